Context: an optimization exercise on an open-source flow, tuned for a short achievable clock period and few clock cycles. The choices shown serve that exercise and are no tape-out recipe.
Where RTL was checked, it was by simulation tests only, not by an equivalence proof against the original.
Runs are listed by start time; runs that overlapped did not see each other's results, and the first one shown may already differ from the original design.
Some runs may be left out. An edit can pass the tests and still lose a function that they never use.
Only the layout flow was run in run 1; the RTL was not checked for function there.

## flow/design.v

```verilog
module cpu4_mc_datapath #(
    parameter logic [31:0] RESET_PC        = 32'h0000_0000,
    parameter bit          HALT_ON_ILLEGAL = 1'b1,
    parameter int          NREGS           = 32
) (
    input  logic        clk,
    input  logic        resetn,
    output logic        mem_req,
    output logic        mem_we,
    output logic [31:0] mem_addr,
    output logic [31:0] mem_wdata,
    input  logic [31:0] mem_rdata,
    input  logic        mem_ready,
    output logic [31:0] pc,
    output logic [3:0]  state,
    output logic        halted
);
    localparam logic [5:0] OP_R = 6'h00, OP_J = 6'h02, OP_BEQ = 6'h04,
                           OP_ADDI = 6'h08, OP_LW = 6'h23, OP_SW = 6'h2B;
    localparam logic [5:0] F_ADD = 6'h20, F_SUB = 6'h22, F_AND = 6'h24,
                           F_OR = 6'h25, F_SLT = 6'h2A;
    logic [31:0] rf [1:31];
    logic [31:0] pc_r;
    logic        req_r, halt_r;
    logic        x_mem, x_sw, x_ld, x_wen, x_beq, x_j;
    logic        x_sub, x_and, x_or, x_slt;
    logic [4:0]  x_dst;
    logic [31:0] a, b;
    logic [15:0] x_imm;
    logic [25:0] x_jt;
    logic [5:0]  d_op, d_fn;
    logic [4:0]  d_rs, d_rt, d_rd;
    logic        d_r, d_addi, d_lw, d_sw, d_beq, d_j, d_ill;
    logic [31:0] d_simm;
    assign d_op   = mem_rdata[31:26];
    assign d_fn   = mem_rdata[5:0];
    assign d_rs   = mem_rdata[25:21];
    assign d_rt   = mem_rdata[20:16];
    assign d_rd   = mem_rdata[15:11];
    assign d_simm = {{16{mem_rdata[15]}}, mem_rdata[15:0]};
    assign d_r    = (d_op == OP_R) && ((d_fn == F_ADD) || (d_fn == F_SUB) || (d_fn == F_AND) ||
                                       (d_fn == F_OR)  || (d_fn == F_SLT));
    assign d_addi = (d_op == OP_ADDI);
    assign d_lw   = (d_op == OP_LW);
    assign d_sw   = (d_op == OP_SW);
    assign d_beq  = (d_op == OP_BEQ);
    assign d_j    = (d_op == OP_J);
    assign d_ill  = !(d_r || d_addi || d_lw || d_sw || d_beq || d_j);
    logic [31:0] alu, maddr, btgt, jtgt, fa, x_simm;
    logic        slt, taken;
    assign x_simm = {{16{x_imm[15]}}, x_imm};
    assign slt    = (a[31] != b[31]) ? a[31] : (a - b) >> 31 != 0;
    always_comb begin
        if (x_sub)      alu = a - b;
        else if (x_and) alu = a & b;
        else if (x_or)  alu = a | b;
        else if (x_slt) alu = {31'b0, slt};
        else            alu = a + b;
    end
    assign maddr = a + x_simm;
    assign btgt  = pc_r + {x_simm[29:0], 2'b00};
    assign jtgt  = {pc_r[31:28], x_jt, 2'b00};
    assign taken = x_beq && (a == b);
    assign fa    = taken ? btgt : (x_j ? jtgt : pc_r);
    assign mem_req   = req_r;
    assign mem_we    = x_sw;
    assign mem_addr  = x_mem ? maddr : fa;
    assign mem_wdata = b;
    assign pc        = pc_r;
    assign halted    = halt_r;
    assign state     = {halt_r, halt_r, 2'b00};
    logic fetch_go, fetch_done, mem_done;
    assign fetch_go   = req_r && !x_mem;
    assign fetch_done = fetch_go && mem_ready;
    assign mem_done   = req_r && x_mem && mem_ready;
    logic [31:0] ra, rb;
    always_comb begin
        ra = '0;
        rb = '0;
        for (int i = 1; i < 32; i++) begin
            if (d_rs == 5'(i)) ra = rf[i];
            if (d_rt == 5'(i)) rb = rf[i];
        end
        if (x_wen && (d_rs == x_dst)) ra = alu;
        if (x_wen && (d_rt == x_dst)) rb = alu;
        if (d_addi) rb = d_simm;
    end
    always_ff @(posedge clk or negedge resetn) begin
        if (!resetn) begin
            for (int i = 1; i < 32; i++) rf[i] <= '0;
        end else begin
            for (int i = 1; i < 32; i++) begin
                if (x_wen && x_dst == 5'(i)) rf[i] <= alu;
                else if (mem_done && x_ld && x_dst == 5'(i)) rf[i] <= mem_rdata;
            end
        end
    end
    always_ff @(posedge clk or negedge resetn) begin
        if (!resetn) begin
            req_r  <= 1'b0;
            halt_r <= 1'b0;
            pc_r   <= RESET_PC;
            x_mem  <= 1'b0; x_sw <= 1'b0; x_ld <= 1'b0; x_wen <= 1'b0;
            x_beq  <= 1'b0; x_j  <= 1'b0;
            x_sub  <= 1'b0; x_and <= 1'b0; x_or <= 1'b0; x_slt <= 1'b0;
            x_dst  <= '0;
            x_imm  <= '0;
            x_jt   <= '0;
            a      <= '0;
            b      <= '0;
        end else begin
            req_r <= !halt_r && !(fetch_done && d_ill && HALT_ON_ILLEGAL);
            if (mem_done) begin
                x_mem <= 1'b0; x_sw <= 1'b0; x_ld <= 1'b0;
            end
            if (fetch_go) begin
                pc_r <= mem_ready ? fa + 32'd4 : fa;
                if (mem_ready) begin
                    halt_r <= d_ill && HALT_ON_ILLEGAL;
                    x_mem <= d_lw || d_sw;
                    x_sw  <= d_sw;
                    x_ld  <= d_lw && (d_rt != 5'd0);
                    x_wen <= (d_r && d_rd != 5'd0) || (d_addi && d_rt != 5'd0);
                    x_beq <= d_beq;
                    x_j   <= d_j;
                    x_sub <= d_r && d_fn == F_SUB;
                    x_and <= d_r && d_fn == F_AND;
                    x_or  <= d_r && d_fn == F_OR;
                    x_slt <= d_r && d_fn == F_SLT;
                    x_dst <= d_r ? d_rd : d_rt;
                    x_imm <= mem_rdata[15:0];
                    x_jt  <= mem_rdata[25:0];
                    a     <= ra;
                    b     <= rb;
                end else begin
                    x_wen <= 1'b0; x_beq <= 1'b0; x_j <= 1'b0;
                end
            end
        end
    end
endmodule
```

## flow/run.sh

```bash
#!/bin/bash
# synth_recipe.tcl (not shown) runs the flow's synth.tcl, then flattens the netlist and writes it again
# the make line also repeats each setting of config.mk as NAME=value (left out here)
make -C /OpenROAD-flow-scripts/flow DESIGN_CONFIG=/design/flow/config.mk WORK_HOME=/design/flow/orfs CLKGATE_MAP_FILE= SYNTH_SCRIPT=/design/flow/synth_recipe.tcl finish
```

## flow/config.mk

```make
export PLATFORM = sky130hd
export DESIGN_NAME = cpu4_mc_datapath
export DESIGN_NICKNAME = cpu4_mc_datapath
export VERILOG_FILES = /design/flow/design.v
export SDC_FILE = /design/flow/constraint.sdc
export NUM_CORES = 4
export LEC_CHECK = 0
export CAP_MARGIN = 20
export CORE_MARGIN = 2
export CORE_UTILIZATION = 25
export PLACE_DENSITY = 0.3
export SLEW_MARGIN = 20
```

## flow/constraint.sdc

```tcl
create_clock -name core_clock -period 10.0 [get_ports {clk}]
set_input_delay 2.0000 -clock core_clock [delete_from_list [all_inputs] [get_ports {clk}]]
set_output_delay 2.0000 -clock core_clock [all_outputs]
set_load 0.01 [all_outputs]
```

==> flow_metrics.env, run 1 <==
export IMPL_status="finished clean"
export IMPL_finalNetCount=8900
export IMPL_avgSynthCellArea_um2=8.121
export IMPL_grt_remaining_overflow=0
export IMPL_ys_types=102
export IMPL_std_cell_rows=197
export IMPL_grt_pass1_vias=72210
export IMPL_core_area_um2=287900
export IMPL_mostFrequentLayoutCell="o21ai_0"
export IMPL_ioPinCount=138
export IMPL_port_buffers=135
export IMPL_grt_met3_usage_pct=5.238
export IMPL_vias=76580
export IMPL_synth_edff_count=0
export IMPL_die_x_um=541.6
export IMPL_drv_slew=0
export IMPL_clock_sinks=1131
export IMPL_cts_tree="built"
export IMPL_yosysWarnings=2
export IMPL_slowest_delay_ns=0.78
export IMPL_clockBufferDepth=4
export IMPL_end_kind="output port"
export IMPL_ys_async_sr_fraction_pct=100.0
export IMPL_clk_latency_ns=0.90
export IMPL_required_ns=8.00
export IMPL_cp_start_kind="flop"
export IMPL_clockRootBuffer="clkbuf_16"
export IMPL_gp_congestion=0.9463
export IMPL_report_final_setup_viol=0
export IMPL_fp_dieArea_um2=293400
export IMPL_syn2layout_area_growth_pct=15.97
export IMPL_min_period_ns=7.705
export IMPL_initial_core_util_pct=25.10
export IMPL_htreeDepth=4
export IMPL_cts_hold_buf=0
export IMPL_antenna_found_initial=29
export IMPL_rsz0062_at_grt="false"
export IMPL_grt_pass1_wl_um=698200
export IMPL_drc=0
export IMPL_viasPerCell=6.071
export IMPL_crit_fanout=35
export IMPL_cp_cell_sequence="inv_1, ha_1, nor2_1, nand4b_1, or3_1, buf_4, a2111oi_0, a21oi_1, o211ai_1, mux2i_1, clkdlybuf4s50_1"
export IMPL_drt_iter0_drc=9240
export IMPL_clk_pin_slew_ns=0.06
export IMPL_globalRouteMet1Util_pct=43.29
export IMPL_path_class="flop to output port"
export IMPL_ys_ff_latch=1131
export IMPL_clock_fmax_mhz=129.8
export IMPL_ys_flop_type="dfrtp_1"
export IMPL_die_y_um=541.6
export IMPL_grt_met2_usage_pct=58.23
export IMPL_drive_gt1_share_pct=10.26
export IMPL_busiest_layer="met2"
export IMPL_cts_buffers_inserted=160
export IMPL_cts_post_setup_buffers_inserted=0
export IMPL_min_period_over_period_pct=77.05
export IMPL_slew_headroom_pct=13.60
export IMPL_grt_use_total_pct=34.57
export IMPL_first_pass_iters=10
export IMPL_yosysSeqAreaShare_pct=39.17
export IMPL_tightest_slew_ns=1.263
export IMPL_finClkSkew_ns=0.07749
export IMPL_dp_hpwl_um=377900
export IMPL_drtAntennaViolNets=0
export IMPL_drt_wl_total_um=522300
export IMPL_fillers=30870
export IMPL_wire_per_inst_um=41.41
export IMPL_syn_area_um2=72260
export IMPL_grt_max_degree=123
export IMPL_final_hold_viol_count=0
export IMPL_cp_arrival_ns=5.71
export IMPL_setup_tns_ns=0
export IMPL_layout_common_cells="o21ai_0 (1540), nand2_1 (1239), dfrtp_1 (1127)"
export IMPL_cp_slowest_cell="dfrtp_1"
export IMPL_syn_instance_count=8898
export IMPL_hold_path_class="flop to flop"
export IMPL_drv_cap=0
export IMPL_cts_resized=0
-- sequential cells by signal, indices dropped and copies added (netlist names) --
| register | flops |
|---|---|
| a | 32 |
| b | 32 |
| halt_r | 1 |
| pc_r | 32 |
| req_r | 1 |
| rf | 992 |
| x_and | 1 |
| x_beq | 1 |
| x_dst | 5 |
| x_imm | 15 |
| x_j | 1 |
| x_jt | 11 |
| x_ld | 1 |
| x_mem | 1 |
| x_or | 1 |
| x_slt | 1 |
| x_sub | 1 |
| x_sw | 1 |
| x_wen | 1 |
-- logic make-up after synthesis --
| group | share of synthesized area [%] |
|---|---|
| xor+xnor | 1.515 |
| other cells | 0.005190 |
| flops | 39.17 |
| compound gates | 33.38 |
| fa+ha+maj | 2.840 |
| buf+inv | 5.248 |
| simple gates | 14.33 |
| mux | 3.517 |
-- Yosys cell counts, types with 14 or more instances --
library cell | count | area share (%)
a2111oi_0 | 32 | 0.39
a211o_1 | 14 | 0.17
a211oi_1 | 276 | 2.9
a21o_1 | 259 | 2.7
a21oi_1 | 478 | 3.3
a221o_1 | 16 | 0.22
a221oi_1 | 131 | 1.6
a222oi_1 | 50 | 0.69
a22o_1 | 43 | 0.52
a22oi_1 | 207 | 2.2
a31oi_1 | 80 | 0.69
and3_1 | 21 | 0.18
buf_1 | 59 | 0.31
buf_2 | 31 | 0.21
clkbuf_1 | 749 | 3.9
dfrtp_1 | 1131 | 39
ha_1 | 156 | 2.7
inv_1 | 134 | 0.70
mux2_2 | 46 | 0.72
mux2i_1 | 138 | 1.9
mux4_2 | 28 | 0.87
nand2_1 | 1276 | 6.6
nand2b_1 | 49 | 0.42
nand3_1 | 115 | 0.80
nand3b_1 | 15 | 0.16
nand4_1 | 48 | 0.42
nor2_1 | 547 | 2.8
nor2b_1 | 50 | 0.43
nor3_1 | 118 | 0.82
nor4_1 | 25 | 0.22
o2111ai_1 | 14 | 0.17
o211ai_1 | 57 | 0.59
o21a_1 | 27 | 0.28
o21ai_0 | 1545 | 11
o21ai_1 | 102 | 0.71
o21bai_1 | 23 | 0.24
o221ai_1 | 60 | 0.73
o22ai_1 | 316 | 2.7
o31ai_1 | 32 | 0.33
or2_2 | 32 | 0.28
or3_1 | 26 | 0.23
xnor2_1 | 80 | 0.97
xor2_1 | 45 | 0.55
-- worst max-delay path, delay by kind of cell, from the launching register on --
family                   cells  cell delay, ns
AND/OR/NAND/NOR              3            0.95
multiplexers                 1            0.26
buffers and inverters        3            1.31
adder cells (fa/ha/maj)      1            0.60
AO/OA/AOI/OAI                3            0.84
flip-flops                   1            0.78
-- final cells by class --
class,instances,area [um^2],area share (%)
Antenna cell,12,30.03,0.03583
Multi-Input combinational cell,6782,40900,48.80
Clock inverter,39,419.2,0.5002
Timing Repair Buffer,493,4156,4.960
Tap cell,3781,4731,5.645
Sequential cell,1131,28310,33.78
Inverter,136,511.7,0.6107
Clock buffer,239,4743,5.660
-- routing by layer --
metal / vias to the layer above / wire, um
met2: 3803 / 248800
met5: - / 161
met4: 18 / 28340
met3: 901 / 32550
li1: 32440 / -
met1: 39420 / 212500
-- worst paths after layout --
path,from,end,slack (ns),depth (start not counted)
min in group asynchronous,resetn,rf[7][2],1.04,1
hold reg to reg,rf[13][23],rf[13][23],0.49,2
hold / removal,rf[13][23],rf[13][23],0.49,2
setup / recovery,b[21],mem_addr[24],2.29,11
max in group asynchronous,resetn,x_wen,6.85,3
setup reg to reg,a[1],b[0],2.96,25
-- metrics by stage --
step	hold slack, ns	cells	utilization [%]	worst slack, ns	instance area, um^2
after floorplan	0.4443	8899	-	4.853	72260
after global placement	0.4714	12320	27.26	2.313	78470
after detailed placement	0.4729	12320	27.28	2.643	78540
after CTS	0.4876	12600	29.07	2.274	83700
after global routing	0.5264	12600	29.10	2.108	83770
final	0.4855	12610	29.11	2.295	83800
Power of run 1 is not shown: the default activity estimate is doubtful for this run.
==> run 2, diff against run 1 <==
==> flow/design.v (replaced) <==
module cpu4_mc_datapath #(
    parameter logic [31:0] RESET_PC        = 32'h0000_0000,
    parameter bit          HALT_ON_ILLEGAL = 1'b1,
    parameter int          NREGS           = 32
) (
    input  logic        clk,
    input  logic        resetn,
    output logic        mem_req,
    output logic        mem_we,
    output logic [31:0] mem_addr,
    output logic [31:0] mem_wdata,
    input  logic [31:0] mem_rdata,
    input  logic        mem_ready,
    output logic [31:0] pc,
    output logic [3:0]  state,
    output logic        halted
);
    localparam logic [5:0] OP_R = 6'h00, OP_J = 6'h02, OP_BEQ = 6'h04,
                           OP_ADDI = 6'h08, OP_LW = 6'h23, OP_SW = 6'h2B;
    localparam logic [5:0] F_ADD = 6'h20, F_SUB = 6'h22, F_AND = 6'h24,
                           F_OR = 6'h25, F_SLT = 6'h2A;
    logic [31:0] rf [1:31];
    logic [31:0] pc_r;           
    logic        req_r, halt_r;
    logic [31:0] maddr_r, btgt_r, jt_r;
    logic        s_m, s_t, s_j, s_p;
    logic        x_mem, x_sw, x_ld, x_wen, x_agen;
    logic [15:0] x_imm;
    logic        x_sub, x_and, x_or, x_slt;
    logic [4:0]  x_dst;
    logic [31:0] a, b;
    logic [5:0]  d_op, d_fn;
    logic [4:0]  d_rs, d_rt, d_rd;
    logic        d_r, d_addi, d_lw, d_sw, d_beq, d_j, d_ill;
    logic [31:0] d_simm;
    assign d_op   = mem_rdata[31:26];
    assign d_fn   = mem_rdata[5:0];
    assign d_rs   = mem_rdata[25:21];
    assign d_rt   = mem_rdata[20:16];
    assign d_rd   = mem_rdata[15:11];
    assign d_simm = {{16{mem_rdata[15]}}, mem_rdata[15:0]};
    assign d_r    = (d_op == OP_R) && ((d_fn == F_ADD) || (d_fn == F_SUB) || (d_fn == F_AND) ||
                                       (d_fn == F_OR)  || (d_fn == F_SLT));
    assign d_addi = (d_op == OP_ADDI);
    assign d_lw   = (d_op == OP_LW);
    assign d_sw   = (d_op == OP_SW);
    assign d_beq  = (d_op == OP_BEQ);
    assign d_j    = (d_op == OP_J);
    assign d_ill  = !(d_r || d_addi || d_lw || d_sw || d_beq || d_j);
    logic [31:0] alu;
    cpu4_alu u_alu (.a(a), .b(b), .op_sub(x_sub), .op_and(x_and), .op_or(x_or), .op_slt(x_slt),
                    .y(alu));
    assign mem_req   = req_r;
    assign mem_we    = x_sw;
    assign mem_addr  = ({32{s_m}} & maddr_r) | ({32{s_t}} & btgt_r) |
                       ({32{s_j}} & jt_r)    | ({32{s_p}} & pc_r);
    assign mem_wdata = b;
    assign pc        = pc_r;
    assign halted    = halt_r;
    assign state     = {halt_r, halt_r, 2'b00};
    logic fetch_done, mem_done;
    assign fetch_done = req_r && !x_mem && mem_ready;
    assign mem_done   = req_r && x_mem && mem_ready;
    logic [31:0] ra, rb, rs_sum, ra_rf, rb_rf, sum_rf;
    logic [31:0] pcn, jtgt, btgt;
    logic        fwd_a, fwd_b;
    assign fwd_a = x_wen && (d_rs == x_dst);
    assign fwd_b = x_wen && (d_rt == x_dst);
    logic [31:0]      dec_s, dec_t;
    logic [32*32-1:0] rf_flat;
    cpu4_dec5 u_dec_s (.i(d_rs), .o(dec_s));
    cpu4_dec5 u_dec_t (.i(d_rt), .o(dec_t));
    assign rf_flat[31:0]  = '0;
    for (genvar i = 1; i < 32; i++) begin : g_rf
        assign rf_flat[32*i +: 32] = rf[i];
    end
    cpu4_sel32 u_sel_a (.sel(dec_s), .d(rf_flat),  .o(ra_rf));
    cpu4_sel32 u_sel_b (.sel(dec_t), .d(rf_flat),  .o(rb_rf));
    cpu4_add32 u_madd (.x(ra_rf), .y(d_simm), .cin(1'b0), .s(sum_rf));
    assign ra     = fwd_a ? alu : ra_rf;
    assign rb     = fwd_b ? alu : rb_rf;
    assign rs_sum = sum_rf;
    logic eq_ab;
    cpu4_eq32 u_eq (.a(ra), .b(rb), .eq(eq_ab));
    logic [31:0] fa;
    assign fa   = s_t ? btgt_r : (s_j ? jt_r : pc_r);
    assign pcn  = fa + 32'd4;
    assign jtgt = {pcn[31:28], mem_rdata[25:0], 2'b00};
    assign btgt = pcn + {d_simm[29:0], 2'b00};
    always_ff @(posedge clk or negedge resetn) begin
        if (!resetn) begin
            for (int i = 1; i < 32; i++) rf[i] <= '0;
        end else begin
            for (int i = 1; i < 32; i++) begin
                if (x_wen && x_dst == 5'(i)) rf[i] <= alu;
                else if (mem_done && x_ld && x_dst == 5'(i)) rf[i] <= mem_rdata;
            end
        end
    end
    logic d_mem, d_agen;
    assign d_mem  = d_lw || d_sw;
    assign d_agen = d_mem && fwd_a;
    always_ff @(posedge clk or negedge resetn) begin
        if (!resetn) begin
            req_r   <= 1'b0;
            halt_r  <= 1'b0;
            pc_r    <= RESET_PC;
            maddr_r <= '0;
            btgt_r  <= '0;
            jt_r    <= '0;
            s_m     <= 1'b0; s_t <= 1'b0; s_j <= 1'b0; s_p <= 1'b1;
            x_mem   <= 1'b0; x_sw <= 1'b0; x_ld <= 1'b0; x_wen <= 1'b0; x_agen <= 1'b0;
            x_sub   <= 1'b0; x_and <= 1'b0; x_or <= 1'b0; x_slt <= 1'b0;
            x_dst   <= '0;
            x_imm   <= '0;
            a       <= '0;
            b       <= '0;
        end else begin
            req_r <= !halt_r && !(fetch_done && ((d_ill && HALT_ON_ILLEGAL) || d_agen));
            if (x_agen) begin
                x_agen  <= 1'b0;
                maddr_r <= a + {{16{x_imm[15]}}, x_imm};
                req_r   <= 1'b1;
            end
            if (mem_done) begin
                x_mem <= 1'b0; x_sw <= 1'b0; x_ld <= 1'b0;
                s_m   <= 1'b0; s_p  <= 1'b1;
            end
            if (fetch_done) begin
                halt_r  <= d_ill && HALT_ON_ILLEGAL;
                pc_r    <= pcn;
                maddr_r <= rs_sum;
                btgt_r  <= btgt;
                jt_r    <= jtgt;
                s_m     <= d_mem;
                s_t     <= d_beq && eq_ab;
                s_j     <= d_j;
                s_p     <= !(d_mem || d_j || (d_beq && eq_ab));
                x_mem   <= d_mem;
                x_agen  <= d_agen;
                x_sw    <= d_sw;
                x_ld    <= d_lw && (d_rt != 5'd0);
                x_wen   <= (d_r && d_rd != 5'd0) || (d_addi && d_rt != 5'd0);
                x_sub   <= d_r && d_fn == F_SUB;
                x_and   <= d_r && d_fn == F_AND;
                x_or    <= d_r && d_fn == F_OR;
                x_slt   <= d_r && d_fn == F_SLT;
                x_dst   <= d_r ? d_rd : d_rt;
                x_imm   <= mem_rdata[15:0];
                a       <= ra;
                b       <= d_addi ? d_simm : rb;
            end else begin
                x_wen <= 1'b0;
            end
        end
    end
endmodule
module cpu4_add32 (
    input  logic [31:0] x,
    input  logic [31:0] y,
    input  logic        cin,
    output logic [31:0] s
);
    logic [31:0] g, p, p0, gn, pn;
    always_comb begin
        g  = x & y;
        p  = x ^ y;
        p0 = p;
        g[0] = g[0] | (p[0] & cin);
        for (int d = 1; d < 32; d = d * 2) begin
            gn = g;
            pn = p;
            for (int i = d; i < 32; i++) begin
                gn[i] = g[i] | (p[i] & g[i-d]);
                pn[i] = p[i] & p[i-d];
            end
            g = gn;
            p = pn;
        end
        s = p0 ^ {g[30:0], cin};
    end
endmodule
module cpu4_dec5 (
    input  logic [4:0]  i,
    output logic [31:0] o
);
    always_comb for (int k = 0; k < 32; k++) o[k] = (i == 5'(k));
endmodule
module cpu4_sel32 (
    input  logic [31:0]      sel,
    input  logic [32*32-1:0] d,
    output logic [31:0]      o
);
    always_comb begin
        o = '0;
        for (int k = 0; k < 32; k++) o = o | ({32{sel[k]}} & d[32*k +: 32]);
    end
endmodule
module cpu4_eq32 (
    input  logic [31:0] a,
    input  logic [31:0] b,
    output logic        eq
);
    assign eq = (a == b);
endmodule
module cpu4_alu (
    input  logic [31:0] a,
    input  logic [31:0] b,
    input  logic        op_sub,
    input  logic        op_and,
    input  logic        op_or,
    input  logic        op_slt,
    output logic [31:0] y
);
    logic [31:0] sum, diff;
    logic        op_add, lt;
    cpu4_add32 u_add (.x(a), .y(b),  .cin(1'b0), .s(sum));
    cpu4_add32 u_sub (.x(a), .y(~b), .cin(1'b1), .s(diff));
    assign op_add = !(op_sub || op_and || op_or || op_slt);
    assign lt     = (a[31] != b[31]) ? a[31] : diff[31];
    assign y = ({32{op_add}} & sum) | ({32{op_sub}} & diff) | ({32{op_and}} & (a & b)) |
               ({32{op_or}} & (a | b)) | {31'b0, op_slt & lt};
endmodule
--- a/flow/config.mk
+++ b/flow/config.mk
@@ -7,6 +7,8 @@
 export LEC_CHECK = 0
 export CAP_MARGIN = 20
 export CORE_MARGIN = 2
-export CORE_UTILIZATION = 25
-export PLACE_DENSITY = 0.3
+export CORE_UTILIZATION = 30
+export PLACE_DENSITY = 0.4
+export SETUP_SLACK_MARGIN = 5
 export SLEW_MARGIN = 20
+export SYNTH_HIERARCHICAL = 1
==> run 2 against run 1 <==
  * Via count is 14% lower
  * Register-to-register slack improved by 1.8 ns
  * Fmax grew 37%
  * Utilization up 7.6 points
  * Critical path type is now input pin to flop
  * First-iteration DRC count shrank 18%
==> flow_metrics.env, run 2 <==
export IMPL_viasPerCell=5.864
export IMPL_synth_compound_area_share_pct=27.47
export IMPL_layout_common_cells="nand2_1 (1529), o21ai_0 (1365), dfrtp_1 (1182)"
export IMPL_clock_sinks=1193
export IMPL_initial_core_util_pct=30.21
export IMPL_finClkSkew_ns=0.03470
export IMPL_synth_simple_area_share_pct=15.79
export IMPL_utilization_pct=36.71
export IMPL_min_period_ns=5.624
export IMPL_ys_ff_latch=1193
export IMPL_yosysWarnings=11
export IMPL_first_pass_iters=9
export IMPL_syn_area_um2=68790
export IMPL_synthMuxAreaShare_pct=2.650
export IMPL_drtAntennaViolNets=0
export IMPL_clock_fmax_mhz=177.8
export IMPL_drv_cap=0
export IMPL_ys_flop_type="dfrtp_1"
export IMPL_clk_pin_slew_ns=0.06
export IMPL_ioPinCount=138
export IMPL_crit_fanout=7
export IMPL_cp_start_kind="input pin"
export IMPL_top_register="rf"
export IMPL_synthTopCellsByArea="dfrtp_1 (43%), a22oi_1 (12%), o21ai_0 (10%)"
export IMPL_ff2ff_path_depth=19
export IMPL_port_buffers=133
export IMPL_std_cell_rows=175
export IMPL_cp_slowest_cell="or4_4"
export IMPL_drive_gt1_share_pct=14.79
export IMPL_timing_rr_start="b[24]"
export IMPL_min_period_over_period_pct=56.24
export IMPL_endpoint="maddr_r[30]"
export IMPL_clk_latency_ns=0.83
export IMPL_finalNetCount=8285
export IMPL_antenna_found_initial=18
export IMPL_syn2layout_area_growth_pct=21.52
export IMPL_report_final_setup_viol=0
export IMPL_synth_comb_area_leader="compound AO/OA/AOI/OAI gates"
export IMPL_tightest_slew_ns=1.195
export IMPL_status="finished clean"
export IMPL_drc=0
export IMPL_grt_pass1_wl_um=491300
export IMPL_yosys_area_share_adder_pct=3.052
export IMPL_vias=65820
export IMPL_cts_hold_buf=0
export IMPL_fillers=23190
export IMPL_yosysSeqAreaShare_pct=43.40
export IMPL_grt_remaining_overflow=0
export IMPL_cts_buffers_inserted=152
export IMPL_die_x_um=482.8
export IMPL_required_ns=10.73
export IMPL_mostFrequentLayoutCell="nand2_1"
export IMPL_yosysTopAreaCellShare_pct=43.36
export IMPL_drt_iter0_drc=7560
export IMPL_cp_cell_sequence="buf_12, or3b_4, buf_6, nor2_4, buf_12, buf_8, a22oi_2, nand4_1, or4_4, fa_2, fa_2, a21oi_4, o211ai_1, a21oi_1, a211oi_2, buf_4, a41o_1, nor3_4, a21oi_1, o21ai_1"
export IMPL_drv_slew=0
export IMPL_grt_max_degree=160
export IMPL_path_class="input pin to flop"
export IMPL_hold_path_class="flop to flop"
export IMPL_clockBufferDepth=3
export IMPL_cp_arrival_ns=6.36
export IMPL_rsz0062_at_grt="true"
export IMPL_synth_most_common_cell="nand2_1"
export IMPL_drt_wl_total_um=352100
export IMPL_grt_use_total_pct=29.26
export IMPL_setup_tns_ns=0
export IMPL_synth_edff_count=0
export IMPL_wire_per_inst_um=31.37
export IMPL_avgSynthCellArea_um2=8.634
export IMPL_fp_dieArea_um2=233100
export IMPL_crit_start="mem_rdata[22]"
export IMPL_yosys_area_share_xor_xnor_pct=2.597
export IMPL_end_kind="flop"
export IMPL_largest_reg_flops=992
export IMPL_clockRootBuffer="clkbuf_16"
export IMPL_ys_types=89
export IMPL_ys_async_sr_fraction_pct=100.0
export IMPL_core_area_um2=227700
export IMPL_slew_headroom_pct=19.81
export IMPL_syn_instance_count=7967
export IMPL_r2r_slack_ns=4.77
export IMPL_rr_endpoint="s_p"
export IMPL_synth_top_area_cell="dfrtp_1"
export IMPL_htreeDepth=4
export IMPL_grt_pass1_vias=62810
export IMPL_synth_commonest_cells="nand2_1 (1574), o21ai_0 (1388), dfrtp_1 (1192)"
export IMPL_final_hold_viol_count=0
export IMPL_cts_tree="built"
export IMPL_gp_congestion=0.9601
export IMPL_die_y_um=482.8
export IMPL_dp_hpwl_um=234800
export IMPL_slowest_delay_ns=0.67
==> run 2: cell count changes after synthesis, moves of 128 or more <==
cell      delta
nand4_1    +245
o21ai_0    -157
o22ai_1    -308
nor2_1     -350
a22oi_1    +847
a21o_1     -200
nand2_1    +298
a21oi_1    -262
clkbuf_1   -225
a211oi_1   -255
a221oi_1   -128
==> run 2: worst min path at each step <==
stage	to	start	slack [ns]	cells after the start
CTS	btgt_r[24]	btgt_r[24]	0.48	2
detailed placement	btgt_r[24]	btgt_r[24]	0.47	2
finish	btgt_r[24]	btgt_r[24]	0.48	2
global placement	btgt_r[3]	btgt_r[3]	0.46	2
global route	btgt_r[11]	btgt_r[11]	0.50	2
floorplan	x_and	x_and	0.44	2
==> run 2: final cells by class <==
type / count / area (um^2) / area share, %
Timing Repair Buffer: 579 / 6334 / 7.577
Antenna cell: 9 / 22.52 / 0.02694
Sequential cell: 1193 / 29870 / 35.74
Inverter: 91 / 341.6 / 0.4086
Multi-Input combinational cell: 6070 / 38250 / 45.75
Clock inverter: 45 / 466.7 / 0.5583
Tap cell: 3009 / 3765 / 4.504
Clock buffer: 228 / 4546 / 5.438
==> run 2: critical path, delay by kind of cell <==
family,cells,cell delay (ns)
compound gates,8,1.35
fa+ha+maj,2,0.79
buf+inv,5,0.70
simple gates,5,1.49
==> run 2: metal layers <==
layer | share of wire (%) | vias up | global-route usage, % | wire [um]
li1 | - | 29480 | - | -
met1 | 42 | 32830 | 39.05 | 148900
met2 | 45 | 2859 | 45.62 | 158600
met3 | 7.9 | 636 | 6.356 | 27930
met4 | 4.7 | 8 | 12.38 | 16650
met5 | 0.019 | - | 0 | 68
==> run 2: stage by stage <==
stage | setup slack, ns | area, um^2 | hold WS (ns) | std cells
after floorplan | 4.784 | 69420 | 0.4446 | 8035
after global placement | 2.189 | 73500 | 0.4624 | 10690
after detailed placement | 2.147 | 73560 | 0.4675 | 10690
after CTS | 4.536 | 81820 | 0.4809 | 11110
after global routing | 4.299 | 83580 | 0.5045 | 11220
final | 4.376 | 83590 | 0.4781 | 11220
==> run 2: logic make-up after synthesis <==
| group | count (synthesis) |
|---|---|
| multiplexers | 174 |
| other | 3 |
| XOR/XNOR | 204 |
| buffers and inverters | 775 |
| AO/OA/AOI/OAI | 3034 |
| AND/OR/NAND/NOR | 2421 |
| adder cells (fa/ha/maj) | 163 |
| flip-flops | 1193 |
==> run 2: repair_timing <==
action | in CTS | in global routing
gates resized for setup | 435 | 155
endpoints found under the hold margin | 0 | 0
setup endpoints to repair | 126 | 39
pin swaps | 173 | 121
setup buffers | 135 | 91
cloned | 15 | 12
==> run 2: modules after synthesis, one instance, submodules excluded <==
| module | flip-flops and latches | area [um^2] |
|---|---|---|
| cpu4_mc_datapath | 1193 | 50330 |
| cpu4_sel32 | 0 | 5381 |
| cpu4_add32 | 0 | 1977 |
| cpu4_alu | 0 | 970.9 |
| cpu4_eq32 | 0 | 346.6 |
| cpu4_dec5 | 0 | 221.5 |
Testbench counts for the RTL of run 2, summed over its fixed seeds: cycles 24,774.
Power of run 2 is not shown: the default activity estimate is doubtful for this run.
==> run 3, diff against run 2 <==
--- a/flow/design.v
+++ b/flow/design.v
@@ -22,7 +22,9 @@
     logic [31:0] rf [1:31];
     logic [31:0] pc_r;           
     logic        req_r, halt_r;
-    logic [31:0] maddr_r, btgt_r, jt_r;
+    logic [31:0] btgt_r, jt_r;
+    logic [7:0]  mlo_r;          
+    logic        m_c8;           
     logic        s_m, s_t, s_j, s_p;
     logic        x_mem, x_sw, x_ld, x_wen, x_agen;
     logic [15:0] x_imm;
@@ -50,18 +52,31 @@
     logic [31:0] alu;
     cpu4_alu u_alu (.a(a), .b(b), .op_sub(x_sub), .op_and(x_and), .op_or(x_or), .op_slt(x_slt),
                     .y(alu));
+    logic [15:0] a_inc, a_dec;
+    cpu4_incdec16 u_incdec (.x(a[31:16]), .inc(a_inc), .dec(a_dec));
+    logic [7:0] m_mid;
+    logic       m_c16;
+    cpu4_add8c u_mmid (.x(a[15:8]), .y(x_imm[15:8]), .ci(m_c8), .s(m_mid), .co(m_c16));
+    logic s_mi, s_md, s_ms;
+    assign s_mi = s_m && m_c16 && !x_imm[15];
+    assign s_md = s_m && !m_c16 && x_imm[15];
+    assign s_ms = s_m && (m_c16 == x_imm[15]);
     assign mem_req   = req_r;
     assign mem_we    = x_sw;
-    assign mem_addr  = ({32{s_m}} & maddr_r) | ({32{s_t}} & btgt_r) |
-                       ({32{s_j}} & jt_r)    | ({32{s_p}} & pc_r);
+    assign mem_addr[15:0]  = ({16{s_m}} & {m_mid, mlo_r}) | ({16{s_t}} & btgt_r[15:0]) |
+                             ({16{s_j}} & jt_r[15:0])     | ({16{s_p}} & pc_r[15:0]);
+    assign mem_addr[31:16] = ({16{s_mi}} & a_inc)         | ({16{s_md}} & a_dec) |
+                             ({16{s_ms}} & a[31:16])      | ({16{s_t}} & btgt_r[31:16]) |
+                             ({16{s_j}} & jt_r[31:16])    | ({16{s_p}} & pc_r[31:16]);
     assign mem_wdata = b;
     assign pc        = pc_r;
     assign halted    = halt_r;
     assign state     = {halt_r, halt_r, 2'b00};
-    logic fetch_done, mem_done;
-    assign fetch_done = req_r && !x_mem && mem_ready;
+    logic fetch_go, fetch_done, mem_done;
+    assign fetch_go   = req_r && !x_mem;
+    assign fetch_done = fetch_go && mem_ready;
     assign mem_done   = req_r && x_mem && mem_ready;
-    logic [31:0] ra, rb, rs_sum, ra_rf, rb_rf, sum_rf;
+    logic [31:0] ra, rb, ra_rf, rb_rf;
     logic [31:0] pcn, jtgt, btgt;
     logic        fwd_a, fwd_b;
     assign fwd_a = x_wen && (d_rs == x_dst);
@@ -70,16 +85,20 @@
     logic [32*32-1:0] rf_flat;
     cpu4_dec5 u_dec_s (.i(d_rs), .o(dec_s));
     cpu4_dec5 u_dec_t (.i(d_rt), .o(dec_t));
-    assign rf_flat[31:0]  = '0;
+    assign rf_flat[31:0] = '0;
     for (genvar i = 1; i < 32; i++) begin : g_rf
         assign rf_flat[32*i +: 32] = rf[i];
     end
-    cpu4_sel32 u_sel_a (.sel(dec_s), .d(rf_flat),  .o(ra_rf));
-    cpu4_sel32 u_sel_b (.sel(dec_t), .d(rf_flat),  .o(rb_rf));
-    cpu4_add32 u_madd (.x(ra_rf), .y(d_simm), .cin(1'b0), .s(sum_rf));
-    assign ra     = fwd_a ? alu : ra_rf;
-    assign rb     = fwd_b ? alu : rb_rf;
-    assign rs_sum = sum_rf;
+    cpu4_sel32 u_sel_a (.sel(dec_s), .d(rf_flat), .o(ra_rf));
+    cpu4_sel32 u_sel_b (.sel(dec_t), .d(rf_flat), .o(rb_rf));
+    assign ra = fwd_a ? alu : ra_rf;
+    assign rb = fwd_b ? alu : rb_rf;
+    logic [7:0] f_lo;
+    logic       f_c8;
+    cpu4_add8c u_mlo (.x(ra_rf[7:0]), .y(mem_rdata[7:0]), .ci(1'b0), .s(f_lo), .co(f_c8));
+    logic [7:0] g_lo;
+    logic       g_c8;
+    cpu4_add8c u_glo (.x(a[7:0]), .y(x_imm[7:0]), .ci(1'b0), .s(g_lo), .co(g_c8));
     logic eq_ab;
     cpu4_eq32 u_eq (.a(ra), .b(rb), .eq(eq_ab));
     logic [31:0] fa;
@@ -102,53 +121,58 @@
     assign d_agen = d_mem && fwd_a;
     always_ff @(posedge clk or negedge resetn) begin
         if (!resetn) begin
-            req_r   <= 1'b0;
-            halt_r  <= 1'b0;
-            pc_r    <= RESET_PC;
-            maddr_r <= '0;
-            btgt_r  <= '0;
-            jt_r    <= '0;
-            s_m     <= 1'b0; s_t <= 1'b0; s_j <= 1'b0; s_p <= 1'b1;
-            x_mem   <= 1'b0; x_sw <= 1'b0; x_ld <= 1'b0; x_wen <= 1'b0; x_agen <= 1'b0;
-            x_sub   <= 1'b0; x_and <= 1'b0; x_or <= 1'b0; x_slt <= 1'b0;
-            x_dst   <= '0;
-            x_imm   <= '0;
-            a       <= '0;
-            b       <= '0;
+            req_r  <= 1'b0;
+            halt_r <= 1'b0;
+            pc_r   <= RESET_PC;
+            mlo_r  <= '0;
+            m_c8   <= 1'b0;
+            btgt_r <= '0;
+            jt_r   <= '0;
+            s_m    <= 1'b0; s_t <= 1'b0; s_j <= 1'b0; s_p <= 1'b1;
+            x_mem  <= 1'b0; x_sw <= 1'b0; x_ld <= 1'b0; x_wen <= 1'b0; x_agen <= 1'b0;
+            x_sub  <= 1'b0; x_and <= 1'b0; x_or <= 1'b0; x_slt <= 1'b0;
+            x_dst  <= '0;
+            x_imm  <= '0;
+            a      <= '0;
+            b      <= '0;
         end else begin
             req_r <= !halt_r && !(fetch_done && ((d_ill && HALT_ON_ILLEGAL) || d_agen));
             if (x_agen) begin
-                x_agen  <= 1'b0;
-                maddr_r <= a + {{16{x_imm[15]}}, x_imm};
-                req_r   <= 1'b1;
+                x_agen <= 1'b0;
+                mlo_r  <= g_lo;
+                m_c8   <= g_c8;
+                req_r  <= 1'b1;
             end
             if (mem_done) begin
                 x_mem <= 1'b0; x_sw <= 1'b0; x_ld <= 1'b0;
                 s_m   <= 1'b0; s_p  <= 1'b1;
             end
+            if (fetch_go) begin
+                mlo_r <= f_lo;
+                m_c8  <= f_c8;
+                x_imm <= mem_rdata[15:0];
+                a     <= ra;
+                b     <= d_addi ? d_simm : rb;
+            end
             if (fetch_done) begin
-                halt_r  <= d_ill && HALT_ON_ILLEGAL;
-                pc_r    <= pcn;
-                maddr_r <= rs_sum;
-                btgt_r  <= btgt;
-                jt_r    <= jtgt;
-                s_m     <= d_mem;
-                s_t     <= d_beq && eq_ab;
-                s_j     <= d_j;
-                s_p     <= !(d_mem || d_j || (d_beq && eq_ab));
-                x_mem   <= d_mem;
-                x_agen  <= d_agen;
-                x_sw    <= d_sw;
-                x_ld    <= d_lw && (d_rt != 5'd0);
-                x_wen   <= (d_r && d_rd != 5'd0) || (d_addi && d_rt != 5'd0);
-                x_sub   <= d_r && d_fn == F_SUB;
-                x_and   <= d_r && d_fn == F_AND;
-                x_or    <= d_r && d_fn == F_OR;
-                x_slt   <= d_r && d_fn == F_SLT;
-                x_dst   <= d_r ? d_rd : d_rt;
-                x_imm   <= mem_rdata[15:0];
-                a       <= ra;
-                b       <= d_addi ? d_simm : rb;
+                halt_r <= d_ill && HALT_ON_ILLEGAL;
+                pc_r   <= pcn;
+                btgt_r <= btgt;
+                jt_r   <= jtgt;
+                s_m    <= d_mem;
+                s_t    <= d_beq && eq_ab;
+                s_j    <= d_j;
+                s_p    <= !(d_mem || d_j || (d_beq && eq_ab));
+                x_mem  <= d_mem;
+                x_agen <= d_agen;
+                x_sw   <= d_sw;
+                x_ld   <= d_lw && (d_rt != 5'd0);
+                x_wen  <= (d_r && d_rd != 5'd0) || (d_addi && d_rt != 5'd0);
+                x_sub  <= d_r && d_fn == F_SUB;
+                x_and  <= d_r && d_fn == F_AND;
+                x_or   <= d_r && d_fn == F_OR;
+                x_slt  <= d_r && d_fn == F_SLT;
+                x_dst  <= d_r ? d_rd : d_rt;
             end else begin
                 x_wen <= 1'b0;
             end
@@ -221,3 +245,38 @@
     assign y = ({32{op_add}} & sum) | ({32{op_sub}} & diff) | ({32{op_and}} & (a & b)) |
                ({32{op_or}} & (a | b)) | {31'b0, op_slt & lt};
 endmodule
+module cpu4_add8c (
+    input  logic [7:0] x,
+    input  logic [7:0] y,
+    input  logic       ci,
+    output logic [7:0] s,
+    output logic       co
+);
+    logic [7:0] g, p, p0, gn, pn;
+    always_comb begin
+        g  = x & y;
+        p  = x ^ y;
+        p0 = p;
+        g[0] = g[0] | (p[0] & ci);
+        for (int d = 1; d < 8; d = d * 2) begin
+            gn = g;
+            pn = p;
+            for (int i = d; i < 8; i++) begin
+                gn[i] = g[i] | (p[i] & g[i-d]);
+                pn[i] = p[i] & p[i-d];
+            end
+            g = gn;
+            p = pn;
+        end
+        s  = p0 ^ {g[6:0], ci};
+        co = g[7];
+    end
+endmodule
+module cpu4_incdec16 (
+    input  logic [15:0] x,
+    output logic [15:0] inc,
+    output logic [15:0] dec
+);
+    assign inc = x + 16'd1;
+    assign dec = x - 16'd1;
+endmodule
==> run 3 against run 2 <==
  * Still clean on timing, DRC and antenna
  * Clock skew increased by 0.018 ns
  * Fmax decreased by 1.2%
  * Count of clock-buffer cells in the layout decreased by 18
  * Via count decreased by 3.9%
  * Final cell count decreased by 5.2%
  * Hold slack got worse by 0.0061 ns
  * Critical path depth decreased by 7
  * Non-clock buffer count decreased by 34
  * Global-route usage increased by 0.64 points
  * Critical path type is now flop to output port
  * Critical endpoint is now mem_addr[29]
==> flow_metrics.env, run 3 <==
export IMPL_status="finished clean"
export IMPL_dp_hpwl_um=220200
export IMPL_clockRootBuffer="clkbuf_16"
export IMPL_ff2ff_path_depth=21
export IMPL_yosysSeqAreaShare_pct=44.99
export IMPL_vias=63280
export IMPL_cts_buffers_inserted=151
export IMPL_clk_latency_ns=0.84
export IMPL_synthTopCellsByArea="dfrtp_1 (45%), a22oi_1 (12%), o21ai_0 (9.9%)"
export IMPL_yosysWarnings=12
export IMPL_busiest_layer="met2"
export IMPL_ys_async_sr_fraction_pct=100.0
export IMPL_clockBufferDepth=3
export IMPL_slowest_delay_ns=0.45
export IMPL_layout_common_cells="nand2_1 (1495), o21ai_0 (1299), dfrtp_1 (1170)"
export IMPL_globalRouteMet1Util_pct=41.20
export IMPL_required_ns=8.00
export IMPL_drtAntennaViolNets=0
export IMPL_yosys_area_share_xor_xnor_pct=2.695
export IMPL_grt_use_total_pct=29.90
export IMPL_viasPerCell=5.949
export IMPL_drv_slew=0
export IMPL_setup_tns_ns=0
export IMPL_die_x_um=472.9
export IMPL_drt_iter0_drc=8661
export IMPL_crit_family="compound AO/OA/AOI/OAI gates"
export IMPL_synth_most_common_cell="nand2_1"
export IMPL_synthMuxAreaShare_pct=2.894
export IMPL_synth_top_area_cell="dfrtp_1"
export IMPL_cp_arrival_ns=3.69
export IMPL_grt_max_degree=149
export IMPL_drv_cap=0
export IMPL_drc=0
export IMPL_port_buffers=133
export IMPL_fp_dieArea_um2=223700
export IMPL_min_path_cells=2
export IMPL_ys_types=88
export IMPL_min_period_ns=5.692
export IMPL_synth_comb_area_leader="compound AO/OA/AOI/OAI gates"
export IMPL_clock_fmax_mhz=175.7
export IMPL_synth_simple_area_share_pct=15.74
export IMPL_path_class="flop to output port"
export IMPL_report_final_setup_viol=0
export IMPL_clock_sinks=1186
export IMPL_fin_cells=10640
export IMPL_yosysTopAreaCellShare_pct=44.95
export IMPL_top_regs="rf: 992 flops, a: 32 flops, b: 32 flops"
export IMPL_initial_core_util_pct=30.11
export IMPL_rsz0062_at_grt="true"
export IMPL_syn2layout_area_growth_pct=20.98
export IMPL_top_register="rf"
export IMPL_cp_cell_sequence="fa_2, inv_2, fa_2, nor2b_4, o21ai_2, a21oi_2, a211oi_2, a21oi_2, buf_6, and3b_2, a222oi_1, nand2_1, buf_2"
export IMPL_slew_headroom_pct=22.86
export IMPL_end_kind="output port"
export IMPL_synth_edff_count=0
export IMPL_cp_num_cells=13
export IMPL_clk_pin_slew_ns=0.06
export IMPL_std_cell_rows=172
export IMPL_syn_area_um2=65970
export IMPL_htreeDepth=4
export IMPL_holdCritStartpoint="btgt_r[2]"
export IMPL_ys_ff_latch=1186
export IMPL_mostFrequentLayoutCell="nand2_1"
export IMPL_finClkSkew_ns=0.05307
export IMPL_grt_remaining_overflow=0
export IMPL_ioPinCount=138
export IMPL_grt_met2_usage_pct=46.37
export IMPL_min_period_over_period_pct=56.92
export IMPL_placed_cells=10130
export IMPL_first_pass_iters=9
export IMPL_die_y_um=472.9
export IMPL_crit_start="a[8]"
export IMPL_tightest_slew_ns=1.133
export IMPL_core_area_um2=219100
export IMPL_cp_slowest_cell="dfrtp_2"
export IMPL_grt_pass1_vias=59860
export IMPL_fillers=22150
export IMPL_final_hold_viol_count=0
export IMPL_crit_buf_inv=3
export IMPL_drive_gt1_share_pct=14.75
export IMPL_syn_instance_count=7503
export IMPL_hold_path_class="flop to flop"
export IMPL_synth_compound_area_share_pct=26.36
export IMPL_yosys_area_share_adder_pct=2.515
export IMPL_avgSynthCellArea_um2=8.792
export IMPL_crit_fanout=5
export IMPL_gp_congestion=0.9391
export IMPL_timing_rr_start="b[0]"
export IMPL_largest_reg_flops=992
export IMPL_antenna_found_initial=51
export IMPL_cts_tree="built"
export IMPL_synth_commonest_cells="nand2_1 (1535), o21ai_0 (1303), dfrtp_1 (1185)"
export IMPL_cp_start_kind="flop"
export IMPL_wire_per_inst_um=32.41
export IMPL_grt_met3_usage_pct=6.640
export IMPL_grt_pass1_wl_um=479200
export IMPL_holdWs_ns=0.4721
export IMPL_drt_wl_total_um=344800
export IMPL_ys_flop_type="dfrtp_1"
export IMPL_finalNetCount=7789
==> run 3: cell types whose count changed in the layout (fill, tap and decap cells not counted), moves of 20 or more <==
cell / delta
a22oi_2: -27
a31oi_1: -20
or4_4: -38
buf_8: -23
clkdlybuf4s50_1: -21
or4_1: +34
a21oi_1: -92
ha_4: -23
nand2_1: -34
a22oi_1: +34
o21ai_0: -66
a21o_1: -29
==> run 3: final cells by class <==
cell class | count | area, um^2 | area share (%)
well taps | 2871 | 3592 | 4.501
clock buffers | 210 | 4404 | 5.519
clock inverters | 64 | 805.8 | 1.010
flip-flops and latches | 1186 | 29700 | 37.22
multi-input cells | 5663 | 35200 | 44.11
diodes | 17 | 42.54 | 0.05331
repair buffers | 545 | 5748 | 7.203
inverters | 81 | 307.8 | 0.3857
==> run 3: worst paths after layout <==
kind / slack (ns) / end
hold reg to reg: 0.47 / btgt_r[2]
min in group asynchronous: 1.09 / jt_r[10]
setup reg to reg: 4.81 / s_p
max in group asynchronous: 6.64 / rf[22][14]
setup / recovery: 4.31 / mem_addr[29]
hold / removal: 0.47 / btgt_r[2]
==> run 3: kinds of logic (layout without fill, tap and decap cells) <==
kind of cell / Yosys count / after routing
buffers and inverters: 727 / 900
adders and majority gates: 126 / 126
AOI/OAI and AO/OA: 2765 / 2765
other: 3 / 89
muxes: 181 / 181
DFF: 1186 / 1186
xor gates and xnor gates: 203 / 203
and+or+nand+nor: 2312 / 2316
==> run 3: timing repair <==
action	in CTS	in global routing
setup buffers	135	55
cloned	21	4
hold buffers	0	0
resized for setup	403	113
pin swaps	91	78
setup endpoints to repair	227	34
==> run 3: per-layer routing <==
metal | part of all wire (%) | wire (um)
met1 | 43 | 148600
met2 | 44 | 152900
met3 | 8.9 | 30720
met4 | 3.6 | 12270
met5 | 0.073 | 251
==> run 3: metrics by stage <==
step           cell area, um^2  utilization [%]  setup WS, ns
2_1_floorplan            66230                -         5.072
3_3_place_gp             70740            32.29         1.956
3_5_place_dp             70770            32.30         1.974
6_report                 79800            36.43         4.308
4_1_cts                  78680            35.91         4.219
5_1_grt                  79760            36.41         4.192
==> run 3: modules after synthesis (local to each module, per instance) <==
module            cells  flops+latches
cpu4_eq32            43              0
cpu4_dec5            47              0
cpu4_alu            156              0
cpu4_add32          232              0
cpu4_add8c           41              0
cpu4_mc_datapath   5004           1186
cpu4_sel32          768              0
cpu4_incdec16        83              0
==> run 3: worst min-delay path, cell delays in order, from the launching register on <==
cell and delay, ns:
dfrtp_1 0.34, nand2_1 0.05, nand2_1 0.06
Testbench counts for the RTL of run 3, summed over its fixed seeds: cycles 24,774.
Power of run 3 is not shown: the default activity estimate is doubtful for this run.
==> run 4, diff against run 3 <==
--- a/flow/design.v
+++ b/flow/design.v
@@ -26,6 +26,7 @@
     logic [7:0]  mlo_r;          
     logic        m_c8;           
     logic        s_m, s_t, s_j, s_p;
+    logic        s_b;            
     logic        x_mem, x_sw, x_ld, x_wen, x_agen;
     logic [15:0] x_imm;
     logic        x_sub, x_and, x_or, x_slt;
@@ -57,17 +58,21 @@
     logic [7:0] m_mid;
     logic       m_c16;
     cpu4_add8c u_mmid (.x(a[15:8]), .y(x_imm[15:8]), .ci(m_c8), .s(m_mid), .co(m_c16));
+    logic x_eq, t_eff, p_eff;
+    cpu4_eq32 u_eq (.a(a), .b(b), .eq(x_eq));
+    assign t_eff = s_t || (s_b && x_eq);
+    assign p_eff = s_p || (s_b && !x_eq);
     logic s_mi, s_md, s_ms;
     assign s_mi = s_m && m_c16 && !x_imm[15];
     assign s_md = s_m && !m_c16 && x_imm[15];
     assign s_ms = s_m && (m_c16 == x_imm[15]);
     assign mem_req   = req_r;
     assign mem_we    = x_sw;
-    assign mem_addr[15:0]  = ({16{s_m}} & {m_mid, mlo_r}) | ({16{s_t}} & btgt_r[15:0]) |
-                             ({16{s_j}} & jt_r[15:0])     | ({16{s_p}} & pc_r[15:0]);
+    assign mem_addr[15:0]  = ({16{s_m}} & {m_mid, mlo_r}) | ({16{t_eff}} & btgt_r[15:0]) |
+                             ({16{s_j}} & jt_r[15:0])     | ({16{p_eff}} & pc_r[15:0]);
     assign mem_addr[31:16] = ({16{s_mi}} & a_inc)         | ({16{s_md}} & a_dec) |
-                             ({16{s_ms}} & a[31:16])      | ({16{s_t}} & btgt_r[31:16]) |
-                             ({16{s_j}} & jt_r[31:16])    | ({16{s_p}} & pc_r[31:16]);
+                             ({16{s_ms}} & a[31:16])      | ({16{t_eff}} & btgt_r[31:16]) |
+                             ({16{s_j}} & jt_r[31:16])    | ({16{p_eff}} & pc_r[31:16]);
     assign mem_wdata = b;
     assign pc        = pc_r;
     assign halted    = halt_r;
@@ -99,20 +104,20 @@
     logic [7:0] g_lo;
     logic       g_c8;
     cpu4_add8c u_glo (.x(a[7:0]), .y(x_imm[7:0]), .ci(1'b0), .s(g_lo), .co(g_c8));
-    logic eq_ab;
-    cpu4_eq32 u_eq (.a(ra), .b(rb), .eq(eq_ab));
     logic [31:0] fa;
-    assign fa   = s_t ? btgt_r : (s_j ? jt_r : pc_r);
+    assign fa   = t_eff ? btgt_r : (s_j ? jt_r : pc_r);
     assign pcn  = fa + 32'd4;
     assign jtgt = {pcn[31:28], mem_rdata[25:0], 2'b00};
-    assign btgt = pcn + {d_simm[29:0], 2'b00};
+    logic [31:0] bsum;
+    cpu4_add32 u_bt (.x({2'b00, fa[31:2]}), .y({2'b00, d_simm[29:0]}), .cin(1'b1), .s(bsum));
+    assign btgt = {bsum[29:0], fa[1:0]};
     always_ff @(posedge clk or negedge resetn) begin
         if (!resetn) begin
             for (int i = 1; i < 32; i++) rf[i] <= '0;
         end else begin
             for (int i = 1; i < 32; i++) begin
                 if (x_wen && x_dst == 5'(i)) rf[i] <= alu;
-                else if (mem_done && x_ld && x_dst == 5'(i)) rf[i] <= mem_rdata;
+                else if (x_ld && x_dst == 5'(i)) rf[i] <= mem_rdata;
             end
         end
     end
@@ -128,7 +133,7 @@
             m_c8   <= 1'b0;
             btgt_r <= '0;
             jt_r   <= '0;
-            s_m    <= 1'b0; s_t <= 1'b0; s_j <= 1'b0; s_p <= 1'b1;
+            s_m    <= 1'b0; s_t <= 1'b0; s_j <= 1'b0; s_p <= 1'b1; s_b <= 1'b0;
             x_mem  <= 1'b0; x_sw <= 1'b0; x_ld <= 1'b0; x_wen <= 1'b0; x_agen <= 1'b0;
             x_sub  <= 1'b0; x_and <= 1'b0; x_or <= 1'b0; x_slt <= 1'b0;
             x_dst  <= '0;
@@ -160,9 +165,10 @@
                 btgt_r <= btgt;
                 jt_r   <= jtgt;
                 s_m    <= d_mem;
-                s_t    <= d_beq && eq_ab;
+                s_t    <= 1'b0;
+                s_b    <= d_beq;
                 s_j    <= d_j;
-                s_p    <= !(d_mem || d_j || (d_beq && eq_ab));
+                s_p    <= !(d_mem || d_j || d_beq);
                 x_mem  <= d_mem;
                 x_agen <= d_agen;
                 x_sw   <= d_sw;
@@ -175,34 +181,65 @@
                 x_dst  <= d_r ? d_rd : d_rt;
             end else begin
                 x_wen <= 1'b0;
+                if (fetch_go) begin
+                    s_t <= t_eff;
+                    s_p <= p_eff;
+                    s_b <= 1'b0;
+                end
             end
         end
     end
 endmodule
+module cpu4_pg #(parameter int W = 32) (
+    input  logic [W-1:0] x,
+    input  logic [W-1:0] y,
+    output logic [W-1:0] g,
+    output logic [W-1:0] p
+);
+    assign g = x & y;
+    assign p = x ^ y;
+endmodule
+module cpu4_pfx #(parameter int W = 32) (
+    input  logic [W-1:0] g,
+    input  logic [W-1:0] p,
+    input  logic         cin,
+    output logic [W-1:0] G
+);
+    logic [W-1:0] gg, pp, gn, pn;
+    always_comb begin
+        gg = g;
+        pp = p;
+        gg[0] = g[0] | (p[0] & cin);
+        for (int d = 1; d < W; d = d * 2) begin
+            gn = gg;
+            pn = pp;
+            for (int i = d; i < W; i++) begin
+                gn[i] = gg[i] | (pp[i] & gg[i-d]);
+                pn[i] = pp[i] & pp[i-d];
+            end
+            gg = gn;
+            pp = pn;
+        end
+        G = gg;
+    end
+endmodule
+module cpu4_xorw #(parameter int W = 32) (
+    input  logic [W-1:0] a,
+    input  logic [W-1:0] b,
+    output logic [W-1:0] y
+);
+    assign y = a ^ b;
+endmodule
 module cpu4_add32 (
     input  logic [31:0] x,
     input  logic [31:0] y,
     input  logic        cin,
     output logic [31:0] s
 );
-    logic [31:0] g, p, p0, gn, pn;
-    always_comb begin
-        g  = x & y;
-        p  = x ^ y;
-        p0 = p;
-        g[0] = g[0] | (p[0] & cin);
-        for (int d = 1; d < 32; d = d * 2) begin
-            gn = g;
-            pn = p;
-            for (int i = d; i < 32; i++) begin
-                gn[i] = g[i] | (p[i] & g[i-d]);
-                pn[i] = p[i] & p[i-d];
-            end
-            g = gn;
-            p = pn;
-        end
-        s = p0 ^ {g[30:0], cin};
-    end
+    logic [31:0] g, p, G;
+    cpu4_pg  #(32) u_pg  (.x(x), .y(y), .g(g), .p(p));
+    cpu4_pfx #(32) u_pfx (.g(g), .p(p), .cin(cin), .G(G));
+    cpu4_xorw #(32) u_s  (.a(p), .b({G[30:0], cin}), .y(s));
 endmodule
 module cpu4_dec5 (
     input  logic [4:0]  i,
@@ -210,15 +247,43 @@
 );
     always_comb for (int k = 0; k < 32; k++) o[k] = (i == 5'(k));
 endmodule
+module cpu4_sel8 (
+    input  logic [7:0]      sel,
+    input  logic [8*32-1:0] d,
+    output logic [31:0]     o
+);
+    always_comb begin
+        o = '0;
+        for (int k = 0; k < 8; k++) o = o | ({32{sel[k]}} & d[32*k +: 32]);
+    end
+endmodule
+module cpu4_nor2w (
+    input  logic [31:0] a,
+    input  logic [31:0] b,
+    output logic [31:0] y
+);
+    assign y = ~(a | b);
+endmodule
+module cpu4_nand2w (
+    input  logic [31:0] a,
+    input  logic [31:0] b,
+    output logic [31:0] y
+);
+    assign y = ~(a & b);
+endmodule
 module cpu4_sel32 (
     input  logic [31:0]      sel,
     input  logic [32*32-1:0] d,
     output logic [31:0]      o
 );
-    always_comb begin
-        o = '0;
-        for (int k = 0; k < 32; k++) o = o | ({32{sel[k]}} & d[32*k +: 32]);
-    end
+    logic [31:0] q0, q1, q2, q3, n0, n1;
+    cpu4_sel8   u_q0 (.sel(sel[7:0]),   .d(d[0*256 +: 256]), .o(q0));
+    cpu4_sel8   u_q1 (.sel(sel[15:8]),  .d(d[1*256 +: 256]), .o(q1));
+    cpu4_sel8   u_q2 (.sel(sel[23:16]), .d(d[2*256 +: 256]), .o(q2));
+    cpu4_sel8   u_q3 (.sel(sel[31:24]), .d(d[3*256 +: 256]), .o(q3));
+    cpu4_nor2w  u_n0 (.a(q0), .b(q1), .y(n0));
+    cpu4_nor2w  u_n1 (.a(q2), .b(q3), .y(n1));
+    cpu4_nand2w u_o  (.a(n0), .b(n1), .y(o));
 endmodule
 module cpu4_eq32 (
     input  logic [31:0] a,
@@ -252,25 +317,11 @@
     output logic [7:0] s,
     output logic       co
 );
-    logic [7:0] g, p, p0, gn, pn;
-    always_comb begin
-        g  = x & y;
-        p  = x ^ y;
-        p0 = p;
-        g[0] = g[0] | (p[0] & ci);
-        for (int d = 1; d < 8; d = d * 2) begin
-            gn = g;
-            pn = p;
-            for (int i = d; i < 8; i++) begin
-                gn[i] = g[i] | (p[i] & g[i-d]);
-                pn[i] = p[i] & p[i-d];
-            end
-            g = gn;
-            p = pn;
-        end
-        s  = p0 ^ {g[6:0], ci};
-        co = g[7];
-    end
+    logic [7:0] g, p, G;
+    cpu4_pg  #(8) u_pg  (.x(x), .y(y), .g(g), .p(p));
+    cpu4_pfx #(8) u_pfx (.g(g), .p(p), .cin(ci), .G(G));
+    cpu4_xorw #(8) u_s  (.a(p), .b({G[6:0], ci}), .y(s));
+    assign co = G[7];
 endmodule
 module cpu4_incdec16 (
     input  logic [15:0] x,
==> run 4 against run 3 <==
  * First-iteration DRC count shrank 22%
  * Critical path depth shrank 2
  * Final cell count shrank 0.15%
  * Area after synthesis grew 0.38%
  * Utilization shrank 1.1 points
  * Wire length shrank 11%
  * Fmax grew 3.7%
  * Design area shrank 2.9%
  * Register-to-register slack gained 0.38 ns
  * Via count shrank 3.7%
  * Sequential share of layout area grew 1.2 points
  * Critical path type unchanged
  * Highest routed layer is now met4
==> flow_metrics.env, run 4 <==
export IMPL_status="finished clean"
export IMPL_hold_path_class="flop to flop"
export IMPL_r2r_slack_ns=5.19
export IMPL_timing_rr_start="a[15]"
export IMPL_end_kind="output port"
export IMPL_fp_dieArea_um2=224500
export IMPL_utilization_pct=35.32
export IMPL_report_final_setup_viol=0
export IMPL_fin_area_um2=77520
export IMPL_cts_hold_buf=0
export IMPL_first_pass_iters=9
export IMPL_largest_reg_flops=992
export IMPL_ff2ff_path_depth=20
export IMPL_syn_area_um2=66210
export IMPL_placed_cells=10250
export IMPL_yosysWarnings=12
export IMPL_grt_remaining_overflow=0
export IMPL_slew_headroom_pct=26.89
export IMPL_clockRootBuffer="clkbuf_16"
export IMPL_min_path_cells=2
export IMPL_grt_pass1_wl_um=439400
export IMPL_min_period_ns=5.489
export IMPL_crit_fanout=8
export IMPL_drtAntennaViolNets=0
export IMPL_drive_gt1_share_pct=11.74
export IMPL_std_cell_rows=172
export IMPL_mostFrequentLayoutCell="nand2_1"
export IMPL_finalNetCount=7774
export IMPL_die_y_um=473.8
export IMPL_core_area_um2=219500
export IMPL_htreeDepth=4
export IMPL_cts_tree="built"
export IMPL_grt_use_total_pct=26.86
export IMPL_port_buffers=133
export IMPL_top_register="rf"
export IMPL_finClkSkew_ns=0.04769
export IMPL_clock_sinks=1187
export IMPL_die_x_um=473.8
export IMPL_wire_per_inst_um=29.00
export IMPL_drv_cap=0
export IMPL_vias=60950
export IMPL_grt_max_degree=140
export IMPL_viasPerCell=5.738
export IMPL_initial_core_util_pct=30.16
export IMPL_ioPinCount=138
export IMPL_drc=0
export IMPL_drv_slew=0
export IMPL_hold_path_end="x_imm[4]"
export IMPL_cp_arrival_ns=3.49
export IMPL_fin_cells=10620
export IMPL_cp_start_kind="flop"
export IMPL_tightest_slew_ns=1.097
export IMPL_antenna_found_initial=8
export IMPL_clockBufferDepth=3
export IMPL_drt_iter0_drc=6749
export IMPL_clk_latency_ns=0.84
export IMPL_setup_tns_ns=0
export IMPL_min_period_over_period_pct=54.89
export IMPL_layout_common_cells="nand2_1 (1500), o21ai_0 (1332), dfrtp_1 (1147)"
export IMPL_clock_fmax_mhz=182.2
export IMPL_top_regs="rf: 992 flops, a: 32 flops, b: 32 flops"
export IMPL_clk_pin_slew_ns=0.06
export IMPL_path_class="flop to output port"
export IMPL_syn2layout_area_growth_pct=17.08
export IMPL_required_ns=8.00
export IMPL_final_hold_viol_count=0
export IMPL_crit_start="a[15]"
export IMPL_rsz0062_at_grt="true"
export IMPL_drt_wl_total_um=308000
export IMPL_syn_instance_count=7591
export IMPL_placed_area_um2=70670
export IMPL_cts_buffers_inserted=153
export IMPL_rr_endpoint="btgt_r[27]"
export IMPL_dp_hpwl_um=202000
export IMPL_avgSynthCellArea_um2=8.723
export IMPL_fillers=22640
export IMPL_gp_congestion=0.9005
export IMPL_grt_pass1_vias=58210
export IMPL_holdCritStartpoint="x_imm[4]"
-- run 4: cell types whose count changed in the layout (fill, tap and decap cells not counted), moves of 23 or more --
cell and change:
buf_4 -40, nor2_1 +100, or4_1 -44, xnor2_1 -55
dfrtp_1 -23, o21ai_1 +27, mux2_2 -60, o21ai_0 +33
buf_12 -36, a21o_1 +64, dfrtp_2 +24, xor2_1 +56
-- run 4: final cells by class --
cell class | count | area, um^2 | share of cell area, %
Tap cell | 2871 | 3592 | 4.634
Sequential cell | 1187 | 29760 | 38.38
Inverter | 74 | 277.8 | 0.3583
Clock inverter | 49 | 744.5 | 0.9603
Clock buffer | 225 | 4522 | 5.833
Multi-Input combinational cell | 5770 | 34650 | 44.69
Antenna cell | 15 | 37.54 | 0.04842
Timing Repair Buffer | 430 | 3944 | 5.087
-- run 4: worst max-delay path, cell delays in order, from the launching register on --
cell and delay (ns):
dfrtp_2 0.53, xor2_1 0.20, nor4_2 0.37, nand4_1 0.19, nor2_4 0.25, inv_2 0.05, a21o_4 0.25, buf_4 0.16
buf_12 0.13, a222oi_1 0.23, nand2_1 0.15, buf_2 0.17
-- run 4: repair_timing --
item | 4_1_cts | 5_1_grt
cloned | 4 | 0
gates resized for setup | 259 | 103
pin swaps | 51 | 35
endpoints found under the setup margin | 61 | 60
setup buffers | 52 | 24
-- run 4: worst max-delay path by stage --
stage | slack (ns) | cells after the start | endpoint
global placement | 3.40 | 15 | mlo_r[7]
CTS | 4.53 | 10 | mem_addr[24]
detailed placement | 3.34 | 15 | mlo_r[7]
finish | 4.51 | 11 | mem_addr[16]
floorplan | 5.19 | 11 | mem_addr[24]
global route | 4.43 | 11 | mem_addr[26]
-- run 4: per-layer routing --
layer  GRT usage, %  vias up  share of wire, %
li1               -    27660                 -
met1          36.82    30380                44
met2          42.81     2410                46
met3          4.454      495               6.7
met4          9.022        0               3.5
met5              0        -                 0
-- run 4: stage by stage --
step	worst slack, ns	hold WS (ns)
3_3_place_gp	3.404	0.4686
3_5_place_dp	3.336	0.4701
5_1_grt	4.428	0.5151
2_1_floorplan	5.187	0.4446
4_1_cts	4.526	0.4861
6_report	4.511	0.4836
Testbench counts for the RTL of run 4, summed over its fixed seeds: cycles 24,774.
Power of run 4 is not shown: the default activity estimate is doubtful for this run.
==> run 5, diff against run 4 <==
==> flow/flow/run.sh (new file) <==
#!/bin/bash
# Layout flow: the standard flow (standard.sh), run unchanged for
# synthesis, then for the layout with one change: the input and output port
# buffers are plain buf_4 cells (the resizer may still size them), where the
# default port buffering picks delay cells (clkdlybuf4s50, dlygate) that add
# about 0.3 ns to every path through a port. Each step's full output is kept
# in a log file in this folder.
set -euo pipefail
bash standard.sh synth > synth.log 2>&1
bash standard.sh "BUFFER_PORTS_ARGS=-buffer_cell sky130_fd_sc_hd__buf_4" finish > layout.log 2>&1
test -s out/final.def
==> flow/standard.sh (new file) <==
#!/bin/bash
# synth_recipe.tcl (not shown) runs the flow's synth.tcl, then flattens the netlist and writes it again
# the make line also repeats each setting of config.mk as NAME=value (left out here)
make -C /OpenROAD-flow-scripts/flow DESIGN_CONFIG=/design/flow/config.mk WORK_HOME=/design/flow/orfs CLKGATE_MAP_FILE= SYNTH_SCRIPT=/design/flow/synth_recipe.tcl "${@:-finish}"
removed: flow/run.sh
==> run 5 against run 4 <==
  * Fmax is 0.72% higher
  * Wire length rose by 1.6%
  * Design area fell by 0.60%
  * Area after synthesis unchanged
  * Count of clock-buffer cells in the layout is 1 lower
  * First-iteration DRC count fell by 4.2%
  * Non-clock buffer count decreased by 36
  * Utilization decreased by 0.21 points
  * Critical path type unchanged
  * Highest routed layer is now met5
==> flow_metrics.env, run 5 <==
export IMPL_fp_dieArea_um2=224500
export IMPL_grt_remaining_overflow=0
export IMPL_hold_path_class="flop to flop"
export IMPL_min_period_ns=5.450
export IMPL_clockRootBuffer="clkbuf_16"
export IMPL_drt_wl_total_um=313100
export IMPL_rr_endpoint="btgt_r[27]"
export IMPL_cp_arrival_ns=3.45
export IMPL_std_cell_rows=172
export IMPL_vias=60900
export IMPL_hold_path_end="x_imm[0]"
export IMPL_required_ns=8.00
export IMPL_path_class="flop to output port"
export IMPL_cp_start_kind="flop"
export IMPL_busiest_layer="met2"
export IMPL_first_pass_iters=10
export IMPL_drv_cap=0
export IMPL_clk_latency_ns=0.83
export IMPL_report_final_setup_viol=0
export IMPL_final_hold_viol_count=0
export IMPL_dp_hpwl_um=201800
export IMPL_antenna_found_initial=14
export IMPL_clk_pin_slew_ns=0.06
export IMPL_htreeDepth=4
export IMPL_status="finished clean"
export IMPL_drc=0
export IMPL_cts_tree="built"
export IMPL_mostFrequentLayoutCell="nand2_1"
export IMPL_syn_area_um2=66210
export IMPL_finalNetCount=7739
export IMPL_rsz0062_at_grt="true"
export IMPL_top_register="rf"
export IMPL_holdCritStartpoint="x_imm[0]"
export IMPL_gp_congestion=0.9118
export IMPL_drt_iter0_drc=6465
export IMPL_globalRouteMet1Util_pct=37.33
export IMPL_avgSynthCellArea_um2=8.723
export IMPL_initial_core_util_pct=30.16
export IMPL_die_x_um=473.8
export IMPL_grt_pass1_vias=58690
export IMPL_layout_common_cells="nand2_1 (1492), o21ai_0 (1329), dfrtp_1 (1131)"
export IMPL_slew_headroom_pct=27.79
export IMPL_finClkSkew_ns=0.04594
export IMPL_top_regs="rf: 992 flops, a: 32 flops, b: 32 flops"
export IMPL_grt_met2_usage_pct=43.08
export IMPL_timing_rr_start="a[13]"
export IMPL_min_period_over_period_pct=54.50
export IMPL_clock_sinks=1187
export IMPL_syn_instance_count=7591
export IMPL_drtAntennaViolNets=0
export IMPL_end_kind="output port"
export IMPL_port_buffers=133
export IMPL_r2r_slack_ns=5.20
export IMPL_syn2layout_area_growth_pct=16.38
export IMPL_crit_fanout=8
export IMPL_ff2ff_path_depth=24
export IMPL_viasPerCell=5.755
export IMPL_clockBufferDepth=3
export IMPL_yosysWarnings=12
export IMPL_grt_pass1_wl_um=448300
export IMPL_setup_tns_ns=0
export IMPL_clock_fmax_mhz=183.5
export IMPL_grt_met3_usage_pct=4.600
export IMPL_cts_buffers_inserted=153
export IMPL_ioPinCount=138
export IMPL_largest_reg_flops=992
export IMPL_tightest_slew_ns=1.083
export IMPL_wire_per_inst_um=29.59
export IMPL_drive_gt1_share_pct=13.05
export IMPL_cts_hold_buf=0
export IMPL_grt_max_degree=157
export IMPL_die_y_um=473.8
export IMPL_core_area_um2=219500
export IMPL_drv_slew=0
export IMPL_grt_use_total_pct=27.41
export IMPL_min_path_cells=2
==> run 5: cell count changes in the layout (fill, tap and decap cells not counted), sizes merged, moves of 2 or more <==
cell / previous run / this run
clkdlybuf4s50: 99 / 0
clkbuf: 226 / 224
diode: 15 / 8
clkinv: 27 / 31
buf: 325 / 393
bufinv: 14 / 12
clkdlybuf4s15: 2 / 0
==> run 5: worst max-delay path by stage <==
stage,startpoint,end,slack [ns]
3_3_place_gp,mem_rdata[25],mlo_r[6],3.92
5_1_grt,a[13],mem_addr[23],4.45
6_report,a[13],mem_addr[27],4.55
2_1_floorplan,a[27],mem_addr[24],5.19
4_1_cts,a[13],mem_addr[22],4.47
3_5_place_dp,mem_rdata[25],mlo_r[6],3.96
==> run 5: stage by stage <==
stage / setup slack, ns / instance area (um^2) / hold slack (ns) / util, % / cells
5_1_grt: 4.451 / 77040 / 0.5252 / 35.10 / 10570
3_3_place_gp: 3.917 / 70000 / 0.4733 / 31.89 / 10210
4_1_cts: 4.466 / 76530 / 0.4870 / 34.86 / 10550
6_report: 4.550 / 77060 / 0.4823 / 35.11 / 10580
2_1_floorplan: 5.187 / 66500 / 0.4446 / - / 7667
3_5_place_dp: 3.963 / 70010 / 0.4720 / 31.89 / 10210
==> run 5: layout make-up <==
type | instances | area, um^2
multi-input combinational | 5771 | 34740
fill | 22680 | 142500
timing repair buffer | 394 | 3403
clock buffer | 224 | 4518
antenna | 8 | 20.02
clock inverter | 52 | 720.7
sequential | 1187 | 29790
tap | 2871 | 3592
inverter | 74 | 277.8
==> run 5: per-layer routing <==
metal / part of all wire (%) / routed length, um
met5: 0.0080 / 25
met4: 4.1 / 12930
met3: 6.6 / 20560
met2: 45 / 141800
met1: 44 / 137700
==> run 5: repair_timing <==
action                     CTS  global route
resized for setup          172            65
setup endpoints to repair   61            51
cloned                       8             0
pin swaps                   45            33
setup buffers               55            24
==> run 5: critical path: stages (launching register included) <==
cell	delay, ns
dfrtp_2	0.47
ha_4	0.27
a2111o_1	0.40
a21oi_4	0.18
o31ai_4	0.08
buf_12	0.15
xnor2_4	0.12
buf_4	0.15
and2_4	0.19
a222oi_1	0.23
nand2_1	0.20
buf_4	0.19
Power of run 5 is not shown: the default activity estimate is doubtful for this run.
==> run 6, diff against run 5 <==
--- a/flow/config.mk
+++ b/flow/config.mk
@@ -7,8 +7,8 @@
 export LEC_CHECK = 0
 export CAP_MARGIN = 20
 export CORE_MARGIN = 2
-export CORE_UTILIZATION = 30
-export PLACE_DENSITY = 0.4
+export CORE_UTILIZATION = 45
+export PLACE_DENSITY = 0.6
 export SETUP_SLACK_MARGIN = 5
 export SLEW_MARGIN = 20
 export SYNTH_HIERARCHICAL = 1
==> run 6 against run 5 <==
  * Flip-flop and latch count unchanged
  * Final cell count down 9.6%
  * Clock skew fell by 0.019 ns
  * Non-clock buffer count fell by 31
  * Count of clock-buffer cells in the layout decreased by 27
  * Wire length is 12% lower
  * Utilization is 17 points higher
  * Area after synthesis unchanged
  * Sequential share of layout area grew 0.88 points
  * Via count grew 1.6%
  * Highest routed layer unchanged
==> flow_metrics.env, run 6 <==
export IMPL_layout_common_cells="nand2_1 (1493), o21ai_0 (1333), dfrtp_1 (1131)"
export IMPL_cts_tree="built"
export IMPL_required_ns=8.00
export IMPL_clk_latency_ns=0.81
export IMPL_clock_fmax_mhz=189.1
export IMPL_drc=0
export IMPL_final_hold_viol_count=0
export IMPL_placed_area_um2=69000
export IMPL_endpoint="mem_addr[20]"
export IMPL_dp_hpwl_um=171200
export IMPL_grt_remaining_overflow=0
export IMPL_clk_pin_slew_ns=0.06
export IMPL_port_buffers=133
export IMPL_report_final_setup_viol=0
export IMPL_timing_rr_start="b[3]"
export IMPL_cts_hold_buf=0
export IMPL_syn2layout_area_growth_pct=13.75
export IMPL_rr_endpoint="rf[24][27]"
export IMPL_path_class="flop to output port"
export IMPL_vias=61890
export IMPL_min_period_ns=5.288
export IMPL_drt_iter0_drc=8250
export IMPL_tightest_slew_ns=1.216
export IMPL_clockBufferDepth=3
export IMPL_hold_path_class="flop to flop"
export IMPL_grt_use_total_pct=35.64
export IMPL_std_cell_rows=140
export IMPL_setup_tns_ns=0
export IMPL_drt_wl_total_um=274000
export IMPL_cp_arrival_ns=3.29
export IMPL_ioPinCount=138
export IMPL_crit_start="a[8]"
export IMPL_mostFrequentLayoutCell="nand2_1"
export IMPL_drive_gt1_share_pct=12.33
export IMPL_first_pass_iters=9
export IMPL_grt_pass1_wl_um=399500
export IMPL_cp_start_kind="flop"
export IMPL_clockRootBuffer="clkbuf_16"
export IMPL_gp_congestion=0.9942
export IMPL_finClkSkew_ns=0.02708
export IMPL_viasPerCell=6.471
export IMPL_ff2ff_path_depth=16
export IMPL_slew_headroom_pct=18.65
export IMPL_antenna_found_initial=11
export IMPL_initial_core_util_pct=45.38
export IMPL_cts_buffers_inserted=137
export IMPL_holdCritStartpoint="x_imm[14]"
export IMPL_min_period_over_period_pct=52.88
export IMPL_drtAntennaViolNets=0
export IMPL_syn_area_um2=66210
export IMPL_crit_fanout=7
export IMPL_top_regs="rf: 992 flops, a: 32 flops, b: 32 flops"
export IMPL_wire_per_inst_um=28.65
export IMPL_fp_dieArea_um2=150200
export IMPL_grt_max_degree=170
export IMPL_die_x_um=387.6
export IMPL_clock_sinks=1187
export IMPL_htreeDepth=4
export IMPL_drv_slew=0
export IMPL_grt_pass1_vias=57440
export IMPL_avgSynthCellArea_um2=8.723
export IMPL_finalNetCount=7690
export IMPL_drv_cap=0
export IMPL_status="finished clean"
export IMPL_die_y_um=387.6
export IMPL_fillers=13630
export IMPL_yosysWarnings=12
export IMPL_end_kind="output port"
export IMPL_rsz0062_at_grt="true"
export IMPL_r2r_slack_ns=5.20
export IMPL_core_area_um2=145900
export IMPL_largest_reg_flops=992
export IMPL_top_register="rf"
export IMPL_fin_area_um2=75320
export IMPL_syn_instance_count=7591
[run 6: worst min-delay path by stage]
stage	endpoint	slack [ns]	cells after the start
after floorplan	x_and	0.44	2
after global placement	x_imm[9]	0.47	2
after detailed placement	x_imm[11]	0.47	2
after CTS	x_imm[7]	0.48	2
after global routing	x_imm[2]	0.51	2
final	x_imm[14]	0.48	2
[run 6: metrics by stage]
step / hold WS, ns / worst slack (ns) / utilization [%] / cells
floorplan: 0.4446 / 5.187 / - / 7667
CTS: 0.4829 / 4.716 / 51.37 / 9546
detailed placement: 0.4695 / 3.765 / 47.29 / 9239
global placement: 0.4651 / 3.766 / 47.25 / 9237
finish: 0.4832 / 4.712 / 51.62 / 9564
global route: 0.5098 / 4.584 / 51.62 / 9563
[run 6: routing by layer]
| layer | share of wire (%) | routed length [um] | global-route usage, % | vias to the layer above |
|---|---|---|---|---|
| met5 | 0.0099 | 27 | 0 | - |
| met4 | 6.3 | 17170 | 19.62 | 4 |
| met3 | 12 | 31720 | 10.90 | 642 |
| met2 | 42 | 113800 | 50.46 | 3482 |
| met1 | 41 | 111300 | 48.46 | 30320 |
| li1 | - | - | - | 27440 |
[run 6: critical path: stages (launching register included)]
cell and delay, ns:
dfrtp_2 0.47, ha_4 0.25, a211o_1 0.36, a21oi_4 0.19, o31ai_4 0.12, xnor2_1 0.15
and2_4 0.23, buf_8 0.16, a222oi_1 0.23, nand3_1 0.15, buf_4 0.17
[run 6: repair_timing]
action / in CTS / in global routing
gates cloned: 5 / 0
endpoints found under the setup margin: 53 / 92
hold endpoints to repair: 0 / 0
pin swaps: 53 / 26
setup buffers: 50 / 14
resized for setup: 166 / 42
[run 6: area by class of cell]
| cell class | count | area, um^2 | share of cell area [%] |
|---|---|---|---|
| multi-input cells | 5769 | 34990 | 46.46 |
| flip-flops and latches | 1187 | 29780 | 39.53 |
| clock buffers | 197 | 3996 | 5.306 |
| repair buffers | 363 | 3122 | 4.145 |
| well taps | 1917 | 2399 | 3.185 |
| clock inverters | 55 | 749.5 | 0.9951 |
| inverters | 74 | 277.8 | 0.3688 |
| diodes | 2 | 5.005 | 0.006645 |
Power of run 6 is not shown: the default activity estimate is doubtful for this run.
==> run 7, diff against run 6 <==
--- a/flow/design.v
+++ b/flow/design.v
@@ -23,8 +23,8 @@
     logic [31:0] pc_r;           
     logic        req_r, halt_r;
     logic [31:0] btgt_r, jt_r;
-    logic [7:0]  mlo_r;          
-    logic        m_c8;           
+    logic [15:0] mlo_r;          
+    logic        m_c16;          
     logic        s_m, s_t, s_j, s_p;
     logic        s_b;            
     logic        x_mem, x_sw, x_ld, x_wen, x_agen;
@@ -55,24 +55,27 @@
                     .y(alu));
     logic [15:0] a_inc, a_dec;
     cpu4_incdec16 u_incdec (.x(a[31:16]), .inc(a_inc), .dec(a_dec));
-    logic [7:0] m_mid;
-    logic       m_c16;
-    cpu4_add8c u_mmid (.x(a[15:8]), .y(x_imm[15:8]), .ci(m_c8), .s(m_mid), .co(m_c16));
-    logic x_eq, t_eff, p_eff;
-    cpu4_eq32 u_eq (.a(a), .b(b), .eq(x_eq));
-    assign t_eff = s_t || (s_b && x_eq);
-    assign p_eff = s_p || (s_b && !x_eq);
+    logic [3:0] x_eq, t_effq, p_effq;
+    logic       t_eff, p_eff;
+    for (genvar q = 0; q < 4; q++) begin : g_eq
+        cpu4_eq32 u_eq (.a(a), .b(b), .eq(x_eq[q]));
+        assign t_effq[q] = s_t || (s_b && x_eq[q]);
+        assign p_effq[q] = s_p || (s_b && !x_eq[q]);
+    end
+    assign t_eff = t_effq[0];
+    assign p_eff = p_effq[0];
     logic s_mi, s_md, s_ms;
     assign s_mi = s_m && m_c16 && !x_imm[15];
     assign s_md = s_m && !m_c16 && x_imm[15];
     assign s_ms = s_m && (m_c16 == x_imm[15]);
     assign mem_req   = req_r;
     assign mem_we    = x_sw;
-    assign mem_addr[15:0]  = ({16{s_m}} & {m_mid, mlo_r}) | ({16{t_eff}} & btgt_r[15:0]) |
-                             ({16{s_j}} & jt_r[15:0])     | ({16{p_eff}} & pc_r[15:0]);
-    assign mem_addr[31:16] = ({16{s_mi}} & a_inc)         | ({16{s_md}} & a_dec) |
-                             ({16{s_ms}} & a[31:16])      | ({16{t_eff}} & btgt_r[31:16]) |
-                             ({16{s_j}} & jt_r[31:16])    | ({16{p_eff}} & pc_r[31:16]);
+    logic [31:0] m_word, t_sel, p_sel;
+    assign m_word = {({16{s_mi}} & a_inc) | ({16{s_md}} & a_dec) | ({16{s_ms}} & a[31:16]),
+                     {16{s_m}} & mlo_r};
+    assign t_sel  = {{8{t_effq[3]}}, {8{t_effq[2]}}, {8{t_effq[1]}}, {8{t_effq[0]}}};
+    assign p_sel  = {{8{p_effq[3]}}, {8{p_effq[2]}}, {8{p_effq[1]}}, {8{p_effq[0]}}};
+    assign mem_addr = m_word | (t_sel & btgt_r) | ({32{s_j}} & jt_r) | (p_sel & pc_r);
     assign mem_wdata = b;
     assign pc        = pc_r;
     assign halted    = halt_r;
@@ -94,16 +97,23 @@
     for (genvar i = 1; i < 32; i++) begin : g_rf
         assign rf_flat[32*i +: 32] = rf[i];
     end
-    cpu4_sel32 u_sel_a (.sel(dec_s), .d(rf_flat), .o(ra_rf));
-    cpu4_sel32 u_sel_b (.sel(dec_t), .d(rf_flat), .o(rb_rf));
+    cpu4_sel32w #(32) u_sel_a (.sel(dec_s), .d(rf_flat), .o(ra_rf));
+    cpu4_sel32w #(32) u_sel_b (.sel(dec_t), .d(rf_flat), .o(rb_rf));
     assign ra = fwd_a ? alu : ra_rf;
     assign rb = fwd_b ? alu : rb_rf;
-    logic [7:0] f_lo;
-    logic       f_c8;
-    cpu4_add8c u_mlo (.x(ra_rf[7:0]), .y(mem_rdata[7:0]), .ci(1'b0), .s(f_lo), .co(f_c8));
-    logic [7:0] g_lo;
-    logic       g_c8;
-    cpu4_add8c u_glo (.x(a[7:0]), .y(x_imm[7:0]), .ci(1'b0), .s(g_lo), .co(g_c8));
+    logic [15:0]      f_lo;
+    logic             f_c16;
+    logic [32*17-1:0] lsum_flat;
+    logic [31:0]      lsum_sel;
+    assign lsum_flat[16:0] = {1'b0, mem_rdata[15:0]};
+    for (genvar i = 1; i < 32; i++) begin : g_lsum
+        cpu4_add16c u_ls (.x(rf[i][15:0]), .y(mem_rdata[15:0]),
+                          .s(lsum_flat[17*i +: 16]), .co(lsum_flat[17*i + 16]));
+    end
+    cpu4_sel32w #(17) u_sel_l (.sel(dec_s), .d(lsum_flat), .o({f_c16, f_lo}));
+    logic [15:0] g_lo;
+    logic        g_c16;
+    cpu4_add16c u_glo (.x(a[15:0]), .y(x_imm), .s(g_lo), .co(g_c16));
     logic [31:0] fa;
     assign fa   = t_eff ? btgt_r : (s_j ? jt_r : pc_r);
     assign pcn  = fa + 32'd4;
@@ -130,7 +140,7 @@
             halt_r <= 1'b0;
             pc_r   <= RESET_PC;
             mlo_r  <= '0;
-            m_c8   <= 1'b0;
+            m_c16  <= 1'b0;
             btgt_r <= '0;
             jt_r   <= '0;
             s_m    <= 1'b0; s_t <= 1'b0; s_j <= 1'b0; s_p <= 1'b1; s_b <= 1'b0;
@@ -145,7 +155,7 @@
             if (x_agen) begin
                 x_agen <= 1'b0;
                 mlo_r  <= g_lo;
-                m_c8   <= g_c8;
+                m_c16  <= g_c16;
                 req_r  <= 1'b1;
             end
             if (mem_done) begin
@@ -154,7 +164,7 @@
             end
             if (fetch_go) begin
                 mlo_r <= f_lo;
-                m_c8  <= f_c8;
+                m_c16 <= f_c16;
                 x_imm <= mem_rdata[15:0];
                 a     <= ra;
                 b     <= d_addi ? d_simm : rb;
@@ -247,43 +257,43 @@
 );
     always_comb for (int k = 0; k < 32; k++) o[k] = (i == 5'(k));
 endmodule
-module cpu4_sel8 (
-    input  logic [7:0]      sel,
-    input  logic [8*32-1:0] d,
-    output logic [31:0]     o
+module cpu4_sel8w #(parameter int W = 32) (
+    input  logic [7:0]     sel,
+    input  logic [8*W-1:0] d,
+    output logic [W-1:0]   o
 );
     always_comb begin
         o = '0;
-        for (int k = 0; k < 8; k++) o = o | ({32{sel[k]}} & d[32*k +: 32]);
+        for (int k = 0; k < 8; k++) o = o | ({W{sel[k]}} & d[W*k +: W]);
     end
 endmodule
-module cpu4_nor2w (
-    input  logic [31:0] a,
-    input  logic [31:0] b,
-    output logic [31:0] y
+module cpu4_nor2w #(parameter int W = 32) (
+    input  logic [W-1:0] a,
+    input  logic [W-1:0] b,
+    output logic [W-1:0] y
 );
     assign y = ~(a | b);
 endmodule
-module cpu4_nand2w (
-    input  logic [31:0] a,
-    input  logic [31:0] b,
-    output logic [31:0] y
+module cpu4_nand2w #(parameter int W = 32) (
+    input  logic [W-1:0] a,
+    input  logic [W-1:0] b,
+    output logic [W-1:0] y
 );
     assign y = ~(a & b);
 endmodule
-module cpu4_sel32 (
-    input  logic [31:0]      sel,
-    input  logic [32*32-1:0] d,
-    output logic [31:0]      o
-);
-    logic [31:0] q0, q1, q2, q3, n0, n1;
-    cpu4_sel8   u_q0 (.sel(sel[7:0]),   .d(d[0*256 +: 256]), .o(q0));
-    cpu4_sel8   u_q1 (.sel(sel[15:8]),  .d(d[1*256 +: 256]), .o(q1));
-    cpu4_sel8   u_q2 (.sel(sel[23:16]), .d(d[2*256 +: 256]), .o(q2));
-    cpu4_sel8   u_q3 (.sel(sel[31:24]), .d(d[3*256 +: 256]), .o(q3));
-    cpu4_nor2w  u_n0 (.a(q0), .b(q1), .y(n0));
-    cpu4_nor2w  u_n1 (.a(q2), .b(q3), .y(n1));
-    cpu4_nand2w u_o  (.a(n0), .b(n1), .y(o));
+module cpu4_sel32w #(parameter int W = 32) (
+    input  logic [31:0]     sel,
+    input  logic [32*W-1:0] d,
+    output logic [W-1:0]    o
+);
+    logic [W-1:0] q0, q1, q2, q3, n0, n1;
+    cpu4_sel8w  #(W) u_q0 (.sel(sel[7:0]),   .d(d[0*8*W +: 8*W]), .o(q0));
+    cpu4_sel8w  #(W) u_q1 (.sel(sel[15:8]),  .d(d[1*8*W +: 8*W]), .o(q1));
+    cpu4_sel8w  #(W) u_q2 (.sel(sel[23:16]), .d(d[2*8*W +: 8*W]), .o(q2));
+    cpu4_sel8w  #(W) u_q3 (.sel(sel[31:24]), .d(d[3*8*W +: 8*W]), .o(q3));
+    cpu4_nor2w  #(W) u_n0 (.a(q0), .b(q1), .y(n0));
+    cpu4_nor2w  #(W) u_n1 (.a(q2), .b(q3), .y(n1));
+    cpu4_nand2w #(W) u_o  (.a(n0), .b(n1), .y(o));
 endmodule
 module cpu4_eq32 (
     input  logic [31:0] a,
@@ -310,18 +320,17 @@
     assign y = ({32{op_add}} & sum) | ({32{op_sub}} & diff) | ({32{op_and}} & (a & b)) |
                ({32{op_or}} & (a | b)) | {31'b0, op_slt & lt};
 endmodule
-module cpu4_add8c (
-    input  logic [7:0] x,
-    input  logic [7:0] y,
-    input  logic       ci,
-    output logic [7:0] s,
-    output logic       co
-);
-    logic [7:0] g, p, G;
-    cpu4_pg  #(8) u_pg  (.x(x), .y(y), .g(g), .p(p));
-    cpu4_pfx #(8) u_pfx (.g(g), .p(p), .cin(ci), .G(G));
-    cpu4_xorw #(8) u_s  (.a(p), .b({G[6:0], ci}), .y(s));
-    assign co = G[7];
+module cpu4_add16c (
+    input  logic [15:0] x,
+    input  logic [15:0] y,
+    output logic [15:0] s,
+    output logic        co
+);
+    logic [15:0] g, p, G;
+    cpu4_pg  #(16) u_pg  (.x(x), .y(y), .g(g), .p(p));
+    cpu4_pfx #(16) u_pfx (.g(g), .p(p), .cin(1'b0), .G(G));
+    cpu4_xorw #(16) u_s  (.a(p), .b({G[14:0], 1'b0}), .y(s));
+    assign co = G[15];
 endmodule
 module cpu4_incdec16 (
     input  logic [15:0] x,
==> run 7 against run 6 <==
  * Design area up 39%
  * Setup slack better by 0.023 ns
  * Utilization shrank 1.2 points
  * Sequential share of layout area fell by 11 points
  * Hold slack got worse by 0.011 ns
  * Critical path depth decreased by 1
  * Non-clock buffer count increased by 72
  * Clock skew increased by 0.022 ns
  * Area after synthesis increased by 42%
  * Via count increased by 52%
  * Highest routed layer unchanged
  * Register-to-register slack better by 0.03 ns
  * Flip-flop and latch count grew 8
==> flow_metrics.env, run 7 <==
export IMPL_gp_congestion=1.021
export IMPL_fillers=19820
export IMPL_initial_core_util_pct=45.31
export IMPL_core_area_um2=207100
export IMPL_grt_pass1_wl_um=626700
export IMPL_clk_latency_ns=0.85
export IMPL_cts_buffers_inserted=148
export IMPL_ioPinCount=138
export IMPL_clk_pin_slew_ns=0.06
export IMPL_tightest_slew_ns=1.097
export IMPL_port_buffers=133
export IMPL_clockBufferDepth=3
export IMPL_final_hold_viol_count=0
export IMPL_status="finished clean"
export IMPL_drv_slew=0
export IMPL_clock_sinks=1195
export IMPL_layout_common_cells="nand2_1 (1689), o21ai_0 (1450), a22oi_1 (1297)"
export IMPL_timing_rr_start="a[7]"
export IMPL_grt_pass1_vias=88320
export IMPL_grt_use_total_pct=40.24
export IMPL_mostFrequentLayoutCell="nand2_1"
export IMPL_cts_hold_buf=0
export IMPL_drv_cap=0
export IMPL_register_area_um2=29990
export IMPL_ff2ff_path_depth=22
export IMPL_yosysWarnings=14
export IMPL_top_register="rf"
export IMPL_die_x_um=460.6
export IMPL_multi_input_area_um2=60940
export IMPL_path_class="flop to output port"
export IMPL_crit_fanout=8
export IMPL_min_period_over_period_pct=52.64
export IMPL_finClkSkew_ns=0.04867
export IMPL_min_path_cells=2
export IMPL_clock_fmax_mhz=190.0
export IMPL_hold_path_class="flop to flop"
export IMPL_drc=0
export IMPL_viasPerCell=6.732
export IMPL_required_ns=8.00
export IMPL_drt_wl_total_um=439000
export IMPL_grt_remaining_overflow=0
export IMPL_cp_start_kind="flop"
export IMPL_finalNetCount=11670
export IMPL_report_final_setup_viol=0
export IMPL_vias=93910
export IMPL_top_regs="rf: 992 flops, a: 32 flops, b: 32 flops"
export IMPL_setup_tns_ns=0
export IMPL_holdCritStartpoint="x_agen"
export IMPL_fp_dieArea_um2=212200
export IMPL_slew_headroom_pct=26.33
export IMPL_clockRootBuffer="clkbuf_16"
export IMPL_std_cell_rows=167
export IMPL_drt_iter0_drc=12860
export IMPL_drtAntennaViolNets=0
export IMPL_htreeDepth=4
export IMPL_wire_per_inst_um=31.47
export IMPL_dp_hpwl_um=309900
export IMPL_avgSynthCellArea_um2=8.496
export IMPL_cp_arrival_ns=3.26
export IMPL_syn2layout_area_growth_pct=11.23
export IMPL_grt_max_degree=165
export IMPL_rsz0062_at_grt="true"
export IMPL_end_kind="output port"
export IMPL_syn_instance_count=11040
export IMPL_hold_path_end="req_r"
export IMPL_rr_endpoint="btgt_r[26]"
export IMPL_min_period_ns=5.264
export IMPL_die_y_um=460.6
export IMPL_antenna_found_initial=25
export IMPL_cts_tree="built"
export IMPL_first_pass_iters=10
export IMPL_holdWs_ns=0.4717
export IMPL_r2r_slack_ns=5.23
export IMPL_syn_area_um2=93820
export IMPL_drive_gt1_share_pct=11.72
export IMPL_largest_reg_flops=992
[run 7: layer usage]
layer,GRT usage (%),part of all wire (%)
met5,1.263,0.099
met1,51.89,39
met2,57.04,41
met4,24.31,7.1
met3,14.56,13
[run 7: how the worst max path moves through the flow]
stage / start / cells past startpoint / slack (ns) / to
2_1_floorplan: a[27] / 11 / 5.65 / mem_addr[2]
3_3_place_gp: mem_rdata[5] / 15 / 3.29 / mlo_r[12]
3_5_place_dp: mem_rdata[5] / 15 / 3.27 / mlo_r[13]
4_1_cts: a[17] / 10 / 4.74 / mem_addr[8]
5_1_grt: a[7] / 11 / 4.66 / mem_addr[28]
6_report: b[24] / 9 / 4.74 / mem_addr[8]
[run 7: metrics by stage]
stage / setup WS (ns) / instances / utilization, % / instance area [um^2]
6_report: 4.736 / 13950 / 50.40 / 104400
5_1_grt: 4.664 / 13940 / 50.38 / 104300
4_1_cts: 4.741 / 13890 / 50.03 / 103600
3_5_place_dp: 3.273 / 13570 / 47.03 / 97380
3_3_place_gp: 3.289 / 13570 / 46.96 / 97240
2_1_floorplan: 5.654 / 11150 / - / 94210
[run 7: cell type report]
cell class / count / area share (%)
timing repair buffer: 435 / 3.726
multi-input combinational: 9043 / 58.40
antenna: 16 / 0.03837
clock inverter: 59 / 0.9676
tap: 2788 / 3.343
inverter: 202 / 0.7410
sequential: 1195 / 28.74
clock buffer: 212 / 4.048
[run 7: critical path, stage by stage, from the launching register on]
cell and delay [ns]:
dfrtp_2 0.51, xor2_1 0.20, nor4_2 0.35, nand4_1 0.24, nor2_4 0.20, inv_2 0.05, a21o_4 0.26, a222oi_1 0.30
nand2_1 0.16, buf_6 0.15
[run 7: timing repair]
action / in CTS / in global routing
gates cloned: 3 / 2
setup buffers: 47 / 40
endpoints found under the setup margin: 79 / 54
resized for setup: 162 / 84
pin swaps: 68 / 58
Testbench counts for the RTL of run 7, summed over its fixed seeds: cycles 24,774.
Power of run 7 is not shown: the default activity estimate is doubtful for this run.
==> run 8, diff against run 7 <==
--- a/flow/design.v
+++ b/flow/design.v
@@ -53,12 +53,14 @@
     logic [31:0] alu;
     cpu4_alu u_alu (.a(a), .b(b), .op_sub(x_sub), .op_and(x_and), .op_or(x_or), .op_slt(x_slt),
                     .y(alu));
-    logic [15:0] a_inc, a_dec;
-    cpu4_incdec16 u_incdec (.x(a[31:16]), .inc(a_inc), .dec(a_dec));
+    logic [15:0] a_inc, a_dec;   
+    logic [15:0] g_inc, g_dec;
+    cpu4_incdec16 u_incdec (.x(a[31:16]), .inc(g_inc), .dec(g_dec));
+    logic [7:0] x_e8;
     logic [3:0] x_eq, t_effq, p_effq;
     logic       t_eff, p_eff;
     for (genvar q = 0; q < 4; q++) begin : g_eq
-        cpu4_eq32 u_eq (.a(a), .b(b), .eq(x_eq[q]));
+        cpu4_and8 u_eq (.a(x_e8), .y(x_eq[q]));
         assign t_effq[q] = s_t || (s_b && x_eq[q]);
         assign p_effq[q] = s_p || (s_b && !x_eq[q]);
     end
@@ -111,6 +113,16 @@
                           .s(lsum_flat[17*i +: 16]), .co(lsum_flat[17*i + 16]));
     end
     cpu4_sel32w #(17) u_sel_l (.sel(dec_s), .d(lsum_flat), .o({f_c16, f_lo}));
+    logic [7:0] f_e8;
+    cpu4_eqnib u_e8 (.a(ra), .b(rb), .e(f_e8));
+    logic [15:0]      f_inc, f_dec;
+    logic [32*32-1:0] id_flat;
+    assign id_flat[31:0] = {16'h0001, 16'hFFFF};
+    for (genvar i = 1; i < 32; i++) begin : g_id
+        cpu4_incdec16 u_id (.x(rf[i][31:16]), .inc(id_flat[32*i + 16 +: 16]),
+                            .dec(id_flat[32*i +: 16]));
+    end
+    cpu4_sel32w #(32) u_sel_id (.sel(dec_s), .d(id_flat), .o({f_inc, f_dec}));
     logic [15:0] g_lo;
     logic        g_c16;
     cpu4_add16c u_glo (.x(a[15:0]), .y(x_imm), .s(g_lo), .co(g_c16));
@@ -140,6 +152,9 @@
             halt_r <= 1'b0;
             pc_r   <= RESET_PC;
             mlo_r  <= '0;
+            a_inc  <= '0;
+            x_e8   <= '0;
+            a_dec  <= '0;
             m_c16  <= 1'b0;
             btgt_r <= '0;
             jt_r   <= '0;
@@ -156,6 +171,8 @@
                 x_agen <= 1'b0;
                 mlo_r  <= g_lo;
                 m_c16  <= g_c16;
+                a_inc  <= g_inc;
+                a_dec  <= g_dec;
                 req_r  <= 1'b1;
             end
             if (mem_done) begin
@@ -165,9 +182,12 @@
             if (fetch_go) begin
                 mlo_r <= f_lo;
                 m_c16 <= f_c16;
+                a_inc <= f_inc;
+                a_dec <= f_dec;
                 x_imm <= mem_rdata[15:0];
                 a     <= ra;
                 b     <= d_addi ? d_simm : rb;
+                x_e8  <= f_e8;
             end
             if (fetch_done) begin
                 halt_r <= d_ill && HALT_ON_ILLEGAL;
@@ -295,12 +315,18 @@
     cpu4_nor2w  #(W) u_n1 (.a(q2), .b(q3), .y(n1));
     cpu4_nand2w #(W) u_o  (.a(n0), .b(n1), .y(o));
 endmodule
-module cpu4_eq32 (
+module cpu4_eqnib (
     input  logic [31:0] a,
     input  logic [31:0] b,
-    output logic        eq
+    output logic [7:0]  e
+);
+    always_comb for (int k = 0; k < 8; k++) e[k] = (a[4*k +: 4] == b[4*k +: 4]);
+endmodule
+module cpu4_and8 (
+    input  logic [7:0] a,
+    output logic       y
 );
-    assign eq = (a == b);
+    assign y = &a;
 endmodule
 module cpu4_alu (
     input  logic [31:0] a,
==> run 8 against run 7 <==
  * Still clean on timing, DRC and antenna
  * First-iteration DRC count increased by 27%
  * Hold slack improved by 0.017 ns
  * Area after synthesis increased by 25%
  * Register-to-register slack got worse by 0.22 ns
  * Via count increased by 27%
  * Sequential share of layout area decreased by 4.3 points
  * Critical path type is now input pin to flop
  * Highest routed layer unchanged
==> flow_metrics.env, run 8 <==
export IMPL_status="finished clean"
export IMPL_fin_cells=17810
export IMPL_grt_met3_usage_pct=13.23
export IMPL_clock_sinks=1235
export IMPL_cp_num_cells=11
export IMPL_crit_fanout=21
export IMPL_first_pass_iters=10
export IMPL_yosysWarnings=15
export IMPL_cts_buffers_inserted=164
export IMPL_clockRootBuffer="clkbuf_16"
export IMPL_fillers=25640
export IMPL_final_hold_viol_count=0
export IMPL_busiest_layer="met2"
export IMPL_grt_pass1_wl_um=806900
export IMPL_mostFrequentLayoutCell="nand2_1"
export IMPL_drc=0
export IMPL_drtAntennaViolNets=0
export IMPL_ff2ff_path_depth=18
export IMPL_cp_slowest_cell="nand3b_1"
export IMPL_die_x_um=515.4
export IMPL_min_period_ns=5.283
export IMPL_crit_buf_inv=2
export IMPL_path_class="input pin to flop"
export IMPL_drt_wl_total_um=567800
export IMPL_port_buffers=133
export IMPL_clock_fmax_mhz=189.3
export IMPL_clk_latency_ns=0.90
export IMPL_syn_instance_count=14510
export IMPL_r2r_slack_ns=5.01
export IMPL_ioPinCount=138
export IMPL_globalRouteMet1Util_pct=54.26
export IMPL_clk_pin_slew_ns=0.06
export IMPL_end_kind="flop"
export IMPL_viasPerCell=6.686
export IMPL_crit_family="simple AND/OR/NAND/NOR gates"
export IMPL_cp_cell_sequence="buf_4, nand3b_1, nor2_4, buf_4, a22oi_1, nand4_1, nor2_1, nand2_1, mux2_2, mux2i_1, o21ai_0"
export IMPL_syn_area_um2=117700
export IMPL_dp_hpwl_um=423500
export IMPL_drive_gt1_share_pct=9.878
export IMPL_drt_iter0_drc=16290
export IMPL_avgSynthCellArea_um2=8.109
export IMPL_tightest_slew_ns=1.320
export IMPL_clockBufferDepth=4
export IMPL_top_regs="rf: 992 flops, a: 32 flops, b: 32 flops"
export IMPL_setup_tns_ns=0
export IMPL_rsz0062_at_grt="false"
export IMPL_min_period_over_period_pct=52.83
export IMPL_grt_remaining_overflow=0
export IMPL_slowest_delay_ns=0.65
export IMPL_grt_max_degree=156
export IMPL_finalNetCount=14880
export IMPL_layout_common_cells="nand2_1 (2096), a22oi_1 (1812), o21ai_0 (1376)"
export IMPL_cts_tree="built"
export IMPL_top_register="rf"
export IMPL_report_final_setup_viol=0
export IMPL_grt_use_total_pct=41.37
export IMPL_grt_pass1_vias=109900
export IMPL_cp_start_kind="input pin"
export IMPL_grt_met2_usage_pct=59.11
export IMPL_fp_dieArea_um2=265600
export IMPL_largest_reg_flops=992
export IMPL_antenna_found_initial=35
export IMPL_hold_path_class="flop to flop"
export IMPL_core_area_um2=259900
export IMPL_gp_congestion=1.051
export IMPL_syn2layout_area_growth_pct=7.419
export IMPL_htreeDepth=4
export IMPL_vias=119100
export IMPL_die_y_um=515.4
export IMPL_required_ns=10.71
export IMPL_initial_core_util_pct=45.27
export IMPL_placed_cells=17480
export IMPL_drv_cap=0
export IMPL_slew_headroom_pct=11.68
export IMPL_cp_arrival_ns=5.99
export IMPL_wire_per_inst_um=31.87
export IMPL_drv_slew=0
export IMPL_min_path_cells=2
export IMPL_std_cell_rows=187
export IMPL_cp_common_cell="buf_4"
export IMPL_finClkSkew_ns=0.06940
## run 8: layer usage
| metal | routed length [um] | up-vias |
|---|---|---|
| li1 | - | 52570 |
| met5 | 157 | - |
| met3 | 69880 | 1420 |
| met2 | 233200 | 6963 |
| met4 | 38840 | 22 |
| met1 | 225700 | 58130 |
## run 8: stage by stage
stage	setup WS [ns]	hold slack (ns)	utilization [%]	instance area [um^2]
after detailed placement	4.038	0.4779	46.33	120400
after global routing	4.991	0.5230	48.61	126400
after floorplan	5.780	0.4446	-	118200
after global placement	4.017	0.4679	46.32	120400
after CTS	5.009	0.4902	48.53	126200
final	4.717	0.4892	48.63	126400
## run 8: final cells by class
type	count	area, um^2	share of cell area [%]
multi-input combinational	12060	81260	64.28
sequential	1235	30930	24.46
clock buffer	226	4638	3.669
tap	3496	4374	3.460
timing repair buffer	381	3080	2.437
inverter	330	1239	0.9799
clock inverter	61	838.3	0.6631
antenna	24	60.06	0.04751
## run 8: tightest hold or removal path, delay by kind of cell (launching register included)
| kind | cells | cell delay (ns) |
|---|---|---|
| DFF | 1 | 0.35 |
| and+or+nand+nor | 2 | 0.10 |
## run 8: final timing paths
| check | startpoint | endpoint |
|---|---|---|
| worst max-delay path | mem_rdata[17] | b[14] |
| max in group asynchronous | resetn | rf[8][6] |
| worst min register to register | x_imm[12] | x_imm[12] |
| worst max register to register | b[3] | x_e8[0] |
| worst min-delay path | x_imm[12] | x_imm[12] |
| min in group asynchronous | resetn | btgt_r[29] |
## run 8: timing repair
item                       in CTS  in global routing
gates resized for setup        18                 32
setup buffers                  14                  5
gates cloned                    5                  0
hold buffers                    0                  0
setup endpoints to repair     191                 76
pin swaps                       4                  4
Testbench counts for the RTL of run 8, summed over its fixed seeds: cycles 24,774.
Power of run 8 is not shown: the default activity estimate is doubtful for this run.
==> run 9, diff against run 8 <==
--- a/flow/design.v
+++ b/flow/design.v
@@ -25,7 +25,7 @@
     logic [31:0] btgt_r, jt_r;
     logic [15:0] mlo_r;          
     logic        m_c16;          
-    logic        s_m, s_t, s_j, s_p;
+    logic        s_m, s_j, s_p;
     logic        s_b;            
     logic        x_mem, x_sw, x_ld, x_wen, x_agen;
     logic [15:0] x_imm;
@@ -57,12 +57,10 @@
     logic [15:0] g_inc, g_dec;
     cpu4_incdec16 u_incdec (.x(a[31:16]), .inc(g_inc), .dec(g_dec));
     logic [7:0] x_e8;
-    logic [3:0] x_eq, t_effq, p_effq;
+    logic [3:0] t_effq, p_effq;
     logic       t_eff, p_eff;
     for (genvar q = 0; q < 4; q++) begin : g_eq
-        cpu4_and8 u_eq (.a(x_e8), .y(x_eq[q]));
-        assign t_effq[q] = s_t || (s_b && x_eq[q]);
-        assign p_effq[q] = s_p || (s_b && !x_eq[q]);
+        cpu4_brsel u_br (.s_b(s_b), .s_p(s_p), .e(x_e8), .t(t_effq[q]), .p(p_effq[q]));
     end
     assign t_eff = t_effq[0];
     assign p_eff = p_effq[0];
@@ -158,7 +156,7 @@
             m_c16  <= 1'b0;
             btgt_r <= '0;
             jt_r   <= '0;
-            s_m    <= 1'b0; s_t <= 1'b0; s_j <= 1'b0; s_p <= 1'b1; s_b <= 1'b0;
+            s_m    <= 1'b0; s_j <= 1'b0; s_p <= 1'b1; s_b <= 1'b0;
             x_mem  <= 1'b0; x_sw <= 1'b0; x_ld <= 1'b0; x_wen <= 1'b0; x_agen <= 1'b0;
             x_sub  <= 1'b0; x_and <= 1'b0; x_or <= 1'b0; x_slt <= 1'b0;
             x_dst  <= '0;
@@ -187,7 +185,6 @@
                 x_imm <= mem_rdata[15:0];
                 a     <= ra;
                 b     <= d_addi ? d_simm : rb;
-                x_e8  <= f_e8;
             end
             if (fetch_done) begin
                 halt_r <= d_ill && HALT_ON_ILLEGAL;
@@ -195,7 +192,7 @@
                 btgt_r <= btgt;
                 jt_r   <= jtgt;
                 s_m    <= d_mem;
-                s_t    <= 1'b0;
+                x_e8   <= f_e8;
                 s_b    <= d_beq;
                 s_j    <= d_j;
                 s_p    <= !(d_mem || d_j || d_beq);
@@ -211,11 +208,6 @@
                 x_dst  <= d_r ? d_rd : d_rt;
             end else begin
                 x_wen <= 1'b0;
-                if (fetch_go) begin
-                    s_t <= t_eff;
-                    s_p <= p_eff;
-                    s_b <= 1'b0;
-                end
             end
         end
     end
@@ -322,11 +314,15 @@
 );
     always_comb for (int k = 0; k < 8; k++) e[k] = (a[4*k +: 4] == b[4*k +: 4]);
 endmodule
-module cpu4_and8 (
-    input  logic [7:0] a,
-    output logic       y
+module cpu4_brsel (
+    input  logic       s_b,
+    input  logic       s_p,
+    input  logic [7:0] e,
+    output logic       t,
+    output logic       p
 );
-    assign y = &a;
+    assign t = s_b && (&e);
+    assign p = s_p || (s_b && !(&e));
 endmodule
 module cpu4_alu (
     input  logic [31:0] a,
==> run 9 against run 8 <==
  * Still clean on timing, DRC and antenna
  * Register-to-register slack better by 0.06 ns
  * Utilization is 0.30 points lower
  * Final cell count is 5.0% higher
  * First-iteration DRC count is 22% higher
  * Area after synthesis is 3.7% higher
  * Setup slack better by 0.13 ns
  * Sequential share of layout area is 0.80 points lower
  * Largest cell class unchanged
  * Highest routed layer unchanged
==> flow_metrics.env, run 9 <==
export IMPL_holdCritStartpoint="btgt_r[7]"
export IMPL_clockRootBuffer="clkbuf_16"
export IMPL_min_period_over_period_pct=51.51
export IMPL_drive_gt1_share_pct=9.863
export IMPL_crit_fanout=6
export IMPL_syn_area_um2=122100
export IMPL_crit_start="x_e8[3]"
export IMPL_avgSynthCellArea_um2=7.889
export IMPL_top_regs="rf: 992 flops, a: 32 flops, b: 32 flops"
export IMPL_syn_instance_count=15470
export IMPL_drc=0
export IMPL_clk_latency_ns=0.93
export IMPL_die_x_um=524.8
export IMPL_drt_iter0_drc=19900
export IMPL_dp_hpwl_um=445400
export IMPL_cts_tree="built"
export IMPL_status="finished clean"
export IMPL_antenna_found_initial=30
export IMPL_drv_cap=0
export IMPL_wl_met3_um=70490
export IMPL_drtAntennaViolNets=0
export IMPL_clock_fmax_mhz=194.1
export IMPL_top_register="rf"
export IMPL_cp_start_kind="flop"
export IMPL_htreeDepth=4
export IMPL_finalNetCount=15710
export IMPL_grt_use_total_pct=42.98
export IMPL_vias=127900
export IMPL_timing_rr_start="b[13]"
export IMPL_core_area_um2=270300
export IMPL_wire_per_inst_um=32.90
export IMPL_yosysWarnings=15
export IMPL_slew_headroom_pct=21.68
export IMPL_required_ns=8.00
export IMPL_cts_buffers_inserted=162
export IMPL_first_pass_iters=10
export IMPL_fin_ws_ns=4.849
export IMPL_dr_wl_met2_um=247300
export IMPL_rsz0062_at_grt="true"
export IMPL_syn2layout_area_growth_pct=7.018
export IMPL_grt_pass1_wl_um=876900
export IMPL_cp_arrival_ns=3.15
export IMPL_mostFrequentLayoutCell="o21ai_0"
export IMPL_ioPinCount=138
export IMPL_grt_pass1_vias=116600
export IMPL_die_y_um=524.8
export IMPL_largest_reg_flops=992
export IMPL_gp_congestion=1.087
export IMPL_clockBufferDepth=4
export IMPL_drt_wl_total_um=615600
export IMPL_grt_max_degree=132
export IMPL_routed_top_layer="met5"
export IMPL_min_period_ns=5.151
export IMPL_post_place_ws_ns=3.525
export IMPL_viasPerCell=6.836
export IMPL_r2r_slack_ns=5.07
export IMPL_tightest_slew_ns=1.175
export IMPL_clk_pin_slew_ns=0.06
export IMPL_fp_dieArea_um2=275500
export IMPL_hold_path_class="flop to flop"
export IMPL_layout_common_cells="o21ai_0 (2254), nand2_1 (2168), a22oi_1 (1822)"
export IMPL_final_hold_viol_count=0
export IMPL_grt_remaining_overflow=0
export IMPL_std_cell_rows=191
export IMPL_drv_slew=0
export IMPL_met1_length_um=240300
export IMPL_path_class="flop to output port"
export IMPL_initial_core_util_pct=45.16
export IMPL_clock_sinks=1234
export IMPL_end_kind="output port"
export IMPL_report_final_setup_viol=0
export IMPL_setup_tns_ns=0
export IMPL_finClkSkew_ns=0.05205
export IMPL_port_buffers=133
run 9: repair_timing:
item / CTS / global route
gates cloned: 1 / 2
gates resized for setup: 50 / 56
setup endpoints to repair: 33 / 36
pin swaps: 17 / 17
setup buffers: 5 / 6
hold buffers: 0 / 0
run 9: worst max-delay path, cell delays in order, from the launching register on:
cell and delay [ns]:
dfrtp_2 0.55, nand4_1 0.21, o21ai_2 0.26, nand2b_4 0.13, buf_6 0.14, a222oi_1 0.39, nand2_1 0.10, a221o_1 0.29
buf_6 0.14
run 9: metal layers:
| metal | up-vias | track usage (%) |
|---|---|---|
| met2 | 8678 | 60.28 |
| met4 | 12 | 32.64 |
| li1 | 55740 | - |
| met5 | - | 0 |
| met1 | 61430 | 56.36 |
| met3 | 2051 | 10.91 |
run 9: layout make-up:
class | instances | area [um^2]
Fill cell | 26670 | 139600
Multi-Input combinational cell | 12850 | 84930
Sequential cell | 1234 | 30910
Clock buffer | 214 | 4541
Tap cell | 3570 | 4467
Timing Repair Buffer | 432 | 3565
Inverter | 323 | 1212
Clock inverter | 73 | 975.9
Antenna cell | 14 | 35.03
run 9: per-stage QoR:
stage	hold WS (ns)	instances	util (%)	cell area, um^2
finish	0.4788	18710	48.33	130600
global route	0.4939	18700	48.32	130600
CTS	0.4800	18690	48.21	130300
detailed placement	0.4683	18400	46.10	124600
global placement	0.4608	18400	46.10	124600
floorplan	0.4446	15610	-	122600
run 9: worst paths after layout:
check | to | cells after the start
setup / recovery | mem_addr[23] | 8
hold / removal | btgt_r[7] | 2
setup reg to reg | x_e8[7] | 17
hold reg to reg | btgt_r[7] | 2
max in group asynchronous | s_j | 3
min in group asynchronous | rf[19][10] | 1
Testbench counts for the RTL of run 9, summed over its fixed seeds: cycles 24,774.
Power of run 9 is not shown: the default activity estimate is doubtful for this run.

## port drivers added, routing unchanged
How much do the figures lean on ideal ports? The routed layouts below were timed once more, with nothing changed but the port constraints.
Step 1: set_driving_cell puts a clkbuf_16 on clk and a buf_2 on each other input, an assumption about the parent block.
Step 2 adds t to the input delays and takes it off the output delays; t is the mean of the earliest and latest rising clock arrival at the registers after step 1. Input paths then give back, and output paths get back, about the clock's delay inside the block.
a / b / c = ideal ports / drivers / drivers and shift; a / b = the first two.
run	t, ns	setup slack, ns	worst setup path at the end	clock arrival spread, ns
run 1	0.957	2.295 / 2.194 / 2.362	input to register	0.078 / 0.078
run 2	0.899	4.376 / 4.339 / 3.439	input to register	0.037 / 0.037
run 3	0.903	4.308 / 4.219 / 3.677	input to register	0.053 / 0.053
run 4	0.905	4.511 / 4.421 / 4.185	input to register	0.048 / 0.048
run 5	0.896	4.550 / 4.464 / 4.275	input to register	0.046 / 0.046
run 6	0.865	4.712 / 4.638 / 4.255	input to register	0.030 / 0.030
run 7	0.918	4.736 / 4.639 / 4.041	input to register	0.054 / 0.054
run 8	0.981	4.717 / 4.803 / 3.822	input to register	0.070 / 0.070
run 9	1.012	4.849 / 4.742 / 3.941	input to register	0.053 / 0.053
After both steps setup and hold are still met in every run listed. The setup slack of run 2, which loses most, moves by -0.037 ns with the drivers and by -0.937 ns with both steps.
